This design comes from an exercise in tuning for small area, a short achievable clock period and few clock cycles per item on the open sky130 flow, not from production work. The RTL was checked by simulation tests, not by an equivalence proof against the original design. The runs stand in the order in which they began. Some may have run side by side, so a run need not build on the results above it, and the first need not be the original design. Some runs may be left out. An edit can pass the tests and still lose a function that they never use. Power is estimated from default activity; no workload was simulated.

File: design/flow/run.sh
#!/bin/bash
# synth_recipe.tcl (not shown) runs the flow's synth.tcl, then flattens the netlist and writes it again
# the make line also repeats each setting of config.mk as NAME=value (left out here)
make -C /OpenROAD-flow-scripts/flow DESIGN_CONFIG=/design/flow/config.mk WORK_HOME=/design/flow/orfs CLKGATE_MAP_FILE= SYNTH_SCRIPT=/design/flow/synth_recipe.tcl finish
File: design/flow/config.mk
export PLATFORM = sky130hd
export DESIGN_NAME = script_lexer_byte_stream_core
export DESIGN_NICKNAME = script_lexer_byte_stream_core
export VERILOG_FILES = /design/flow/design.v
export SDC_FILE = /design/flow/constraint.sdc
export NUM_CORES = 4
export LEC_CHECK = 0
export CAP_MARGIN = 20
export CORE_MARGIN = 2
export CORE_UTILIZATION = 40
export SLEW_MARGIN = 20
File: design/flow/constraint.sdc
create_clock -name core_clock -period 9.0 [get_ports {clk}]
set_input_delay 1.8000 -clock core_clock [delete_from_list [all_inputs] [get_ports {clk}]]
set_output_delay 1.8000 -clock core_clock [all_outputs]
set_load 0.01 [all_outputs]
File: design/flow/design.v
package slx_pkg;
  localparam logic [62:0] VAL_MAX = {63{1'b1}};
  localparam logic [5:0] K_DOT    = 6'd7;
  localparam logic [5:0] K_MINUS  = 6'd8;
  localparam logic [5:0] K_DEC    = 6'd9;
  localparam logic [5:0] K_ARROW  = 6'd10;
  localparam logic [5:0] K_PLUS   = 6'd11;
  localparam logic [5:0] K_INC    = 6'd12;
  localparam logic [5:0] K_STAR   = 6'd14;
  localparam logic [5:0] K_SLASH  = 6'd26;
  localparam logic [5:0] K_STRING = 6'd27;
  localparam logic [5:0] K_INT    = 6'd28;
  localparam logic [5:0] K_FLOAT  = 6'd29;
  localparam logic [5:0] K_IDENT  = 6'd30;
  localparam logic [5:0] K_END    = 6'd31;
  localparam logic [5:0] K_ERROR  = 6'd32;
  localparam logic [2:0] E_NONE     = 3'd0;
  localparam logic [2:0] E_BAD_CHAR = 3'd1;
  localparam logic [2:0] E_STRING   = 3'd2;
  localparam logic [2:0] E_COMMENT  = 3'd3;
  localparam logic [2:0] E_OVERFLOW = 3'd4;
  localparam logic [7:0] CH_QUOTE = 8'h22;
  localparam logic [7:0] CH_NL    = 8'h0A;
  localparam logic [7:0] CH_DOT   = 8'h2E;
  localparam logic [7:0] CH_SLASH = 8'h2F;
  localparam logic [7:0] CH_STAR  = 8'h2A;
  localparam logic [7:0] CH_EQ    = 8'h3D;
  localparam logic [7:0] CH_USCORE = 8'h5F;
  localparam logic [7:0] CH_MINUS = 8'h2D;
  localparam logic [7:0] CH_PLUS  = 8'h2B;
  localparam logic [7:0] CH_GT    = 8'h3E;
  localparam logic [7:0] CH_LT    = 8'h3C;
  localparam logic [7:0] CH_BANG  = 8'h21;
  localparam logic [7:0] CH_SP    = 8'h20;
  localparam logic [7:0] CH_CR    = 8'h0D;
  localparam logic [7:0] CH_TAB   = 8'h09;
  typedef struct packed {
    logic [5:0]  kind;
    logic [15:0] start;
    logic [15:0] len;
    logic [15:0] line;
    logic [62:0] val;
    logic [2:0]  err;
    logic        last;
  } token_t;
  localparam int TOK_W = 121;
  localparam int GRP_W = 3 * TOK_W + 2;
  function automatic logic is_digit(input logic [7:0] c);
    is_digit = (c >= 8'h30) && (c <= 8'h39);
  endfunction
  function automatic logic is_alpha(input logic [7:0] c);
    is_alpha = ((c >= 8'h61) && (c <= 8'h7A)) || ((c >= 8'h41) && (c <= 8'h5A)) ||
               (c == CH_USCORE);
  endfunction
  function automatic logic [6:0] single_kind(input logic [7:0] c);
    case (c)
      8'h28:   single_kind = {1'b1, 6'd0};
      8'h29:   single_kind = {1'b1, 6'd1};
      8'h5B:   single_kind = {1'b1, 6'd2};
      8'h5D:   single_kind = {1'b1, 6'd3};
      8'h7B:   single_kind = {1'b1, 6'd4};
      8'h7D:   single_kind = {1'b1, 6'd5};
      8'h2C:   single_kind = {1'b1, 6'd6};
      CH_DOT:  single_kind = {1'b1, K_DOT};
      8'h3B:   single_kind = {1'b1, 6'd13};
      8'h3F:   single_kind = {1'b1, 6'd15};
      8'h7C:   single_kind = {1'b1, 6'd16};
      8'h3A:   single_kind = {1'b1, 6'd17};
      default: single_kind = 7'd0;
    endcase
  endfunction
  function automatic logic [5:0] cmp_base(input logic [7:0] c);
    if (c == CH_BANG) cmp_base = 6'd18;
    else if (c == CH_EQ) cmp_base = 6'd20;
    else if (c == CH_LT) cmp_base = 6'd22;
    else cmp_base = 6'd24;
  endfunction
  function automatic token_t mk_tok(input logic [5:0] kind, input logic [15:0] start,
                                    input logic [15:0] len, input logic [15:0] line,
                                    input logic [62:0] val, input logic [2:0] err);
    token_t t;
    t.kind  = kind;
    t.start = start;
    t.len   = len;
    t.line  = line;
    t.val   = val;
    t.err   = err;
    t.last  = 1'b0;
    mk_tok = t;
  endfunction
endpackage
module slx_fifo (
  input  logic            clk,
  input  logic            rst_n,
  input  logic            push,
  input  logic [slx_pkg::GRP_W-1:0] wdata,
  output logic            full,
  input  logic            pop,
  output logic            empty,
  output logic [slx_pkg::GRP_W-1:0] rdata
);
  logic [1:0][slx_pkg::GRP_W-1:0] mem_r;
  logic       wp_r, rp_r;
  logic [1:0] cnt_r;
  assign full  = (cnt_r == 2'd2);
  assign empty = (cnt_r == 2'd0);
  assign rdata = mem_r[rp_r];
  always_ff @(posedge clk) begin
    if (push) mem_r[wp_r] <= wdata;
  end
  always_ff @(posedge clk) begin
    if (!rst_n) begin
      wp_r  <= 1'b0;
      rp_r  <= 1'b0;
      cnt_r <= 2'd0;
    end else begin
      if (push) wp_r <= ~wp_r;
      if (pop) rp_r <= ~rp_r;
      cnt_r <= cnt_r + {1'b0, push} - {1'b0, pop};
    end
  end
endmodule
module slx_front #(
  parameter int OFFSET_BITS       = 16,
  parameter int MAX_COMMENT_DEPTH = 15
) (
  input  logic             clk,
  input  logic             rst_n,
  input  logic             in_valid,
  output logic             in_ready,
  input  logic [7:0]       in_ch,
  input  logic             in_end_of_source,
  input  logic             cfg_we,
  input  logic [15:0]      cfg_wdata,
  input  logic             q_full,
  output logic             q_push,
  output logic [slx_pkg::GRP_W-1:0] q_data
);
  localparam int OB = OFFSET_BITS;
  localparam int DW = $clog2(MAX_COMMENT_DEPTH + 1);
  localparam logic [DW-1:0] DMAX = DW'(MAX_COMMENT_DEPTH);
  localparam logic [3:0] M_IDLE = 4'd0, M_MINUS = 4'd1, M_PLUS = 4'd2, M_STAR = 4'd3,
                         M_CMP = 4'd4, M_SLASH = 4'd5, M_LINE_C = 4'd6, M_BLOCK = 4'd7,
                         M_BLOCK_STAR = 4'd8, M_BLOCK_SLASH = 4'd9, M_STRING = 4'd10,
                         M_INT = 4'd11, M_INT_DOT = 4'd12, M_FLOAT = 4'd13,
                         M_IDENT = 4'd14;
  logic [3:0]    mode_r, mode_nxt;
  logic [7:0]    pend_r, pend_nxt;
  logic [OB-1:0] tstart_r, tstart_nxt, pos_r, pos_nxt;
  logic [15:0]   line_r, line_nxt, first_r, len_r, len_nxt;
  logic [62:0]   acc_r, acc_nxt;
  logic          ovf_r, ovf_nxt;
  logic [DW-1:0] depth_r, depth_nxt;
  logic          fire, eos, consumed;
  logic [7:0]    c;
  logic [66:0]   prod;
  logic [15:0]   pos16, pos1_16, tst16, pm1_16;
  logic [OB-1:0] pos_inc;
  logic [6:0]    sk;
  localparam int TW = slx_pkg::TOK_W;
  logic [6*TW-1:0] slot;
  logic [5:0]    sv;
  logic [1:0]    cnt;
  logic [slx_pkg::GRP_W-1:0] grp;
  slx_pkg::token_t tend, g0, g1, g2;
  assign in_ready = !q_full;
  assign fire = in_valid && in_ready;
  assign c    = in_ch;
  assign eos  = in_end_of_source;
  assign prod = ({4'b0, acc_r} << 3) + ({4'b0, acc_r} << 1) + 67'(c - 8'h30);
  assign pos_inc = pos_r + OB'(1);
  assign pos16   = 16'(32'(pos_r));
  assign pos1_16 = 16'(32'(pos_inc));
  assign pm1_16  = 16'(32'(OB'(pos_r - OB'(1))));
  assign sk = slx_pkg::single_kind(c);
  function automatic logic [15:0] sat_inc(input logic [15:0] v);
    sat_inc = (v == 16'hFFFF) ? v : v + 16'd1;
  endfunction
  always_comb begin
    mode_nxt  = mode_r;
    pend_nxt  = pend_r;
    tstart_nxt = tstart_r;
    len_nxt   = len_r;
    line_nxt  = line_r;
    acc_nxt   = acc_r;
    ovf_nxt   = ovf_r;
    depth_nxt = depth_r;
    consumed  = 1'b0;
    sv        = '0;
    slot      = '0;
    tend      = '0;
    tst16     = 16'(32'(tstart_r));
    case (mode_r)
      M_MINUS: begin
        if (c == slx_pkg::CH_MINUS || c == slx_pkg::CH_GT) begin
          len_nxt = sat_inc(len_r);
          consumed = 1'b1;
          mode_nxt = M_IDLE;
          slot[0*TW +: TW] = slx_pkg::mk_tok((c == slx_pkg::CH_MINUS) ? slx_pkg::K_DEC :
                    slx_pkg::K_ARROW, tst16, len_nxt, line_r, '0, slx_pkg::E_NONE);
        end else begin
          slot[0*TW +: TW] = slx_pkg::mk_tok(slx_pkg::K_MINUS, tst16, len_r, line_r, '0,
                                    slx_pkg::E_NONE);
        end
        sv[0] = 1'b1;
      end
      M_PLUS, M_STAR, M_CMP: begin
        if ((mode_r == M_PLUS && c == slx_pkg::CH_PLUS) ||
            (mode_r == M_STAR && c == slx_pkg::CH_STAR) ||
            (mode_r == M_CMP && c == slx_pkg::CH_EQ)) begin
          len_nxt = sat_inc(len_r);
          consumed = 1'b1;
          mode_nxt = M_IDLE;
        end
        slot[0*TW +: TW] = slx_pkg::mk_tok(
          (mode_r == M_PLUS) ? (consumed ? slx_pkg::K_INC : slx_pkg::K_PLUS) :
          (mode_r == M_STAR) ? slx_pkg::K_STAR :
          slx_pkg::cmp_base(pend_r) + {5'd0, consumed},
          tst16, len_nxt, line_r, '0, slx_pkg::E_NONE);
        sv[0] = 1'b1;
      end
      M_SLASH: begin
        if (c == slx_pkg::CH_SLASH) begin
          len_nxt = sat_inc(len_r);
          consumed = 1'b1;
          mode_nxt = M_LINE_C;
        end else if (c == slx_pkg::CH_STAR) begin
          len_nxt = sat_inc(len_r);
          consumed = 1'b1;
          mode_nxt = M_BLOCK;
          depth_nxt = DW'(1);
        end else begin
          slot[0*TW +: TW] = slx_pkg::mk_tok(slx_pkg::K_SLASH, tst16, len_r, line_r, '0,
                                    slx_pkg::E_NONE);
          sv[0] = 1'b1;
        end
      end
      M_LINE_C: begin
        consumed = 1'b1;
        if (c == slx_pkg::CH_NL) begin
          line_nxt = line_r + 16'd1;
          mode_nxt = M_IDLE;
        end
      end
      M_BLOCK, M_BLOCK_STAR, M_BLOCK_SLASH: begin
        consumed = 1'b1;
        len_nxt = sat_inc(len_r);
        if (mode_r == M_BLOCK_STAR && c == slx_pkg::CH_SLASH) begin
          depth_nxt = (depth_r != '0) ? depth_r - DW'(1) : depth_r;
          mode_nxt  = (depth_nxt == '0) ? M_IDLE : M_BLOCK;
        end else if (mode_r == M_BLOCK_SLASH && c == slx_pkg::CH_STAR) begin
          depth_nxt = (depth_r < DMAX) ? depth_r + DW'(1) : depth_r;
          mode_nxt  = M_BLOCK;
        end else if (c == slx_pkg::CH_NL) begin
          line_nxt = line_r + 16'd1;
          mode_nxt = M_BLOCK;
        end else if (c == slx_pkg::CH_STAR) begin
          mode_nxt = M_BLOCK_STAR;
        end else if (c == slx_pkg::CH_SLASH) begin
          mode_nxt = M_BLOCK_SLASH;
        end else begin
          mode_nxt = M_BLOCK;
        end
      end
      M_STRING: begin
        consumed = 1'b1;
        len_nxt = sat_inc(len_r);
        if (c == slx_pkg::CH_QUOTE) begin
          slot[0*TW +: TW] = slx_pkg::mk_tok(slx_pkg::K_STRING, tst16, len_nxt, line_r, '0,
                                    slx_pkg::E_NONE);
          sv[0] = 1'b1;
          mode_nxt = M_IDLE;
        end else if (c == slx_pkg::CH_NL) begin
          line_nxt = line_r + 16'd1;
        end
      end
      M_INT, M_INT_DOT: begin
        if (slx_pkg::is_digit(c)) begin
          consumed = 1'b1;
          len_nxt = sat_inc(len_r);
          if (mode_r == M_INT_DOT) begin
            len_nxt = sat_inc(len_nxt);
            mode_nxt = M_FLOAT;
          end else if (!ovf_r) begin
            if (prod > {4'b0, slx_pkg::VAL_MAX}) begin
              ovf_nxt = 1'b1;
              acc_nxt = slx_pkg::VAL_MAX;
            end else begin
              acc_nxt = prod[62:0];
            end
          end
        end else if (mode_r == M_INT && c == slx_pkg::CH_DOT) begin
          consumed = 1'b1;
          mode_nxt = M_INT_DOT;
        end else begin
          slot[0*TW +: TW] = ovf_r ?
            slx_pkg::mk_tok(slx_pkg::K_ERROR, tst16, len_r, line_r, slx_pkg::VAL_MAX,
                            slx_pkg::E_OVERFLOW) :
            slx_pkg::mk_tok(slx_pkg::K_INT, tst16, len_r, line_r, acc_r, slx_pkg::E_NONE);
          sv[0] = 1'b1;
          if (mode_r == M_INT_DOT) begin
            slot[1*TW +: TW] = slx_pkg::mk_tok(slx_pkg::K_DOT, pm1_16, 16'd1, line_r, '0,
                                      slx_pkg::E_NONE);
            sv[1] = 1'b1;
          end
        end
      end
      M_FLOAT, M_IDENT: begin
        if (slx_pkg::is_digit(c) || (mode_r == M_IDENT && slx_pkg::is_alpha(c))) begin
          consumed = 1'b1;
          len_nxt = sat_inc(len_r);
        end else begin
          slot[0*TW +: TW] = slx_pkg::mk_tok((mode_r == M_FLOAT) ? slx_pkg::K_FLOAT :
                    slx_pkg::K_IDENT, tst16, len_r, line_r, '0, slx_pkg::E_NONE);
          sv[0] = 1'b1;
        end
      end
      default: consumed = 1'b0;
    endcase
    if (!consumed) begin
      mode_nxt = M_IDLE;
      if (sk[6]) begin
        slot[2*TW +: TW] = slx_pkg::mk_tok(sk[5:0], pos16, 16'd1, line_nxt, '0, slx_pkg::E_NONE);
        sv[2] = 1'b1;
      end else begin
        case (c)
          slx_pkg::CH_MINUS: mode_nxt = M_MINUS;
          slx_pkg::CH_PLUS:  mode_nxt = M_PLUS;
          slx_pkg::CH_STAR:  mode_nxt = M_STAR;
          slx_pkg::CH_BANG, slx_pkg::CH_EQ, slx_pkg::CH_LT, slx_pkg::CH_GT: begin
            mode_nxt = M_CMP;
            pend_nxt = c;
          end
          slx_pkg::CH_SLASH: mode_nxt = M_SLASH;
          slx_pkg::CH_SP, slx_pkg::CH_CR, slx_pkg::CH_TAB: mode_nxt = M_IDLE;
          slx_pkg::CH_NL:    line_nxt = line_r + 16'd1;
          slx_pkg::CH_QUOTE: mode_nxt = M_STRING;
          default: begin
            if (slx_pkg::is_digit(c)) begin
              mode_nxt = M_INT;
              acc_nxt = 63'(c - 8'h30);
              ovf_nxt = 1'b0;
            end else if (slx_pkg::is_alpha(c)) begin
              mode_nxt = M_IDENT;
            end else begin
              slot[2*TW +: TW] = slx_pkg::mk_tok(slx_pkg::K_ERROR, pos16, 16'd1, line_nxt, '0,
                                        slx_pkg::E_BAD_CHAR);
              sv[2] = 1'b1;
            end
          end
        endcase
        if (mode_nxt != M_IDLE) begin
          tstart_nxt = pos_r;
          len_nxt = 16'd1;
        end
      end
    end
    if (eos) begin
      tst16 = 16'(32'(tstart_nxt));
      case (mode_nxt)
        M_MINUS: slot[3*TW +: TW] = slx_pkg::mk_tok(slx_pkg::K_MINUS, tst16, len_nxt, line_nxt,
                                           '0, slx_pkg::E_NONE);
        M_PLUS:  slot[3*TW +: TW] = slx_pkg::mk_tok(slx_pkg::K_PLUS, tst16, len_nxt, line_nxt,
                                           '0, slx_pkg::E_NONE);
        M_STAR:  slot[3*TW +: TW] = slx_pkg::mk_tok(slx_pkg::K_STAR, tst16, len_nxt, line_nxt,
                                           '0, slx_pkg::E_NONE);
        M_CMP:   slot[3*TW +: TW] = slx_pkg::mk_tok(slx_pkg::cmp_base(pend_nxt), tst16, len_nxt,
                                           line_nxt, '0, slx_pkg::E_NONE);
        M_SLASH: slot[3*TW +: TW] = slx_pkg::mk_tok(slx_pkg::K_SLASH, tst16, len_nxt, line_nxt,
                                           '0, slx_pkg::E_NONE);
        M_BLOCK, M_BLOCK_STAR, M_BLOCK_SLASH:
          slot[3*TW +: TW] = slx_pkg::mk_tok(slx_pkg::K_ERROR, tst16, len_nxt, line_nxt, '0,
                                    slx_pkg::E_COMMENT);
        M_STRING: slot[3*TW +: TW] = slx_pkg::mk_tok(slx_pkg::K_ERROR, tst16, len_nxt, line_nxt,
                                            '0, slx_pkg::E_STRING);
        M_INT, M_INT_DOT: slot[3*TW +: TW] = ovf_nxt ?
          slx_pkg::mk_tok(slx_pkg::K_ERROR, tst16, len_nxt, line_nxt, slx_pkg::VAL_MAX,
                          slx_pkg::E_OVERFLOW) :
          slx_pkg::mk_tok(slx_pkg::K_INT, tst16, len_nxt, line_nxt, acc_nxt,
                          slx_pkg::E_NONE);
        M_FLOAT: slot[3*TW +: TW] = slx_pkg::mk_tok(slx_pkg::K_FLOAT, tst16, len_nxt, line_nxt,
                                           '0, slx_pkg::E_NONE);
        M_IDENT: slot[3*TW +: TW] = slx_pkg::mk_tok(slx_pkg::K_IDENT, tst16, len_nxt, line_nxt,
                                           '0, slx_pkg::E_NONE);
        default: slot[3*TW +: TW] = '0;
      endcase
      sv[3] = (mode_nxt != M_IDLE) && (mode_nxt != M_LINE_C);
      if (mode_nxt == M_INT_DOT) begin
        slot[4*TW +: TW] = slx_pkg::mk_tok(slx_pkg::K_DOT, pos16, 16'd1, line_nxt, '0,
                                  slx_pkg::E_NONE);
        sv[4] = 1'b1;
      end
      tend = slx_pkg::mk_tok(slx_pkg::K_END, pos1_16, 16'd0, line_nxt, '0,
                             slx_pkg::E_NONE);
      tend.last = 1'b1;
      slot[5*TW +: TW] = tend;
      sv[5] = 1'b1;
    end
    g0 = '0;
    g1 = '0;
    g2 = '0;
    cnt = 2'd0;
    for (int i = 0; i < 6; i++) begin
      if (sv[i] && cnt != 2'd3) begin
        case (cnt)
          2'd0:    g0 = slot[i*TW +: TW];
          2'd1:    g1 = slot[i*TW +: TW];
          default: g2 = slot[i*TW +: TW];
        endcase
        cnt = cnt + 2'd1;
      end
    end
    if (eos && $countones(sv[4:0]) >= 3) g2.last = 1'b1;
    grp = {g2, g1, g0, cnt};
  end
  assign q_push = fire && (cnt != 2'd0);
  assign q_data = grp;
  always_ff @(posedge clk) begin
    if (!rst_n) begin
      mode_r   <= M_IDLE;
      pend_r   <= '0;
      tstart_r <= '0;
      pos_r    <= '0;
      first_r  <= 16'd1;
      line_r   <= 16'd1;
      acc_r    <= '0;
      ovf_r    <= 1'b0;
      depth_r  <= '0;
      len_r    <= '0;
    end else if (cfg_we) begin
      first_r <= cfg_wdata;
      line_r  <= cfg_wdata;
    end else if (fire) begin
      if (eos) begin
        mode_r   <= M_IDLE;
        pend_r   <= '0;
        tstart_r <= '0;
        pos_r    <= '0;
        line_r   <= first_r;
        acc_r    <= '0;
        ovf_r    <= 1'b0;
        depth_r  <= '0;
        len_r    <= '0;
      end else begin
        mode_r   <= mode_nxt;
        pend_r   <= pend_nxt;
        tstart_r <= tstart_nxt;
        pos_r    <= pos_inc;
        line_r   <= line_nxt;
        acc_r    <= acc_nxt;
        ovf_r    <= ovf_nxt;
        depth_r  <= depth_nxt;
        len_r    <= len_nxt;
      end
    end
  end
endmodule
module slx_back (
  input  logic            clk,
  input  logic            rst_n,
  input  logic            q_empty,
  input  logic [slx_pkg::GRP_W-1:0] q_data,
  output logic            q_pop,
  output logic            out_valid,
  input  logic            out_ready,
  output logic [5:0]      out_kind,
  output logic [15:0]     out_start_offset,
  output logic [15:0]     out_length,
  output logic [15:0]     out_line,
  output logic [62:0]     out_int_value,
  output logic [2:0]      out_error_code,
  output logic            out_last
);
  logic [slx_pkg::GRP_W-1:0] grp_r;
  logic            gvalid_r;
  logic [1:0]      idx_r;
  logic            fire, at_end;
  slx_pkg::token_t t;
  always_comb begin
    case (idx_r)
      2'd0:    t = grp_r[122:2];
      2'd1:    t = grp_r[243:123];
      default: t = grp_r[364:244];
    endcase
  end
  assign fire   = out_valid && out_ready;
  assign at_end = (idx_r == grp_r[1:0] - 2'd1);
  assign q_pop  = !q_empty && (!gvalid_r || (fire && at_end));
  assign out_valid        = gvalid_r;
  assign out_kind         = t.kind;
  assign out_start_offset = t.start;
  assign out_length       = t.len;
  assign out_line         = t.line;
  assign out_int_value    = t.val;
  assign out_error_code   = t.err;
  assign out_last         = t.last;
  always_ff @(posedge clk) begin
    if (q_pop) grp_r <= q_data;
  end
  always_ff @(posedge clk) begin
    if (!rst_n) begin
      gvalid_r <= 1'b0;
      idx_r    <= 2'd0;
    end else if (q_pop) begin
      gvalid_r <= 1'b1;
      idx_r    <= 2'd0;
    end else if (fire) begin
      if (at_end) gvalid_r <= 1'b0;
      else idx_r <= idx_r + 2'd1;
    end
  end
endmodule
module script_lexer_byte_stream_core #(
  parameter int OFFSET_BITS       = 16,
  parameter int MAX_COMMENT_DEPTH = 15
) (
  input  logic        clk,
  input  logic        rst_n,
  input  logic        in_valid,
  output logic        in_ready,
  input  logic [7:0]  in_ch,
  input  logic        in_end_of_source,
  output logic        out_valid,
  input  logic        out_ready,
  output logic [5:0]  out_kind,
  output logic [15:0] out_start_offset,
  output logic [15:0] out_length,
  output logic [15:0] out_line,
  output logic [62:0] out_int_value,
  output logic [2:0]  out_error_code,
  output logic        out_last,
  input  logic        cfg_we,
  input  logic [15:0] cfg_wdata
);
  logic            q_push, q_full, q_pop, q_empty;
  logic [slx_pkg::GRP_W-1:0] q_wdata, q_rdata;
  slx_front #(.OFFSET_BITS(OFFSET_BITS), .MAX_COMMENT_DEPTH(MAX_COMMENT_DEPTH)) u_front (
    .clk(clk), .rst_n(rst_n), .in_valid(in_valid), .in_ready(in_ready), .in_ch(in_ch),
    .in_end_of_source(in_end_of_source), .cfg_we(cfg_we), .cfg_wdata(cfg_wdata),
    .q_full(q_full), .q_push(q_push), .q_data(q_wdata));
  slx_fifo u_fifo (
    .clk(clk), .rst_n(rst_n), .push(q_push), .wdata(q_wdata), .full(q_full),
    .pop(q_pop), .empty(q_empty), .rdata(q_rdata));
  slx_back u_back (
    .clk(clk), .rst_n(rst_n), .q_empty(q_empty), .q_data(q_rdata), .q_pop(q_pop),
    .out_valid(out_valid), .out_ready(out_ready), .out_kind(out_kind),
    .out_start_offset(out_start_offset), .out_length(out_length), .out_line(out_line),
    .out_int_value(out_int_value), .out_error_code(out_error_code), .out_last(out_last));
endmodule
==> flow_summary_export.csv, run 1 <==
group,metric,value,unit
status,status,"timing/DRC/antenna clean",
final_layout,fin_cells,7627,
grt,globalRouteTotalUtil,23.1,%
routing,vias_per_cell,5.84,
floorplanning,io_pins,153,
floorplanning,coreArea,154000,um^2
logic_synthesis,synth.distinct_cells,84,
logic_synthesis,ys_ff_latch,1262,
final_layout,multi_input_area,24100,um^2
critical_path,reg2regPathDepth,30,
clock_network,cts.clk_slew.worst_paths,60,ps
floorplanning,die-area,158000,um^2
min_path,hold_depth,2,
timing,setup_viol,0,
routing,drt_iter0_markers,4582,
final_layout,register_area,36200,um^2
final_layout,fill_cells,13800,
final_layout,drive_gt1_share,16.5,%
clock_network,holdBufCountCts,0,
placed_design,portBuffers,152,
power_and_ir_drop,p_per_area,261,nW/um^2
clock_network,cts_inserted_buffers,136,
final_layout,area_growth,15.6,%
clock_network,clock_latency,790,ps
logic_synthesis,synth_edf_count,1095,
critical_path,cp_slowest_cell,"clkdlybuf4s50_1",
clock_network,h-tree-depth,4,
routing,first_pass_iters,6,
timing,fin_crit,8560,ps
min_path,worstHoldStart,"u_front.first_r[0]$_SDFFE_PN1P_",
critical_path,worstSetupStartpointType,"input pin",
grt,antenna_found_initial,2,
floorplanning,die_h,397,um
floorplanning,rows,144,
critical_path,rr_startpoint,"u_front.mode_r[2]$_SDFFE_PN0P_",
timing,worstMarginPinSlew,1250,ps
routing,antenna_left,0,
min_path,whs_endpoint,"u_front.first_r[0]$_SDFFE_PN1P_",
job,maxCapViolations,0,
critical_path,criticalPathCategory,"in2reg",
min_path,hold_path.class,"reg2reg",
clock_network,post_cts_buffers,0,
final_layout,fin_nets,5669,
grt,grt_overflow,0,
routing,drc,0,
clock_network,ctsResizeCount,0,
power_and_ir_drop,fin_total_pwr,18.6,mW
logic_synthesis,yosys_warnings,3,
placed_design,dp_hpwl,124000,um
critical_path,path_max_fanout,33,
critical_path,path_buf_inv,7,
logic_synthesis,netlist_instances,5335,
timing,finalCritPeriodShare,95.1,%
logic_synthesis,synth_area,61800,um^2
clock_network,max-clock-path-buffers,3,
routing,vias,44600,
timing,clock_skew,38.2,ps
final_layout,fin_util,46.5,%
timing,rsz0062_at_grt,"false",
routing,route.final.wire_length,186000,um
timing,tns,0,ps
timing,fmax,0.117,GHz
clock_network,cts_tree,"built",
grt,grt_pass1_wl,278000,um
placed_design,gp_congestion,0.985,
critical_path,critPathCaptureType,"flop",
final_layout,final_cell_mix,"edfxtp_1 (1095), nand2_1 (681), nor2_1 (502)",
critical_path,reg2reg_slack,1610,ps
logic_synthesis,syn_nets,5529,
power_and_ir_drop,leakage,24.8,nW
clock_network,clockRootBuffer,"clkbuf_16",
clock_network,cts.sinks,1262,
routing,avgRoutedWirePerCell,24.3,um
timing,relSlewSlack,16.4,%
power_and_ir_drop,ir_drop,239,uV
timing,finalHoldViolCount,0,
final_layout,num_antenna_cells,0,
floorplanning,die_w,397,um
critical_path,max_stage_delay,630,ps
logic_synthesis,avgSynthCellArea,11.6,um^2
grt,grt_pass1_vias,43200,
placed_design,post-place-cells,7381,
critical_path,arrival,9100,ps
final_layout,layout_commonest_cell,"edfxtp_1",
timing,maxSlewViolCount,0,
logic_synthesis,ys.flop_type,"edfxtp_1",
critical_path,crit_family,"simple AND/OR/NAND/NOR gates",
critical_path,crit_required,9540,ps
logic_synthesis,synthArstFlopShare,0,%
floorplanning,start_util,40.2,%
logic_synthesis,ys_seq_area_share,58.6,%
grt,grt_max_degree,156,
critical_path,cpMostUsedCell,"nand2_1",
[synthesized netlist by cell type (42+ instances only)]
library cell	n	area [um^2]
edfxtp_1	1095	32900
clkbuf_1	334	1250
o22ai_1	42	263
dfxtp_1	167	3340
nand2b_1	43	269
a22oi_1	184	1380
xnor2_1	64	561
inv_1	79	297
ha_1	98	1230
mux2_2	374	4210
nor3_1	81	405
nor2_1	511	1920
nand3_1	81	405
nand2_1	685	2570
a221oi_1	59	517
o221a_2	47	529
o21ai_0	321	1610
fa_1	66	1320
a21oi_1	287	1440
[worst max path at each step]
stage | slack [ps] | cells after the start | end | startpoint
5_1_grt | 160 | 31 | flop | in_ch[4]
2_1_floorplan | -3880 | 29 | flop | in_ch[4]
4_1_cts | 560 | 31 | flop | in_ch[4]
6_report | 440 | 31 | flop | in_ch[4]
3_3_place_gp | -370 | 30 | flop | in_ch[4]
3_5_place_dp | -240 | 31 | flop | in_ch[4]
[kinds of logic after synthesis]
| kind of cell | count (synthesis) | share of synthesized area [%] |
|---|---|---|
| and+or+nand+nor | 1640 | 11.6 |
| buffers and inverters | 455 | 2.82 |
| DFF | 1262 | 58.6 |
| xor gates and xnor gates | 105 | 1.49 |
| AOI/OAI and AO/OA | 1301 | 13.9 |
| muxes | 408 | 7.38 |
| adders and majority gates | 164 | 4.12 |
[layer usage]
metal | GRT usage [%] | wire (um) | vias to the layer above
met5 | 0 | 0 | -
met3 | 4.33 | 13700 | 272
met2 | 34.9 | 82000 | 1720
li1 | - | - | 20300
met1 | 33.8 | 85500 | 22300
met4 | 6.52 | 4460 | 0
[layout make-up]
type | count | share of cell area (%)
timing repair buffer | 376 | 5.37
clock inverter | 75 | 0.932
clock buffer | 171 | 5.17
inverter | 81 | 0.434
multi-input combinational | 3618 | 33.8
tap | 2044 | 3.58
sequential | 1262 | 50.7
[worst min-delay path: cells and delay by family (launching register included)]
kind,cells,cell delay (ps)
flip-flops,1,310
AO/OA/AOI/OAI,1,60
buffers and inverters,1,40
[power by group]
group          switching [mW]  internal, mW  leakage, nW
Clock                    2.37          3.11         2.10
Sequential              0.345          8.09         11.8
Combinational            2.80          1.91         10.9
[through the flow]
step / instance area, um^2 / hold WS, ps / setup slack, ps
2_1_floorplan: 62000 / 430 / -3880
3_3_place_gp: 67100 / 443 / -370
3_5_place_dp: 67100 / 445 / -241
4_1_cts: 71400 / 457 / 560
5_1_grt: 71400 / 493 / 162
6_report: 71400 / 457 / 442
Testbench counts, summed over its fixed seeds: cycles 21,556, bytes 21,524.
==> run 2: changes to the inputs <==
==> design/flow/design.v (replaced) <==
module script_lexer_byte_stream_core #(
  parameter int OFFSET_BITS       = 16,
  parameter int MAX_COMMENT_DEPTH = 15
) (
  input  logic        clk,
  input  logic        rst_n,
  input  logic        in_valid,
  output logic        in_ready,
  input  logic [7:0]  in_ch,
  input  logic        in_end_of_source,
  output logic        out_valid,
  input  logic        out_ready,
  output logic [5:0]  out_kind,
  output logic [15:0] out_start_offset,
  output logic [15:0] out_length,
  output logic [15:0] out_line,
  output logic [62:0] out_int_value,
  output logic [2:0]  out_error_code,
  output logic        out_last,
  input  logic        cfg_we,
  input  logic [15:0] cfg_wdata
);
  localparam logic [3:0] M_IDLE = 4'd0, M_MINUS = 4'd1, M_PLUS = 4'd2, M_STAR = 4'd3,
                         M_CMP = 4'd4, M_SLASH = 4'd5, M_LINE_C = 4'd6, M_BLOCK = 4'd7,
                         M_BLOCK_STAR = 4'd8, M_BLOCK_SLASH = 4'd9, M_STRING = 4'd10,
                         M_INT = 4'd11, M_INT_DOT = 4'd12, M_FLOAT = 4'd13,
                         M_IDENT = 4'd14;
  localparam logic [62:0] VAL_MAX = {63{1'b1}};
  localparam logic [62:0] ACC_LIM = 63'd922337203685477580;
  localparam logic [5:0] K_DOT = 6'd7, K_MINUS = 6'd8, K_DEC = 6'd9, K_ARROW = 6'd10,
                         K_PLUS = 6'd11, K_INC = 6'd12, K_STAR = 6'd14, K_SLASH = 6'd26,
                         K_STRING = 6'd27, K_INT = 6'd28, K_FLOAT = 6'd29, K_IDENT = 6'd30,
                         K_END = 6'd31, K_ERROR = 6'd32;
  logic       r0_v, r1_v, r0_e, r1_e;
  logic       fl_r;                        
  logic [1:0] sub_r;                       
  logic [1:0] n1_r;                        
  logic [7:0] r0_c, r1_c;
  logic       cons;                        
  logic       take;
  logic       eos_in;                      
  assign eos_in   = (r0_v && r0_e) || (r1_v && r1_e) || fl_r;
  assign in_ready = !r1_v && !eos_in;
  assign take     = in_valid && in_ready;
  always_ff @(posedge clk) begin
    if (!rst_n) begin
      r0_v <= 1'b0;
      r1_v <= 1'b0;
    end else begin
      if (!r0_v || cons) begin
        r0_v <= r1_v || take;
        r1_v <= 1'b0;
      end else if (take) begin
        r1_v <= 1'b1;
      end
    end
  end
  always_ff @(posedge clk) begin
    if (!r0_v || cons) begin
      r0_c <= r1_v ? r1_c : in_ch;
      r0_e <= r1_v ? r1_e : in_end_of_source;
    end
    if (!r1_v) begin
      r1_c <= in_ch;
      r1_e <= in_end_of_source;
    end
  end
  logic [3:0]  mode_r, mode_nxt;
  logic [1:0]  pend_r, pend_nxt;           
  logic [15:0] tstart_r, pos_r, len_r, line_r, first_r, len_nxt, line_nxt;
  logic [62:0] acc_r;
  logic        ovf_r;
  logic [3:0]  depth_r, depth_nxt;
  logic [7:0] c;
  logic dig, alpha, c_minus, c_plus, c_star, c_slash, c_quote, c_nl, c_eq, c_gt, c_lt,
        c_bang, c_dot, c_ws, c_cmp, sk_hit;
  logic [5:0] sk_kind;
  assign c       = r0_c;
  assign dig     = (c >= 8'h30) && (c <= 8'h39);
  assign alpha   = ((c >= 8'h61) && (c <= 8'h7A)) || ((c >= 8'h41) && (c <= 8'h5A)) ||
                   (c == 8'h5F);
  assign c_minus = (c == 8'h2D);
  assign c_plus  = (c == 8'h2B);
  assign c_star  = (c == 8'h2A);
  assign c_slash = (c == 8'h2F);
  assign c_quote = (c == 8'h22);
  assign c_nl    = (c == 8'h0A);
  assign c_eq    = (c == 8'h3D);
  assign c_gt    = (c == 8'h3E);
  assign c_lt    = (c == 8'h3C);
  assign c_bang  = (c == 8'h21);
  assign c_dot   = (c == 8'h2E);
  assign c_ws    = (c == 8'h20) || (c == 8'h0D) || (c == 8'h09);
  assign c_cmp   = c_bang || c_eq || c_lt || c_gt;
  always_comb begin
    sk_hit  = 1'b1;
    sk_kind = 6'd0;
    case (c)
      8'h28:   sk_kind = 6'd0;
      8'h29:   sk_kind = 6'd1;
      8'h5B:   sk_kind = 6'd2;
      8'h5D:   sk_kind = 6'd3;
      8'h7B:   sk_kind = 6'd4;
      8'h7D:   sk_kind = 6'd5;
      8'h2C:   sk_kind = 6'd6;
      8'h2E:   sk_kind = K_DOT;
      8'h3B:   sk_kind = 6'd13;
      8'h3F:   sk_kind = 6'd15;
      8'h7C:   sk_kind = 6'd16;
      8'h3A:   sk_kind = 6'd17;
      default: sk_hit = 1'b0;
    endcase
  end
  logic [15:0] len_inc, len_inc2, pos_inc, pos_dec;
  logic [5:0]  cmp_kind, lex_kind;
  logic        s0, s1, s2, consumed, lex_long, lex_val;
  logic [2:0]  lex_err;
  logic [62:0] prod;
  logic        ovf_d, acc_we, acc_start;
  assign len_inc  = (len_r == 16'hFFFF) ? len_r : len_r + 16'd1;
  assign len_inc2 = (len_r[15:1] == 15'h7FFF) ? 16'hFFFF : len_r + 16'd2;
  assign pos_inc  = pos_r + 16'd1;
  assign pos_dec  = pos_r - 16'd1;
  assign cmp_kind = 6'd18 + {3'd0, pend_r, 1'b0};
  assign prod     = {acc_r[59:0], 3'b000} + {acc_r[61:0], 1'b0} + {59'd0, c[3:0]};
  assign ovf_d    = (acc_r > ACC_LIM) || ((acc_r == ACC_LIM) && c[3] && !c[2] && !c[1]);
  always_comb begin
    mode_nxt  = mode_r;
    pend_nxt  = pend_r;
    len_nxt   = len_r;
    line_nxt  = line_r;
    depth_nxt = depth_r;
    consumed  = 1'b0;
    s0        = 1'b0;
    s1        = 1'b0;
    lex_long  = 1'b0;                       
    lex_kind  = 6'd0;
    acc_we    = 1'b0;
    acc_start = 1'b0;
    case (mode_r)
      M_MINUS, M_PLUS, M_STAR, M_CMP: mode_nxt = M_IDLE;
      default: ;
    endcase
    case (mode_r)
      M_MINUS: begin
        s0 = 1'b1;
        lex_kind = K_MINUS;
        if (c_minus || c_gt) begin
          consumed = 1'b1;
          lex_long = 1'b1;
          lex_kind = c_minus ? K_DEC : K_ARROW;
        end
      end
      M_PLUS: begin
        s0 = 1'b1;
        consumed = c_plus;
        lex_long = c_plus;
        lex_kind = c_plus ? K_INC : K_PLUS;
      end
      M_STAR: begin
        s0 = 1'b1;
        consumed = c_star;
        lex_long = c_star;
        lex_kind = K_STAR;
      end
      M_CMP: begin
        s0 = 1'b1;
        consumed = c_eq;
        lex_long = c_eq;
        lex_kind = cmp_kind + {5'd0, c_eq};
      end
      M_SLASH: begin
        lex_kind = K_SLASH;
        if (c_slash) begin
          consumed = 1'b1;
          mode_nxt = M_LINE_C;
        end else if (c_star) begin
          consumed = 1'b1;
          len_nxt = len_inc;
          mode_nxt = M_BLOCK;
          depth_nxt = 4'd1;
        end else begin
          s0 = 1'b1;
        end
      end
      M_LINE_C: begin
        consumed = 1'b1;
        if (c_nl) begin
          line_nxt = line_r + 16'd1;
          mode_nxt = M_IDLE;
        end
      end
      M_BLOCK, M_BLOCK_STAR, M_BLOCK_SLASH: begin
        consumed = 1'b1;
        len_nxt = len_inc;
        if (mode_r == M_BLOCK_STAR && c_slash) begin
          depth_nxt = (depth_r != 4'd0) ? depth_r - 4'd1 : depth_r;
          mode_nxt  = (depth_nxt == 4'd0) ? M_IDLE : M_BLOCK;
        end else if (mode_r == M_BLOCK_SLASH && c_star) begin
          depth_nxt = (depth_r != 4'(MAX_COMMENT_DEPTH)) ? depth_r + 4'd1 : depth_r;
          mode_nxt  = M_BLOCK;
        end else if (c_nl) begin
          line_nxt = line_r + 16'd1;
          mode_nxt = M_BLOCK;
        end else if (c_star) begin
          mode_nxt = M_BLOCK_STAR;
        end else if (c_slash) begin
          mode_nxt = M_BLOCK_SLASH;
        end else begin
          mode_nxt = M_BLOCK;
        end
      end
      M_STRING: begin
        consumed = 1'b1;
        len_nxt = len_inc;
        lex_kind = K_STRING;
        if (c_quote) begin
          s0 = 1'b1;
          lex_long = 1'b1;
          mode_nxt = M_IDLE;
        end else if (c_nl) begin
          line_nxt = line_r + 16'd1;
        end
      end
      M_INT, M_INT_DOT: begin
        lex_kind = ovf_r ? K_ERROR : K_INT;
        if (dig) begin
          consumed = 1'b1;
          if (mode_r == M_INT_DOT) begin
            len_nxt = len_inc2;
            mode_nxt = M_FLOAT;
          end else begin
            len_nxt = len_inc;
            acc_we = !ovf_r;
          end
        end else if (mode_r == M_INT && c_dot) begin
          consumed = 1'b1;
          mode_nxt = M_INT_DOT;
        end else begin
          s0 = 1'b1;
          s1 = (mode_r == M_INT_DOT);
        end
      end
      M_FLOAT, M_IDENT: begin
        lex_kind = (mode_r == M_FLOAT) ? K_FLOAT : K_IDENT;
        if (dig || (mode_r == M_IDENT && alpha)) begin
          consumed = 1'b1;
          len_nxt = len_inc;
        end else begin
          s0 = 1'b1;
        end
      end
      default: consumed = 1'b0;
    endcase
    if (!consumed) begin
      mode_nxt = M_IDLE;
      len_nxt  = 16'd1;
      if (c_minus) mode_nxt = M_MINUS;
      else if (c_plus) mode_nxt = M_PLUS;
      else if (c_star) mode_nxt = M_STAR;
      else if (c_cmp) begin
        mode_nxt = M_CMP;
        pend_nxt = c_bang ? 2'd0 : c_eq ? 2'd1 : c_lt ? 2'd2 : 2'd3;
      end
      else if (c_slash) mode_nxt = M_SLASH;
      else if (c_nl) line_nxt = line_r + 16'd1;
      else if (c_quote) mode_nxt = M_STRING;
      else if (dig) begin
        mode_nxt  = M_INT;
        acc_we    = 1'b1;
        acc_start = 1'b1;
      end
      else if (alpha) mode_nxt = M_IDENT;
    end
  end
  assign s2 = !consumed && !c_minus && !c_plus && !c_star && !c_cmp && !c_slash && !c_ws &&
              !c_nl && !c_quote && !dig && !alpha;
  logic       f3, f4;
  logic [5:0] fl_kind;
  logic [2:0] fl_err;
  always_comb begin
    f3 = 1'b1;
    fl_err = 3'd0;
    case (mode_r)
      M_MINUS:  fl_kind = K_MINUS;
      M_PLUS:   fl_kind = K_PLUS;
      M_STAR:   fl_kind = K_STAR;
      M_CMP:    fl_kind = cmp_kind;
      M_SLASH:  fl_kind = K_SLASH;
      M_BLOCK, M_BLOCK_STAR, M_BLOCK_SLASH: begin
        fl_kind = K_ERROR;
        fl_err  = 3'd3;
      end
      M_STRING: begin
        fl_kind = K_ERROR;
        fl_err  = 3'd2;
      end
      M_INT, M_INT_DOT: begin
        fl_kind = ovf_r ? K_ERROR : K_INT;
        fl_err  = ovf_r ? 3'd4 : 3'd0;
      end
      M_FLOAT:  fl_kind = K_FLOAT;
      M_IDENT:  fl_kind = K_IDENT;
      default: begin
        fl_kind = 6'd0;
        f3 = 1'b0;
      end
    endcase
  end
  assign f4 = (mode_r == M_INT_DOT);
  logic [1:0] k1;
  logic       t_lex, t_dot, t_one, t_end, last1, last2;
  assign k1 = {1'b0, s0} + {1'b0, s1} + {1'b0, s2};
  always_comb begin
    t_lex = 1'b0;
    t_dot = 1'b0;
    t_one = 1'b0;
    t_end = 1'b0;
    if (!fl_r) begin
      case (sub_r)
        2'd0:    begin t_lex = s0;  t_one = !s0; end
        2'd1:    begin t_dot = s1;  t_one = !s1; end
        default: t_one = 1'b1;
      endcase
    end else begin
      case (sub_r)
        2'd0:    begin t_lex = f3;  t_end = !f3; end
        2'd1:    begin t_dot = f4;  t_end = !f4; end
        default: t_end = 1'b1;
      endcase
    end
  end
  assign last1 = r0_e && (sub_r == 2'd2);
  assign last2 = t_end || (n1_r + sub_r == 2'd2);
  assign out_valid = fl_r || (r0_v && (k1 != 2'd0));
  assign out_line  = line_r;
  assign out_start_offset = t_lex ? tstart_r : t_dot ? pos_dec : pos_r;
  assign out_length = t_lex ? ((lex_long && !fl_r) ? len_inc : len_r) :
                      t_end ? 16'd0 : 16'd1;
  assign lex_val = (mode_r == M_INT) || (mode_r == M_INT_DOT);
  assign out_int_value = (t_lex && lex_val) ? acc_r : 63'd0;
  assign lex_err = (fl_r ? fl_err : (ovf_r && lex_val) ? 3'd4 : 3'd0);
  assign out_kind = t_lex ? (fl_r ? fl_kind : lex_kind) :
                    t_dot ? K_DOT :
                    t_end ? K_END :
                    sk_hit ? sk_kind : K_ERROR;
  assign out_error_code = t_lex ? lex_err : (t_one && !sk_hit) ? 3'd1 : 3'd0;
  assign out_last = fl_r ? last2 : last1;
  logic step_done, fl_done, src_done, busy;
  assign step_done = r0_v && !fl_r && ((k1 == 2'd0) || (out_ready && (sub_r == k1 - 2'd1)));
  assign cons      = step_done;
  assign fl_done   = fl_r && out_ready && last2;
  assign src_done  = fl_done || (cons && r0_e && (k1 == 2'd3));
  assign busy      = r0_v || r1_v || fl_r;
  always_ff @(posedge clk) begin
    if (!rst_n) begin
      fl_r  <= 1'b0;
      sub_r <= 2'd0;
    end else if (src_done) begin
      fl_r  <= 1'b0;
      sub_r <= 2'd0;
    end else if (cons) begin
      fl_r  <= r0_e;
      sub_r <= 2'd0;
    end else if (out_valid && out_ready) begin
      sub_r <= sub_r + 2'd1;
    end
  end
  always_ff @(posedge clk) begin
    if (cons) n1_r <= k1;
  end
  always_ff @(posedge clk) begin
    if (!rst_n) begin
      mode_r  <= M_IDLE;
      pos_r   <= 16'd0;
      line_r  <= 16'd1;
      first_r <= 16'd1;
    end else begin
      if (cfg_we) first_r <= cfg_wdata;
      if (cfg_we && (!busy || src_done)) line_r <= cfg_wdata;
      else if (src_done) line_r <= first_r;
      else if (cons) line_r <= line_nxt;
      if (src_done) begin
        mode_r <= M_IDLE;
        pos_r  <= 16'd0;
      end else if (cons) begin
        mode_r <= mode_nxt;
        pos_r  <= pos_inc;
      end
    end
  end
  always_ff @(posedge clk) begin
    if (cons) begin
      pend_r  <= pend_nxt;
      len_r   <= len_nxt;
      depth_r <= depth_nxt;
      if (!consumed) tstart_r <= pos_r;
    end
    if (cons && acc_we) begin
      acc_r <= acc_start ? {59'd0, c[3:0]} : ovf_d ? VAL_MAX : prod;
      ovf_r <= acc_start ? 1'b0 : ovf_d;
    end
  end
endmodule
==> flow_summary_export.csv, run 2 <==
group,metric,value,unit
routing,wl_met2,20200,um
final_layout,multi_input_area,10000,um^2
timing,rsz0062_at_grt,"false",
logic_synthesis,netlist_top_cells_area,"edfxtp_1 (22%), ha_1 (11%), dfxtp_1 (8.6%)",
logic_synthesis,synth_area,15400,um^2
placed_design,dp_slack,1860,ps
clock_network,clockRootBuffer,"clkbuf_16",
critical_path,path_max_fanout,44,
critical_path,cpMostUsedCell,"inv_1",
power_and_ir_drop,leakage,6.74,nW
logic_synthesis,ys.flop_type,"edfxtp_1",
clock_network,cts.clk_slew.worst_paths,70,ps
floorplanning,die-area,40100,um^2
timing,relSlewSlack,34.0,%
floorplanning,start_util,40.7,%
floorplanning,die_h,200,um
final_layout,register_area,4710,um^2
critical_path,crit_family,"simple AND/OR/NAND/NOR gates",
clock_network,cts_tree,"built",
timing,tns,0,ps
logic_synthesis,ys_seq_area_share,30.6,%
placed_design,post-place-cells,2403,
routing,route.final.wire_length,43900,um
routing,antenna_left,0,
clock_network,cts.sinks,179,
placed_design,portBuffers,152,
critical_path,cp_slowest_cell,"edfxtp_1",
clock_network,max-clock-path-buffers,2,
timing,maxSlewViolCount,0,
final_layout,fill_cells,3721,
clock_network,ctsResizeCount,0,
routing,drc,0,
final_layout,num_antenna_cells,0,
floorplanning,rows,71,
clock_network,clock_latency,460,ps
power_and_ir_drop,ir_drop,182,uV
logic_synthesis,syn_nets,2006,
grt,antenna_found_initial,0,
timing,clock_skew,12.9,ps
grt,grt_max_degree,65,
final_layout,regMostFlops,"acc_r",
routing,drt_iter0_markers,1137,
routing,avgRoutedWirePerCell,18.0,um
final_layout,fin_cells,2435,
timing,fmax,0.137,GHz
logic_synthesis,yosysTopAreaCellShare,22.0,%
routing,top_layer,"met4",
grt,globalRouteTotalUtil,21.2,%
job,maxCapViolations,0,
critical_path,worstSetupStartpointType,"flop",
clock_network,cts_inserted_buffers,17,
clock_network,holdBufCountCts,0,
critical_path,crit_required,9090,ps
logic_synthesis,synth.top_cells.by_count,"a21oi_1 (193), nor2_1 (177), nand2_1 (162)",
floorplanning,coreArea,37800,um^2
grt,grt_pass1_vias,13300,
logic_synthesis,netlist_instances,1839,
logic_synthesis,synth.largest_area_cell,"edfxtp_1",
min_path,hold_path.class,"reg2reg",
final_layout,fin_nets,2078,
final_layout,layout_commonest_cell,"a21oi_1",
routing,wl_met1,20200,um
logic_synthesis,avgSynthCellArea,8.38,um^2
grt,grt_overflow,0,
logic_synthesis,synth_edf_count,113,
routing,vias,14100,
final_layout,area_growth,15.6,%
routing,vias_per_cell,5.78,
logic_synthesis,synthArstFlopShare,0,%
critical_path,critPathCaptureType,"flop",
critical_path,arrival,7370,ps
clock_network,post_cts_buffers,0,
critical_path,max_stage_delay,960,ps
final_layout,drive_gt1_share,5.20,%
routing,wl_met3,2450,um
logic_synthesis,ys_ff_latch,179,
timing,fin_crit,7270,ps
routing,first_pass_iters,5,
floorplanning,die_w,200,um
timing,worst_slack,1730,ps
timing,setup_viol,0,
power_and_ir_drop,p_per_area,254,nW/um^2
critical_path,path_cells,"nand3_1 > o21ai_1 > and2_1 > o21ai_0 > a31oi_2 > buf_4 > nand3_1 > a211oi_1 > fa_1 > inv_1 > ha_1 > xor2_1 > a31oi_1 > inv_1 > nand3b_1 > inv_1 > and3_2 > buf_4",
logic_synthesis,yosys_warnings,1,
timing,finalHoldViolCount,0,
placed_design,dp_hpwl,32500,um
floorplanning,io_pins,153,
logic_synthesis,synth_most_common_cell,"a21oi_1",
timing,finalCritPeriodShare,80.8,%
critical_path,path_buf_inv,5,
logic_synthesis,synth.distinct_cells,92,
critical_path,criticalPathCategory,"reg2reg",
final_layout,final_cell_mix,"a21oi_1 (193), nor2_1 (175), nand2_1 (162)",
final_layout,largest_reg_flops,63,
grt,grt_pass1_wl,70400,um
clock_network,h-tree-depth,4,
timing,worstMarginPinSlew,988,ps
status,status,"timing/DRC/antenna clean",
placed_design,gp_congestion,0.963,
run 2: path summary, 6_finish.rpt:
path,startpoint,to,slack [ps],cells after the start
setup / recovery,r0_c[3]$_DFFE_PP_,acc_r[4]$_SDFFCE_PP0P_,1730,18
hold / removal,r1_e$_DFF_P_,r1_e$_DFF_P_,480,1
setup reg to reg,r0_c[3]$_DFFE_PP_,acc_r[4]$_SDFFCE_PP0P_,1730,18
hold reg to reg,r1_e$_DFF_P_,r1_e$_DFF_P_,480,1
run 2: logic make-up after synthesis:
group,after synthesis,synth area share (%)
multiplexers,49,3.29
buffers and inverters,165,4.71
flip-flops,179,30.6
XOR/XNOR,117,6.65
AND/OR/NAND/NOR,680,22.0
AO/OA/AOI/OAI,512,21.5
adder cells (fa/ha/maj),137,11.3
run 2: final cells by class:
type                    instances  area share [%]
well taps                     511            3.59
inverters                      51            1.07
clock buffers                  19            2.60
flip-flops and latches        179            26.5
multi-input cells            1495            56.2
repair buffers                167            9.17
clock inverters                13           0.913
run 2: power by group:
group          leakage (nW)  internal (mW)  switching, mW
sequential             1.56           1.11          0.221
combinational          4.88           1.01           1.38
clock                 0.308          0.422          0.375
run 2: metrics by stage:
stage / area, um^2 / power (mW) / util, % / hold WS [ps]
floorplan: 15400 / 2.85 / - / 406
global placement: 17200 / 3.70 / 45.4 / 455
detailed placement: 17200 / 3.72 / 45.4 / 463
CTS: 17800 / 4.54 / 47.1 / 481
global route: 17800 / 4.82 / 47.1 / 502
finish: 17800 / 4.52 / 47.1 / 478
run 2: layer usage:
metal,up-vias,global-route usage (%)
li1,6894,-
met1,6718,28.6
met2,404,34.3
met3,69,3.77
met4,0,7.30
met5,-,0
Testbench counts for the RTL of run 2, summed over its fixed seeds: cycles 22,094, bytes 21,524.
==> run 3: changes to the inputs <==
==> design/flow/design.v (replaced) <==
module script_lexer_byte_stream_core #(
  parameter int OFFSET_BITS       = 16,
  parameter int MAX_COMMENT_DEPTH = 15
) (
  input  logic        clk,
  input  logic        rst_n,
  input  logic        in_valid,
  output logic        in_ready,
  input  logic [7:0]  in_ch,
  input  logic        in_end_of_source,
  output logic        out_valid,
  input  logic        out_ready,
  output logic [5:0]  out_kind,
  output logic [15:0] out_start_offset,
  output logic [15:0] out_length,
  output logic [15:0] out_line,
  output logic [62:0] out_int_value,
  output logic [2:0]  out_error_code,
  output logic        out_last,
  input  logic        cfg_we,
  input  logic [15:0] cfg_wdata
);
  localparam logic [3:0] M_IDLE = 4'd0, M_MINUS = 4'd1, M_PLUS = 4'd2, M_STAR = 4'd3,
                         M_CMP = 4'd4, M_SLASH = 4'd5, M_LINE_C = 4'd6, M_BLOCK = 4'd7,
                         M_BLOCK_STAR = 4'd8, M_BLOCK_SLASH = 4'd9, M_STRING = 4'd10,
                         M_INT = 4'd11, M_INT_DOT = 4'd12, M_FLOAT = 4'd13,
                         M_IDENT = 4'd14, M_STR_END = 4'd15;
  localparam logic [62:0] VAL_MAX = {63{1'b1}};
  localparam logic [62:0] ACC_LIM = 63'd922337203685477580;
  localparam logic [5:0] K_DOT = 6'd7, K_MINUS = 6'd8, K_DEC = 6'd9, K_ARROW = 6'd10,
                         K_PLUS = 6'd11, K_INC = 6'd12, K_STAR = 6'd14, K_SLASH = 6'd26,
                         K_STRING = 6'd27, K_INT = 6'd28, K_FLOAT = 6'd29, K_IDENT = 6'd30,
                         K_END = 6'd31, K_ERROR = 6'd32;
  localparam int F_DIG = 12, F_ALPHA = 11, F_MINUS = 10, F_PLUS = 9, F_STAR = 8, F_SLASH = 7,
                 F_QUOTE = 6, F_NL = 5, F_CMP = 4, F_EQ = 3, F_GT = 2, F_DOT = 1, F_ONE = 0;
  function automatic logic [5:0] step_of(input logic [3:0] mode, input logic [12:0] f);
    logic s0, s1, s2, cons_b, long_b;    
    s0 = 1'b0;
    s1 = 1'b0;
    cons_b = 1'b0;
    long_b = 1'b0;
    case (mode)
      M_MINUS: begin
        s0 = 1'b1;
        cons_b = f[F_MINUS] || f[F_GT];
      end
      M_PLUS: begin
        s0 = 1'b1;
        cons_b = f[F_PLUS];
      end
      M_STAR: begin
        s0 = 1'b1;
        cons_b = f[F_STAR];
      end
      M_CMP: begin
        s0 = 1'b1;
        cons_b = f[F_EQ];
      end
      M_SLASH: begin
        cons_b = f[F_SLASH] || f[F_STAR];
        s0 = !cons_b;
      end
      M_LINE_C, M_BLOCK, M_BLOCK_STAR, M_BLOCK_SLASH: cons_b = 1'b1;
      M_STRING: cons_b = 1'b1;
      M_STR_END: s0 = 1'b1;
      M_INT: begin
        cons_b = f[F_DIG] || f[F_DOT];
        s0 = !cons_b;
      end
      M_INT_DOT: begin
        cons_b = f[F_DIG];
        s0 = !cons_b;
        s1 = !cons_b;
      end
      M_FLOAT: begin
        cons_b = f[F_DIG];
        s0 = !cons_b;
      end
      M_IDENT: begin
        cons_b = f[F_DIG] || f[F_ALPHA];
        s0 = !cons_b;
      end
      default: ;
    endcase
    long_b = s0 && cons_b;
    s2 = !cons_b && f[F_ONE];
    step_of = {long_b, cons_b, s2, s1, s0, 1'b0};
  endfunction
  function automatic logic [5:0] cmp_kind(input logic [1:0] pend);
    case (pend)
      2'd0:    cmp_kind = 6'd18;
      2'd1:    cmp_kind = 6'd20;
      2'd2:    cmp_kind = 6'd22;
      default: cmp_kind = 6'd24;
    endcase
  endfunction
  localparam int TI_W = 19;
  function automatic logic [TI_W-1:0] tok_info(
      input logic [3:0] mode, input logic [1:0] pend, input logic ovf, input logic [12:0] f,
      input logic [5:0] p, input logic e, input logic v, input logic [1:0] sub,
      input logic fl, input logic [1:0] n1);
    logic [5:0] st;
    logic s0, s1, s2, long_b;
    logic t_lex, t_dot, t_one, t_end;
    logic valid, last, is_val, empty, step_last, src_last;
    logic [5:0] kind, lkind;
    logic [2:0] err, lerr;
    st = step_of(mode, f);
    {s2, s1, s0} = st[3:1];
    long_b = st[5];
    is_val = (mode == M_INT) || (mode == M_INT_DOT);
    lerr = 3'd0;
    case (mode)
      M_MINUS:  lkind = (fl || !long_b) ? K_MINUS : f[F_MINUS] ? K_DEC : K_ARROW;
      M_PLUS:   lkind = (fl || !long_b) ? K_PLUS : K_INC;
      M_STAR:   lkind = K_STAR;
      M_CMP:    lkind = cmp_kind(pend) | {5'd0, long_b && !fl};
      M_SLASH:  lkind = K_SLASH;
      M_BLOCK, M_BLOCK_STAR, M_BLOCK_SLASH: begin
        lkind = K_ERROR;
        lerr  = 3'd3;
      end
      M_STRING: begin
        lkind = K_ERROR;
        lerr  = 3'd2;
      end
      M_STR_END: lkind = K_STRING;
      M_INT, M_INT_DOT: begin
        lkind = ovf ? K_ERROR : K_INT;
        lerr  = ovf ? 3'd4 : 3'd0;
      end
      M_FLOAT:  lkind = K_FLOAT;
      default:  lkind = K_IDENT;
    endcase
    t_lex = 1'b0;
    t_dot = 1'b0;
    t_one = 1'b0;
    t_end = 1'b0;
    if (!fl) begin
      valid = v && (s0 || s2);
      empty = v && !s0 && !s2;
      case (sub)
        2'd0: begin
          t_lex = s0;
          t_one = !s0;
          step_last = !s0 || (!s1 && !s2);
        end
        2'd1: begin
          t_dot = s1;
          t_one = !s1;
          step_last = !s1 || !s2;
        end
        default: begin
          t_one = 1'b1;
          step_last = 1'b1;
        end
      endcase
      last = e && (sub == 2'd2);
      src_last = last;
    end else begin
      valid = 1'b1;
      empty = 1'b0;
      case (sub)
        2'd0: begin
          t_lex = (mode != M_IDLE) && (mode != M_LINE_C);
          t_end = !t_lex;
        end
        2'd1: begin
          t_dot = (mode == M_INT_DOT);
          t_end = !t_dot;
        end
        default: t_end = 1'b1;
      endcase
      last = t_end || (n1 == 2'd2 && sub == 2'd0) || (n1 == 2'd1 && sub == 2'd1) ||
             (n1 == 2'd0 && sub == 2'd2);
      step_last = last;
      src_last = last;
    end
    kind = t_lex ? lkind : t_dot ? K_DOT : t_end ? K_END : p;
    err  = t_lex ? lerr : {2'b00, t_one && p[5]};
    tok_info = {valid, kind, err, last, t_lex || t_dot,
                t_lex && !(long_b && !fl), t_lex && long_b && !fl, t_dot || t_one,
                t_lex && is_val, empty, step_last, src_last};
  endfunction
  logic        r0_v, r1_v, r0_e, r1_e;
  logic [7:0]  r1_c;
  logic [12:0] r0_f;
  logic [5:0]  r0_p;                       
  logic [3:0]  mode_r;
  logic [1:0]  pend_r;                     
  logic [15:0] tstart_r, pos_r, len_r, line_r, first_r;
  logic [62:0] acc_r;
  logic        ovf_r;
  logic [3:0]  depth_r;
  logic        fl_r;                       
  logic [1:0]  sub_r;                      
  logic [1:0]  n1_r;                       
  logic        o_valid, o_last, o_st_lex, o_ln_len, o_ln_two, o_ln_one;
  logic        o_is_val, o_empty, o_step_last, o_src_last;
  logic [5:0]  o_kind;
  logic [2:0]  o_err;
  logic take_o, cons, src_done, val_taken, busy, eos_in, take, r0_ld;
  assign take_o    = o_valid && out_ready;
  assign cons      = o_empty || (take_o && o_step_last && !fl_r);
  assign src_done  = take_o && o_src_last;
  assign val_taken = take_o && o_is_val;
  assign busy      = r0_v || r1_v || fl_r;
  assign eos_in    = (r0_v && r0_e) || (r1_v && r1_e) || fl_r;
  assign in_ready  = !r1_v && !eos_in;
  assign take      = in_valid && in_ready;
  assign r0_ld     = !r0_v || cons;
  logic [7:0]  nc;
  logic [12:0] nf;
  logic [5:0]  np;
  assign nc = r1_v ? r1_c : in_ch;
  always_comb begin
    nf = 13'd0;
    np = {2'b00, nc[3:0]};
    if ((nc >= 8'h30) && (nc <= 8'h39)) nf[F_DIG] = 1'b1;
    else if (((nc >= 8'h61) && (nc <= 8'h7A)) || ((nc >= 8'h41) && (nc <= 8'h5A)) ||
             (nc == 8'h5F)) nf[F_ALPHA] = 1'b1;
    else begin
      case (nc)
        8'h2D: nf[F_MINUS] = 1'b1;
        8'h2B: nf[F_PLUS] = 1'b1;
        8'h2A: nf[F_STAR] = 1'b1;
        8'h2F: nf[F_SLASH] = 1'b1;
        8'h22: nf[F_QUOTE] = 1'b1;
        8'h0A: nf[F_NL] = 1'b1;
        8'h21: begin nf[F_CMP] = 1'b1; np = 6'd0; end
        8'h3D: begin nf[F_CMP] = 1'b1; nf[F_EQ] = 1'b1; np = 6'd1; end
        8'h3C: begin nf[F_CMP] = 1'b1; np = 6'd2; end
        8'h3E: begin nf[F_CMP] = 1'b1; nf[F_GT] = 1'b1; np = 6'd3; end
        8'h20, 8'h0D, 8'h09: ;
        8'h28: begin nf[F_ONE] = 1'b1; np = 6'd0; end
        8'h29: begin nf[F_ONE] = 1'b1; np = 6'd1; end
        8'h5B: begin nf[F_ONE] = 1'b1; np = 6'd2; end
        8'h5D: begin nf[F_ONE] = 1'b1; np = 6'd3; end
        8'h7B: begin nf[F_ONE] = 1'b1; np = 6'd4; end
        8'h7D: begin nf[F_ONE] = 1'b1; np = 6'd5; end
        8'h2C: begin nf[F_ONE] = 1'b1; np = 6'd6; end
        8'h2E: begin nf[F_ONE] = 1'b1; nf[F_DOT] = 1'b1; np = K_DOT; end
        8'h3B: begin nf[F_ONE] = 1'b1; np = 6'd13; end
        8'h3F: begin nf[F_ONE] = 1'b1; np = 6'd15; end
        8'h7C: begin nf[F_ONE] = 1'b1; np = 6'd16; end
        8'h3A: begin nf[F_ONE] = 1'b1; np = 6'd17; end
        default: begin nf[F_ONE] = 1'b1; np = K_ERROR; end
      endcase
    end
  end
  logic [5:0]  st;
  logic        s0, s1, s2, consumed;
  logic [1:0]  k1;
  logic [3:0]  mode_nxt, depth_nxt;
  logic [1:0]  pend_nxt;
  logic        new_lex, len_up, len_up2, line_up, acc_we, acc_clr;
  logic [15:0] len_inc, len_inc2, pos_dec;
  logic [14:0] len_hi_inc;
  logic [62:0] prod;
  logic        ovf_d;
  assign st = step_of(mode_r, r0_f);
  assign {consumed, s2, s1, s0} = st[4:1];
  assign k1 = {s0 && (s1 || s2), s0 ^ s1 ^ s2};
  assign len_hi_inc = len_r[15:1] + 15'd1;
  assign len_inc  = (len_r == 16'hFFFF) ? len_r :
                    len_r[0] ? {len_hi_inc, 1'b0} : {len_r[15:1], 1'b1};
  assign len_inc2 = (len_r[15:1] == 15'h7FFF) ? 16'hFFFF : {len_hi_inc, len_r[0]};
  assign pos_dec  = pos_r - 16'd1;
  assign prod     = {acc_r[59:0], 3'b000} + {acc_r[61:0], 1'b0} + {59'd0, r0_p[3:0]};
  assign ovf_d    = (acc_r > ACC_LIM) || ((acc_r == ACC_LIM) && r0_p[3]);
  always_comb begin
    mode_nxt  = mode_r;
    pend_nxt  = pend_r;
    depth_nxt = depth_r;
    new_lex   = 1'b0;
    len_up    = 1'b0;
    len_up2   = 1'b0;
    line_up   = 1'b0;
    acc_we    = 1'b0;
    acc_clr   = 1'b0;
    case (mode_r)
      M_MINUS, M_PLUS, M_STAR, M_CMP: mode_nxt = M_IDLE;
      M_SLASH: begin
        if (r0_f[F_SLASH]) mode_nxt = M_LINE_C;
        else if (r0_f[F_STAR]) begin
          mode_nxt  = M_BLOCK;
          depth_nxt = 4'd1;
          len_up    = 1'b1;
        end
      end
      M_LINE_C: begin
        if (r0_f[F_NL]) begin
          line_up  = 1'b1;
          mode_nxt = M_IDLE;
        end
      end
      M_BLOCK, M_BLOCK_STAR, M_BLOCK_SLASH: begin
        len_up = 1'b1;
        if (mode_r == M_BLOCK_STAR && r0_f[F_SLASH]) begin
          depth_nxt = (depth_r != 4'd0) ? depth_r - 4'd1 : depth_r;
          mode_nxt  = (depth_nxt == 4'd0) ? M_IDLE : M_BLOCK;
        end else if (mode_r == M_BLOCK_SLASH && r0_f[F_STAR]) begin
          depth_nxt = (depth_r != 4'(MAX_COMMENT_DEPTH)) ? depth_r + 4'd1 : depth_r;
          mode_nxt  = M_BLOCK;
        end else if (r0_f[F_NL]) begin
          line_up  = 1'b1;
          mode_nxt = M_BLOCK;
        end else if (r0_f[F_STAR]) begin
          mode_nxt = M_BLOCK_STAR;
        end else if (r0_f[F_SLASH]) begin
          mode_nxt = M_BLOCK_SLASH;
        end else begin
          mode_nxt = M_BLOCK;
        end
      end
      M_STRING: begin
        len_up = 1'b1;
        if (r0_f[F_QUOTE]) mode_nxt = M_STR_END;
        else if (r0_f[F_NL]) line_up = 1'b1;
      end
      M_INT: begin
        if (r0_f[F_DIG]) begin
          len_up = 1'b1;
          acc_we = 1'b1;
        end else if (r0_f[F_DOT]) mode_nxt = M_INT_DOT;
      end
      M_INT_DOT: begin
        if (r0_f[F_DIG]) begin
          len_up2  = 1'b1;
          mode_nxt = M_FLOAT;
          acc_clr  = 1'b1;                  
        end
      end
      M_FLOAT, M_IDENT: len_up = 1'b1;
      default: ;
    endcase
    if (!consumed) begin
      mode_nxt = M_IDLE;
      new_lex  = 1'b1;
      len_up   = 1'b0;
      if (r0_f[F_MINUS]) mode_nxt = M_MINUS;
      else if (r0_f[F_PLUS]) mode_nxt = M_PLUS;
      else if (r0_f[F_STAR]) mode_nxt = M_STAR;
      else if (r0_f[F_CMP]) begin
        mode_nxt = M_CMP;
        pend_nxt = r0_p[1:0];
      end
      else if (r0_f[F_SLASH]) mode_nxt = M_SLASH;
      else if (r0_f[F_NL]) line_up = 1'b1;
      else if (r0_f[F_QUOTE]) mode_nxt = M_STRING;
      else if (r0_f[F_DIG]) begin
        mode_nxt = M_INT;
        acc_we   = 1'b1;
      end
      else if (r0_f[F_ALPHA]) mode_nxt = M_IDENT;
    end
  end
  logic        r0v_d, r1v_d, r0e_d, fl_d, ovf_nd;
  logic [12:0] r0f_d;
  logic [5:0]  r0p_d;
  logic [3:0]  mode_d;
  logic [1:0]  pend_d, sub_d, n1_d;
  always_comb begin
    r0v_d = r0_v;
    r1v_d = r1_v;
    r0f_d = r0_f;
    r0p_d = r0_p;
    r0e_d = r0_e;
    if (r0_ld) begin
      r0v_d = r1_v || take;
      r1v_d = 1'b0;
      r0f_d = nf;
      r0p_d = np;
      r0e_d = r1_v ? r1_e : in_end_of_source;
    end else if (take) begin
      r1v_d = 1'b1;
    end
    mode_d = mode_r;
    pend_d = pend_r;
    n1_d   = n1_r;
    fl_d   = fl_r;
    sub_d  = sub_r;
    ovf_nd = ovf_r;
    if (cons) begin
      mode_d = mode_nxt;
      pend_d = pend_nxt;
      n1_d   = k1;
      fl_d   = r0_e;
      sub_d  = 2'd0;
      if (acc_we) ovf_nd = ovf_d;
    end else if (take_o) begin
      sub_d = sub_r + 2'd1;
    end
    if (src_done) begin
      mode_d = M_IDLE;
      fl_d   = 1'b0;
      sub_d  = 2'd0;
    end
    if (!rst_n) begin
      r0v_d  = 1'b0;
      r1v_d  = 1'b0;
      mode_d = M_IDLE;
      fl_d   = 1'b0;
      sub_d  = 2'd0;
    end
  end
  always_ff @(posedge clk) begin
    r0_v   <= r0v_d;
    r1_v   <= r1v_d;
    r0_f   <= r0f_d;
    r0_p   <= r0p_d;
    r0_e   <= r0e_d;
    mode_r <= mode_d;
    pend_r <= pend_d;
    n1_r   <= n1_d;
    fl_r   <= fl_d;
    sub_r  <= sub_d;
    ovf_r  <= ovf_nd;
    if (!r1_v) begin
      r1_c <= in_ch;
      r1_e <= in_end_of_source;
    end
  end
  always_ff @(posedge clk) begin
    {o_valid, o_kind, o_err, o_last, o_st_lex, o_ln_len, o_ln_two, o_ln_one,
     o_is_val, o_empty, o_step_last, o_src_last} <=
      tok_info(mode_d, pend_d, ovf_nd, r0f_d, r0p_d, r0e_d, r0v_d, sub_d, fl_d, n1_d);
  end
  always_ff @(posedge clk) begin
    if (!rst_n) begin
      pos_r   <= 16'd0;
      line_r  <= 16'd1;
      first_r <= 16'd1;
    end else begin
      if (cfg_we) first_r <= cfg_wdata;
      if (cfg_we && (!busy || src_done)) line_r <= cfg_wdata;
      else if (src_done) line_r <= first_r;
      else if (cons && line_up) line_r <= line_r + 16'd1;
      if (src_done) pos_r <= 16'd0;
      else if (cons) pos_r <= pos_r + 16'd1;
    end
  end
  logic dot_next;
  assign dot_next = take_o && o_st_lex && (mode_r == M_INT_DOT);
  always_ff @(posedge clk) begin
    if (dot_next && !cons) tstart_r <= pos_dec;
    if (cons) begin
      depth_r <= depth_nxt;
      if (new_lex) begin
        tstart_r <= pos_r;
        len_r    <= 16'd1;
      end else if (len_up2) begin
        len_r    <= len_inc2;
      end else if (len_up) begin
        len_r    <= len_inc;
      end
    end
  end
  always_ff @(posedge clk) begin
    if (!rst_n || val_taken || (cons && acc_clr)) acc_r <= 63'd0;
    else if (cons && acc_we) acc_r <= ovf_d ? VAL_MAX : prod;
  end
  assign out_valid        = o_valid;
  assign out_kind         = o_kind;
  assign out_error_code   = o_err;
  assign out_last         = o_last;
  assign out_line         = line_r;
  assign out_int_value    = acc_r;
  assign out_start_offset = o_st_lex ? tstart_r : pos_r;
  assign out_length       = o_ln_len ? len_r : {14'd0, o_ln_two, o_ln_one};
endmodule
--- a/design/flow/config.mk
+++ b/design/flow/config.mk
@@ -9,3 +9,4 @@
 export CORE_MARGIN = 2
 export CORE_UTILIZATION = 40
+export SETUP_SLACK_MARGIN = 5
 export SLEW_MARGIN = 20
==> flow_summary_export.csv, run 3 <==
group,metric,value,unit
final_layout,fin_nets,2190,
logic_synthesis,synth_most_common_cell,"dfxtp_1",
logic_synthesis,synth_area,15200,um^2
final_layout,largest_reg_flops,63,
clock_network,max-clock-path-buffers,3,
final_layout,num_antenna_cells,0,
critical_path,max_stage_delay,510,ps
logic_synthesis,synth.distinct_cells,100,
critical_path,criticalPathCategory,"in2reg",
floorplanning,coreArea,37500,um^2
status,status,"timing/DRC/antenna clean",
logic_synthesis,ys_seq_area_share,29.0,%
routing,vias,14900,
clock_network,clock_latency,540,ps
final_layout,drive_gt1_share,14.0,%
clock_network,cts.sinks,208,
grt,grt_overflow,0,
job,maxCapViolations,0,
logic_synthesis,ys.flop_type,"dfxtp_1",
routing,drc,0,
floorplanning,start_util,40.5,%
routing,drt_iter0_markers,1223,
routing,wl_met2,22000,um
logic_synthesis,synth.largest_area_cell,"dfxtp_1",
routing,top_layer,"met4",
timing,tns,0,ps
clock_network,cts_tree,"built",
logic_synthesis,synthArstFlopShare,0,%
final_layout,area_growth,26.4,%
critical_path,crit_required,9420,ps
final_layout,fill_cells,3641,
critical_path,worstSetupStartpointType,"input pin",
logic_synthesis,ys_ff_latch,208,
placed_design,portBuffers,152,
clock_network,cts.clk_slew.worst_paths,60,ps
floorplanning,die-area,39500,um^2
critical_path,path_max_fanout,8,
timing,fmax,0.232,GHz
grt,antenna_found_initial,0,
critical_path,crit_family,"compound AO/OA/AOI/OAI gates",
critical_path,cp_slowest_cell,"or4_4",
routing,antenna_left,0,
logic_synthesis,yosysTopAreaCellShare,24.4,%
final_layout,fin_cells,2562,
power_and_ir_drop,leakage,7.97,nW
timing,setup_viol,0,
routing,route.final.wire_length,48400,um
timing,finalCritPeriodShare,48.0,%
placed_design,dp_slack,2650,ps
grt,globalRouteTotalUtil,24.0,%
timing,finalHoldViolCount,0,
logic_synthesis,netlist_instances,1876,
grt,grt_pass1_wl,77200,um
timing,worstMarginPinSlew,869,ps
critical_path,path_cells,"buf_8 > or3b_4 > a21oi_4 > a2111oi_4 > a32o_2 > or4_4 > o2bb2a_4 > a21bo_4 > o21ai_4 > buf_6 > or3_1 > o211a_1",
placed_design,dp_hpwl,33700,um
clock_network,h-tree-depth,1,
logic_synthesis,synth.top_cells.by_count,"dfxtp_1 (185), a21oi_1 (182), o21ai_0 (164)",
routing,wl_met1,22600,um
final_layout,final_cell_mix,"dfxtp_1 (174), a21oi_1 (172), o21ai_0 (157)",
power_and_ir_drop,p_per_area,229,nW/um^2
timing,worst_slack,4680,ps
critical_path,arrival,4740,ps
critical_path,path_buf_inv,2,
final_layout,multi_input_area,10800,um^2
routing,vias_per_cell,5.82,
placed_design,post-place-cells,2447,
power_and_ir_drop,fin_total_pwr,4.40,mW
logic_synthesis,yosys_warnings,1,
floorplanning,io_pins,153,
grt,grt_pass1_vias,14200,
critical_path,critPathCaptureType,"flop",
grt,grt_max_degree,80,
logic_synthesis,netlist_top_cells_area,"dfxtp_1 (24%), ha_1 (10%), a21oi_1 (6.0%)",
clock_network,holdBufCountCts,0,
final_layout,layout_commonest_cell,"dfxtp_1",
timing,relSlewSlack,41.3,%
min_path,hold_path.class,"reg2reg",
routing,first_pass_iters,5,
floorplanning,die_h,199,um
final_layout,register_area,4420,um^2
timing,whs,480,ps
routing,avgRoutedWirePerCell,18.9,um
clock_network,cts_inserted_buffers,26,
timing,maxSlewViolCount,0,
logic_synthesis,syn_nets,2035,
final_layout,regMostFlops,"acc_r",
timing,fin_crit,4320,ps
floorplanning,rows,71,
clock_network,clockRootBuffer,"clkbuf_16",
timing,rsz0062_at_grt,"true",
routing,wl_met3,2680,um
timing,clock_skew,12.3,ps
placed_design,gp_congestion,0.940,
floorplanning,die_w,199,um
power_and_ir_drop,ir_drop,151,uV
logic_synthesis,avgSynthCellArea,8.08,um^2
logic_synthesis,synth_edf_count,23,
==> run 3: changes by cell type after synthesis, moves of 16 or more <==
cell,delta
a22oi_1,+19
nor2b_1,-19
o21ai_0,+77
nand2_1,-31
nor2_1,-27
edfxtp_1,-90
a31oi_1,+16
a21o_1,+30
and2_1,-44
dfxtp_1,+119
==> run 3: area by class of cell <==
class / instances / share of cell area (%)
Timing Repair inverter: 1 / 0.0261
Clock inverter: 8 / 0.659
Sequential cell: 208 / 23.0
Multi-Input combinational cell: 1516 / 56.4
Clock buffer: 40 / 4.20
Tap cell: 511 / 3.34
Timing Repair Buffer: 223 / 11.2
Inverter: 55 / 1.13
==> run 3: what timing repair did <==
item                       in CTS  in global routing
hold endpoints to repair        0                  0
setup buffers                  47                 14
setup endpoints to repair      99                 66
cloned                          6                  0
gates resized for setup       127                 59
pin swaps                      39                 28
==> run 3: cell families after synthesis <==
kind of cell	after synthesis	share of synthesized area, %
xor gates and xnor gates	96	5.54
buffers and inverters	157	4.27
adders and majority gates	129	10.7
and+or+nand+nor	590	19.3
muxes	48	3.35
AOI/OAI and AO/OA	648	27.8
DFF	208	29.0
==> run 3: power by group <==
group | switching [mW] | total (mW) | internal [mW]
Combinational | 1.03 | 1.90 | 0.864
Clock | 0.424 | 1.13 | 0.702
Sequential | 0.238 | 1.37 | 1.14
==> run 3: routing by layer <==
metal	vias to the layer above	track usage [%]
met4	0	6.36
met1	7132	34.2
met3	67	2.64
met2	409	38.4
li1	7315	-
met5	-	0
==> run 3: per-stage QoR <==
stage,cell area [um^2],util (%)
floorplan,15400,-
global placement,17100,45.7
CTS,18800,50.2
finish,19200,51.1
detailed placement,17100,45.7
global route,19200,51.1
==> run 3: worst paths after layout <==
check / start / slack (ps) / end / cells past startpoint
max: in_ch[7] / 4680 / o_kind[1]$_DFF_P_ / 12
min: r1_e$_DFF_P_ / 480 / r1_e$_DFF_P_ / 1
max reg2reg: depth_r[0]$_SDFFCE_PN1P_ / 4780 / o_kind[1]$_DFF_P_ / 15
min reg2reg: r1_e$_DFF_P_ / 480 / r1_e$_DFF_P_ / 1
Testbench counts for the RTL of run 3, summed over its fixed seeds: cycles 22,113, bytes 21,524.
==> run 4: changes to the inputs <==
--- a/design/flow/design.v
+++ b/design/flow/design.v
@@ -267,5 +267,33 @@
   assign len_inc2 = (len_r[15:1] == 15'h7FFF) ? 16'hFFFF : {len_hi_inc, len_r[0]};
   assign pos_dec  = pos_r - 16'd1;
-  assign prod     = {acc_r[59:0], 3'b000} + {acc_r[61:0], 1'b0} + {59'd0, r0_p[3:0]};
+  logic [2:0]  d_a;
+  logic [62:0] ax, ay, ag, ap, pg, pp;
+  assign d_a = r0_p[3] ? 3'd7 : r0_p[2:0];
+  assign ax  = {acc_r[59:0], d_a};
+  assign ay  = {acc_r[61:0], r0_p[3]};
+  always_comb begin
+    ag = ax & ay;
+    ap = ax ^ ay;
+    pg = ag;
+    pg[0] = ag[0] | (ap[0] & r0_p[3] & r0_p[0]);
+    pp = ap;
+    for (int l = 0; l < 6; l++) begin
+      for (int i = 0; i < 63; i++) begin
+        if (((i + 1) % (2 << l)) == 0) begin
+          pg[i] = pg[i] | (pp[i] & pg[i - (1 << l)]);
+          pp[i] = pp[i] & pp[i - (1 << l)];
+        end
+      end
+    end
+    for (int l = 4; l >= 0; l--) begin
+      for (int i = 0; i < 63; i++) begin
+        if ((((i + 1) % (2 << l)) == (1 << l)) && (i >= (2 << l))) begin
+          pg[i] = pg[i] | (pp[i] & pg[i - (1 << l)]);
+          pp[i] = pp[i] & pp[i - (1 << l)];
+        end
+      end
+    end
+  end
+  assign prod = ap ^ {pg[61:0], r0_p[3] & r0_p[0]};
   assign ovf_d    = (acc_r > ACC_LIM) || ((acc_r == ACC_LIM) && r0_p[3]);
   always_comb begin
@@ -299,5 +327,5 @@
         if (mode_r == M_BLOCK_STAR && r0_f[F_SLASH]) begin
           depth_nxt = (depth_r != 4'd0) ? depth_r - 4'd1 : depth_r;
-          mode_nxt  = (depth_nxt == 4'd0) ? M_IDLE : M_BLOCK;
+          mode_nxt  = (depth_r[3:1] == 3'd0) ? M_IDLE : M_BLOCK;
         end else if (mode_r == M_BLOCK_SLASH && r0_f[F_STAR]) begin
           depth_nxt = (depth_r != 4'(MAX_COMMENT_DEPTH)) ? depth_r + 4'd1 : depth_r;
==> flow_summary_export.csv, run 4 <==
group,metric,value,unit
placed_design,dp_hpwl,27900,um
clock_network,clockRootBuffer,"clkbuf_16",
critical_path,crit_family,"compound AO/OA/AOI/OAI gates",
floorplanning,die-area,36800,um^2
routing,antenna_left,0,
final_layout,final_cell_mix,"nor2_1 (197), dfxtp_1 (176), clkdlybuf4s50_1 (142)",
grt,grt_overflow,0,
grt,grt_use_met1,32.1,%
power_and_ir_drop,p_per_area,200,nW/um^2
critical_path,path_buf_inv,4,
logic_synthesis,synth_most_common_cell,"nor2_1",
logic_synthesis,yosys_warnings,1,
grt,use_met3,3.33,%
grt,antenna_found_initial,0,
min_path,hold_path.class,"reg2reg",
final_layout,regMostFlops,"acc_r",
min_path,hold_depth,2,
logic_synthesis,synth-xor-area-share,4.65,%
final_layout,fin_nets,1960,
timing,tns,0,ps
min_path,whs_endpoint,"r0_p[4]$_DFF_P_",
timing,clock_skew,16.6,ps
placed_design,portBuffers,152,
timing,setup_viol,0,
final_layout,stdcell_area,17500,um^2
floorplanning,die_h,192,um
logic_synthesis,synth.top_cells.by_count,"nor2_1 (201), dfxtp_1 (185), nand2_1 (123)",
logic_synthesis,netlist_top_cells_area,"dfxtp_1 (26%), ha_1 (5.9%), nor2_1 (5.3%)",
clock_network,cts.clk_slew.worst_paths,50,ps
floorplanning,rows,68,
critical_path,reg2regPathDepth,17,
final_layout,num_antenna_cells,0,
logic_synthesis,synth-simple-area-share,22.8,%
placed_design,gp_congestion,0.899,
critical_path,arrival,4450,ps
timing,whs,457,ps
logic_synthesis,syn_nets,1842,
clock_network,cts_inserted_buffers,27,
power_and_ir_drop,ir_drop,141,uV
clock_network,holdBufCountCts,0,
clock_network,clock_latency,550,ps
grt,top_usage_layer,"met2",
floorplanning,die_w,192,um
timing,maxSlewViolCount,0,
min_path,worstHoldStart,"r0_p[4]$_DFF_P_",
critical_path,critPathCaptureType,"flop",
clock_network,cts.sinks,208,
routing,drt_iter0_markers,711,
logic_synthesis,netlist_instances,1713,
critical_path,timing.rr.end,"acc_r[47]$_SDFFE_PP0P_",
job,maxCapViolations,0,
logic_synthesis,synth_comb_area_leader,"simple AND/OR/NAND/NOR gates",
final_layout,area_growth,23.8,%
logic_synthesis,synth_fa_ha_area_share,10.5,%
placed_design,placed_cell_area,15500,um^2
critical_path,path_max_fanout,6,
logic_synthesis,ys_seq_area_share,31.1,%
logic_synthesis,synth_area,14100,um^2
logic_synthesis,synth.area.mux_share,3.85,%
power_and_ir_drop,leakage,7.36,nW
clock_network,cts_tree,"built",
logic_synthesis,yosysTopAreaCellShare,26.2,%
logic_synthesis,synth_edf_count,23,
clock_network,h-tree-depth,1,
routing,first_pass_iters,6,
clock_network,max-clock-path-buffers,3,
grt,grt_pass1_vias,12100,
grt,use_met2,34.7,%
floorplanning,coreArea,34600,um^2
critical_path,rr_startpoint,"r0_p[3]$_DFF_P_",
routing,vias_per_cell,5.64,
critical_path,max_stage_delay,480,ps
grt,globalRouteTotalUtil,22.2,%
logic_synthesis,synth.distinct_cells,88,
timing,relSlewSlack,40.2,%
final_layout,largest_reg_flops,63,
logic_synthesis,ys_ff_latch,208,
logic_synthesis,synth.largest_area_cell,"dfxtp_1",
grt,grt_pass1_wl,66200,um
final_layout,layout_commonest_cell,"nor2_1",
routing,vias,13000,
timing,finalCritPeriodShare,44.4,%
critical_path,reg2reg_slack,5230,ps
floorplanning,start_util,40.8,%
timing,worstMarginPinSlew,874,ps
timing,rsz0062_at_grt,"true",
routing,drc,0,
critical_path,crit_required,9450,ps
final_layout,drive_gt1_share,15.1,%
timing,fmax,0.250,GHz
logic_synthesis,ys.flop_type,"dfxtp_1",
routing,route.final.wire_length,41500,um
logic_synthesis,avgSynthCellArea,8.24,um^2
timing,fin_crit,4000,ps
floorplanning,io_pins,153,
logic_synthesis,synth_compound_area_share,20.2,%
status,status,"timing/DRC/antenna clean",
critical_path,path_cells,"buf_8 > nand4b_1 > buf_4 > nor2b_4 > and2_4 > clkinvlp_4 > nand2_2 > o21ai_2 > nand2b_4 > o41a_1 > a2bb2oi_4 > a311oi_4 > buf_6 > nand4_1 > a221oi_2",
critical_path,cp_slowest_cell,"o41a_1",
logic_synthesis,synthArstFlopShare,0,%
timing,finalHoldViolCount,0,
critical_path,criticalPathCategory,"in2reg",
grt,grt_max_degree,83,
routing,avgRoutedWirePerCell,18.0,um
critical_path,worstSetupStartpointType,"input pin",
-- run 4: logic make-up (layout without fill, tap and decap cells) --
group                    Yosys count  in the layout
adder cells (fa/ha/maj)           99             99
AO/OA/AOI/OAI                    427            427
multiplexers                      51             51
flip-flops                       208            208
XOR/XNOR                          75             75
buffers and inverters            188            318
AND/OR/NAND/NOR                  665            671
-- run 4: worst register-to-register path: cells and delay by family, from the launching register on --
kind / cells / cell delay, ps
compound gates: 7 / 1570
simple gates: 7 / 920
fa+ha+maj: 2 / 650
flops: 1 / 350
xor+xnor: 1 / 170
-- run 4: what timing repair did --
item | in CTS | in global routing
setup buffers | 44 | 26
pin swaps | 29 | 20
setup endpoints to repair | 56 | 37
cloned | 7 | 0
gates resized for setup | 93 | 55
-- run 4: final cells by class --
type,instances,area [um^2]
clock inverter,7,88.8
inverter,36,154
sequential,208,4420
tap,455,569
clock buffer,40,734
multi-input combinational,1323,9290
fill,3259,17200
timing repair buffer,235,2210
-- run 4: per-layer routing --
layer	part of all wire (%)	wire [um]
met1	48	19800
met2	45	18500
met3	5.9	2440
met5	0	0
met4	1.7	711
-- run 4: where the power goes --
part	internal [mW]	switching, mW	total, mW	leakage, nW
registers	1.08	0.173	1.25	1.74
clock network	0.617	0.419	1.04	0.403
logic	0.565	0.646	1.21	5.22
total	2.26	1.24	3.50	7.36
-- run 4: worst max path at each step --
stage                   start           endpoint  depth (start not counted)
floorplan           out_ready  o_kind[0]$_DFF_P_                         13
global placement    out_ready  o_kind[0]$_DFF_P_                         12
detailed placement  out_ready  o_kind[0]$_DFF_P_                         12
CTS                 out_ready  o_kind[0]$_DFF_P_                         13
global route        out_ready  o_kind[0]$_DFF_P_                         15
finish              out_ready  o_kind[0]$_DFF_P_                         15
-- run 4: metrics by stage --
| stage | power (mW) | setup WS [ps] | cells | utilization [%] |
|---|---|---|---|---|
| after floorplan | 1.91 | 4860 | 1713 | - |
| after CTS | 3.44 | 4960 | 2278 | 49.4 |
| after detailed placement | 2.24 | 2790 | 2180 | 44.9 |
| after global routing | 3.69 | 4910 | 2304 | 50.4 |
| final | 3.50 | 5000 | 2304 | 50.4 |
| after global placement | 2.23 | 2790 | 2179 | 44.9 |
Testbench counts for the RTL of run 4, summed over its fixed seeds: cycles 22,113, bytes 21,524.
==> run 5: changes to the inputs <==
--- a/design/flow/design.v
+++ b/design/flow/design.v
@@ -95,13 +95,13 @@
     endcase
   endfunction
-  localparam int TI_W = 19;
+  localparam int TI_W = 20;
   function automatic logic [TI_W-1:0] tok_info(
       input logic [3:0] mode, input logic [1:0] pend, input logic ovf, input logic [12:0] f,
       input logic [5:0] p, input logic e, input logic v, input logic [1:0] sub,
-      input logic fl, input logic [1:0] n1);
+      input logic fl, input logic [1:0] n1, input logic pnd, input logic [5:0] pk);
     logic [5:0] st;
     logic s0, s1, s2, long_b;
     logic t_lex, t_dot, t_one, t_end;
-    logic valid, last, is_val, empty, step_last, src_last;
+    logic valid, last, is_val, empty, step_last, src_last, pendable;
     logic [5:0] kind, lkind;
     logic [2:0] err, lerr;
@@ -137,4 +137,5 @@
     t_one = 1'b0;
     t_end = 1'b0;
+    pendable = !e && s2 && s0;
     if (!fl) begin
       valid = v && (s0 || s2);
@@ -144,10 +145,10 @@
           t_lex = s0;
           t_one = !s0;
-          step_last = !s0 || (!s1 && !s2);
+          step_last = !s0 || (!s1 && (!s2 || pendable));
         end
         2'd1: begin
           t_dot = s1;
           t_one = !s1;
-          step_last = !s1 || !s2;
+          step_last = !s1 || !s2 || pendable;
         end
         default: begin
@@ -181,5 +182,7 @@
     tok_info = {valid, kind, err, last, t_lex || t_dot,
                 t_lex && !(long_b && !fl), t_lex && long_b && !fl, t_dot || t_one,
-                t_lex && is_val, empty, step_last, src_last};
+                t_lex && is_val, empty, step_last, src_last, pendable && !fl};
+    if (pnd) tok_info = {1'b1, pk, {2'b00, pk[5]}, 1'b0, 1'b1, 1'b0, 1'b0, 1'b1,
+                         1'b0, empty && !fl, 1'b0, 1'b0, 1'b0};
   endfunction
   logic        r0_v, r1_v, r0_e, r1_e;
@@ -197,10 +200,10 @@
   logic [1:0]  n1_r;                       
   logic        o_valid, o_last, o_st_lex, o_ln_len, o_ln_two, o_ln_one;
-  logic        o_is_val, o_empty, o_step_last, o_src_last;
+  logic        o_is_val, o_empty, o_step_last, o_src_last, o_to_pend, pnd_r;
   logic [5:0]  o_kind;
   logic [2:0]  o_err;
   logic take_o, cons, src_done, val_taken, busy, eos_in, take, r0_ld;
   assign take_o    = o_valid && out_ready;
-  assign cons      = o_empty || (take_o && o_step_last && !fl_r);
+  assign cons      = (o_empty && (!pnd_r || take_o)) || (take_o && o_step_last && !fl_r);
   assign src_done  = take_o && o_src_last;
   assign val_taken = take_o && o_is_val;
@@ -384,5 +387,6 @@
     end
   end
-  logic        r0v_d, r1v_d, r0e_d, fl_d, ovf_nd;
+  logic        r0v_d, r1v_d, r0e_d, fl_d, ovf_nd, pnd_d;
+  logic [5:0]  pk_d;
   logic [12:0] r0f_d;
   logic [5:0]  r0p_d;
@@ -404,4 +408,6 @@
       r1v_d = 1'b1;
     end
+    pnd_d  = (pnd_r && !take_o) || (take_o && o_step_last && !fl_r && o_to_pend);
+    pk_d   = pnd_r ? o_kind : r0_p;
     mode_d = mode_r;
     pend_d = pend_r;
@@ -417,5 +423,5 @@
       sub_d  = 2'd0;
       if (acc_we) ovf_nd = ovf_d;
-    end else if (take_o) begin
+    end else if (take_o && !pnd_r) begin
       sub_d = sub_r + 2'd1;
     end
@@ -426,4 +432,5 @@
     end
     if (!rst_n) begin
+      pnd_d  = 1'b0;
       r0v_d  = 1'b0;
       r1v_d  = 1'b0;
@@ -439,4 +446,5 @@
     r0_p   <= r0p_d;
     r0_e   <= r0e_d;
+    pnd_r  <= pnd_d;
     mode_r <= mode_d;
     pend_r <= pend_d;
@@ -452,6 +460,7 @@
   always_ff @(posedge clk) begin
     {o_valid, o_kind, o_err, o_last, o_st_lex, o_ln_len, o_ln_two, o_ln_one,
-     o_is_val, o_empty, o_step_last, o_src_last} <=
-      tok_info(mode_d, pend_d, ovf_nd, r0f_d, r0p_d, r0e_d, r0v_d, sub_d, fl_d, n1_d);
+     o_is_val, o_empty, o_step_last, o_src_last, o_to_pend} <=
+      tok_info(mode_d, pend_d, ovf_nd, r0f_d, r0p_d, r0e_d, r0v_d, sub_d, fl_d, n1_d,
+               pnd_d, pk_d);
   end
   always_ff @(posedge clk) begin
@@ -470,5 +479,5 @@
   end
   logic dot_next;
-  assign dot_next = take_o && o_st_lex && (mode_r == M_INT_DOT);
+  assign dot_next = take_o && o_st_lex && !pnd_r && (mode_r == M_INT_DOT);
   always_ff @(posedge clk) begin
     if (dot_next && !cons) tstart_r <= pos_dec;
==> design/flow/flow/run.sh (new file) <==
#!/bin/bash
# Layout flow: the standard flow (standard.sh, all ORFS steps to finish) with one change:
# the buffers that ORFS puts on every input and output port are the smallest buffer cell,
# sky130_fd_sc_hd__buf_1, instead of the cell ORFS picks by default (a 10 um2 delay buffer).
# Timing repair still upsizes any of them that a path needs. make's output goes to
# standard.log in this folder; ORFS keeps each step's log under orfs/logs/.
set -euo pipefail
cd "$(dirname "$0")/.."
bash standard.sh "BUFFER_PORTS_ARGS=-buffer_cell sky130_fd_sc_hd__buf_1" finish > standard.log 2>&1
==> design/flow/standard.sh (new file) <==
#!/bin/bash
# synth_recipe.tcl (not shown) runs the flow's synth.tcl, then flattens the netlist and writes it again
# the make line also repeats each setting of config.mk as NAME=value (left out here)
make -C /OpenROAD-flow-scripts/flow DESIGN_CONFIG=/design/flow/config.mk WORK_HOME=/design/flow/orfs CLKGATE_MAP_FILE= SYNTH_SCRIPT=/design/flow/synth_recipe.tcl "${@:-finish}"
removed: design/flow/run.sh
==> flow_summary_export.csv, run 5 <==
group,metric,value,unit
logic_synthesis,ys_seq_area_share,32.2,%
critical_path,crit_required,9270,ps
critical_path,crit_family,"compound AO/OA/AOI/OAI gates",
power_and_ir_drop,combinationalPowerShare,37.4,%
routing,drc,0,
min_path,worstHoldStart,"pend_r[1]$_DFF_P_",
critical_path,timing.rr.end,"o_kind[0]$_DFFE_PP_",
floorplanning,die_w,191,um
logic_synthesis,synth_area,13900,um^2
placed_design,portBuffers,152,
min_path,whs_endpoint,"pend_r[1]$_DFF_P_",
floorplanning,start_util,40.5,%
final_layout,area_growth,16.9,%
logic_synthesis,ys.flop_type,"dfxtp_1",
power_and_ir_drop,p_switching,1.42,mW
critical_path,cp_slowest_cell,"a221o_1",
critical_path,criticalPathCategory,"in2reg",
logic_synthesis,ys_ff_latch,210,
critical_path,path_max_fanout,5,
routing,vias_per_cell,5.70,
status,status,"timing/DRC/antenna clean",
clock_network,holdBufCountCts,0,
clock_network,clock_latency,530,ps
final_layout,layout_commonest_cell,"dfxtp_1",
routing,route.final.wire_length,39900,um
power_and_ir_drop,fin_total_pwr,3.75,mW
critical_path,worstSetupStartpointType,"input pin",
logic_synthesis,synth.largest_area_cell,"dfxtp_1",
placed_design,gp_congestion,0.864,
power_and_ir_drop,leakage,6.66,nW
critical_path,max_stage_delay,350,ps
timing,finalHoldViolCount,0,
grt,grt_overflow,0,
grt,globalRouteTotalUtil,21.4,%
power_and_ir_drop,swShare,38.0,%
final_layout,fin_nets,1850,
critical_path,arrival,4510,ps
floorplanning,die_h,191,um
timing,clock_skew,13.7,ps
clock_network,clockRootBuffer,"clkbuf_16",
critical_path,reg2regPathDepth,12,
clock_network,cts.sinks,210,
job,maxCapViolations,0,
floorplanning,rows,68,
power_and_ir_drop,clockPowerShare,26.6,%
critical_path,rr_startpoint,"mode_r[1]$_DFF_P_",
timing,fmax,0.236,GHz
routing,vias,12500,
power_and_ir_drop,p_per_area,230,nW/um^2
routing,drt_iter0_markers,1115,
clock_network,cts.clk_slew.worst_paths,60,ps
logic_synthesis,synth_edf_count,28,
routing,first_pass_iters,5,
clock_network,max-clock-path-buffers,3,
placed_design,dp_hpwl,26800,um
min_path,hold_path.class,"reg2reg",
timing,setup_viol,0,
critical_path,critPathCaptureType,"flop",
logic_synthesis,synth.top_cells.by_count,"dfxtp_1 (182), a21oi_1 (141), nor2_1 (129)",
final_layout,fill_cells,3342,
power_and_ir_drop,p_int,2.32,mW
grt,antenna_found_initial,1,
routing,antenna_left,0,
timing,tns,0,ps
routing,avgRoutedWirePerCell,18.2,um
clock_network,cts_tree,"built",
logic_synthesis,synth.distinct_cells,86,
floorplanning,io_pins,153,
power_and_ir_drop,sequentialPowerShare,36.0,%
timing,finalCritPeriodShare,47.1,%
timing,worstMarginPinSlew,936,ps
logic_synthesis,synthArstFlopShare,0,%
clock_network,h-tree-depth,1,
logic_synthesis,syn_nets,1752,
timing,relSlewSlack,37.1,%
logic_synthesis,yosysTopAreaCellShare,26.1,%
timing,fin_crit,4240,ps
critical_path,path_buf_inv,2,
final_layout,drive_gt1_share,15.5,%
grt,grt_pass1_vias,11700,
grt,grt_pass1_wl,63700,um
final_layout,largest_reg_flops,63,
timing,rsz0062_at_grt,"true",
logic_synthesis,avgSynthCellArea,8.59,um^2
logic_synthesis,netlist_top_cells_area,"dfxtp_1 (26%), edfxtp_1 (6.0%), ha_1 (6.0%)",
timing,maxSlewViolCount,0,
min_path,hold_depth,1,
final_layout,regMostFlops,"acc_r",
critical_path,reg2reg_slack,4910,ps
grt,grt_max_degree,67,
power_and_ir_drop,ir_drop,143,uV
floorplanning,die-area,36400,um^2
final_layout,final_cell_mix,"dfxtp_1 (175), buf_1 (145), a21oi_1 (136)",
clock_network,cts_inserted_buffers,26,
floorplanning,coreArea,34500,um^2
logic_synthesis,netlist_instances,1623,
logic_synthesis,yosys_warnings,1,
logic_synthesis,synth_most_common_cell,"dfxtp_1",
critical_path,path_cells,"buf_6 > mux2_4 > a21boi_2 > a221oi_2 > a41o_2 > buf_6 > nor3_4 > a221o_1 > and3_1 > o21a_1 > nor4_4 > nor3_4 > mux2i_1 > o31a_1",
==> run 5: cell types whose count changed in the layout (fill, tap and decap cells not counted), sizes merged, moves of 9 or more <==
cell           change
and2              -10
nor3              -80
nor2              -72
a21oi             +28
clkdlybuf4s50    -142
clkbuf             -9
buf              +131
o221a             +27
xnor2             +28
xor2              -29
==> run 5: worst max-delay path by stage <==
stage | to | slack [ps] | start | depth (start not counted)
floorplan | o_kind[0]$_DFFE_PP_ | 4490 | in_ch[4] | 13
global placement | o_kind[0]$_DFFE_PP_ | 2830 | out_ready | 12
detailed placement | o_kind[0]$_DFFE_PP_ | 2780 | out_ready | 12
CTS | o_kind[0]$_DFFE_PP_ | 4830 | in_ch[4] | 13
global route | o_kind[1]$_DFFE_PP_ | 4690 | in_ch[1] | 17
finish | o_kind[0]$_DFFE_PP_ | 4760 | in_ch[4] | 14
==> run 5: power groups by stage <==
stage          clock (mW)  combinational, mW  sequential (mW)
2_1_floorplan           0              0.886             1.27
3_3_place_gp            0               1.11             1.35
3_5_place_dp            0               1.12             1.35
4_1_cts              1.02               1.28             1.34
5_1_grt              1.06               1.54             1.38
6_report            0.996               1.40             1.35
==> run 5: per-stage QoR <==
stage / hold WS (ps) / util [%] / std cells / setup slack, ps / area, um^2
final: 476 / 47.3 / 2196 / 4760 / 16300
after global routing: 498 / 47.3 / 2195 / 4690 / 16300
after CTS: 478 / 46.2 / 2177 / 4830 / 15900
after detailed placement: 464 / 41.9 / 2092 / 2780 / 14500
after global placement: 455 / 41.9 / 2092 / 2830 / 14500
after floorplan: 442 / - / 1623 / 4490 / 14000
==> run 5: cell families (layout without fill, tap and decap cells) <==
family / Yosys count / after routing / synth area share [%]
compound gates: 475 / 475 / 22.6
buf+inv: 191 / 306 / 7.01
other cells: 0 / 1 / 0
fa+ha+maj: 99 / 99 / 10.6
mux: 51 / 51 / 3.94
xor+xnor: 74 / 74 / 4.65
flops: 210 / 210 / 32.2
simple gates: 523 / 525 / 19.1
==> run 5: routing by layer <==
| layer | share of wire [%] | vias up | GRT usage (%) |
|---|---|---|---|
| met4 | 2.3 | 0 | 5.40 |
| met1 | 47 | 5963 | 30.2 |
| li1 | - | 6094 | - |
| met3 | 7.0 | 67 | 4.32 |
| met2 | 44 | 401 | 33.3 |
| met5 | 0 | - | 0 |
==> run 5: final cells by class <==
type	count	area [um^2]	share of cell area [%]
clock buffer	37	754	4.63
inverter	43	181	1.11
sequential	210	4490	27.6
antenna	1	2.50	0.0154
tap	455	569	3.49
timing repair buffer	216	1170	7.19
multi-input combinational	1224	9070	55.7
clock inverter	10	50.0	0.307
==> run 5: repair_timing <==
action                                  CTS  global route
endpoints found under the setup margin   83            22
pin swaps                                31            21
gates cloned                              3             0
gates resized for setup                  88            56
setup buffers                            35            18
==> run 5: worst register-to-register path: cells and delay by family, from the launching register on <==
family | cells | cell delay [ps]
AOI/OAI and AO/OA | 6 | 1770
and+or+nand+nor | 3 | 790
DFF | 1 | 650
muxes | 2 | 450
buffers and inverters | 1 | 180
Testbench counts for the RTL of run 5, summed over its fixed seeds: cycles 21,970, bytes 21,524.
==> run 6: changes to the inputs <==
==> design/flow/design.v (replaced) <==
module script_lexer_byte_stream_core #(
  parameter int OFFSET_BITS       = 16,
  parameter int MAX_COMMENT_DEPTH = 15
) (
  input  logic        clk,
  input  logic        rst_n,
  input  logic        in_valid,
  output logic        in_ready,
  input  logic [7:0]  in_ch,
  input  logic        in_end_of_source,
  output logic        out_valid,
  input  logic        out_ready,
  output logic [5:0]  out_kind,
  output logic [15:0] out_start_offset,
  output logic [15:0] out_length,
  output logic [15:0] out_line,
  output logic [62:0] out_int_value,
  output logic [2:0]  out_error_code,
  output logic        out_last,
  input  logic        cfg_we,
  input  logic [15:0] cfg_wdata
);
  localparam logic [3:0] M_IDLE = 4'd0, M_MINUS = 4'd1, M_PLUS = 4'd2, M_STAR = 4'd3,
                         M_CMP = 4'd4, M_SLASH = 4'd5, M_LINE_C = 4'd6, M_BLOCK = 4'd7,
                         M_BLOCK_STAR = 4'd8, M_BLOCK_SLASH = 4'd9, M_STRING = 4'd10,
                         M_INT = 4'd11, M_INT_DOT = 4'd12, M_FLOAT = 4'd13,
                         M_IDENT = 4'd14, M_STR_END = 4'd15;
  localparam logic [62:0] VAL_MAX = {63{1'b1}};
  localparam logic [62:0] ACC_LIM = 63'd922337203685477580;
  localparam logic [5:0] K_DOT = 6'd7, K_MINUS = 6'd8, K_DEC = 6'd9, K_ARROW = 6'd10,
                         K_PLUS = 6'd11, K_INC = 6'd12, K_STAR = 6'd14, K_SLASH = 6'd26,
                         K_STRING = 6'd27, K_INT = 6'd28, K_FLOAT = 6'd29, K_IDENT = 6'd30,
                         K_END = 6'd31, K_ERROR = 6'd32;
  localparam int F_DIG = 12, F_ALPHA = 11, F_MINUS = 10, F_PLUS = 9, F_STAR = 8, F_SLASH = 7,
                 F_QUOTE = 6, F_NL = 5, F_CMP = 4, F_EQ = 3, F_GT = 2, F_DOT = 1, F_ONE = 0;
  function automatic logic [5:0] cmp_kind(input logic [1:0] pend);
    case (pend)
      2'd0:    cmp_kind = 6'd18;
      2'd1:    cmp_kind = 6'd20;
      2'd2:    cmp_kind = 6'd22;
      default: cmp_kind = 6'd24;
    endcase
  endfunction
  logic        r0_v, r1_v, r0_e, r1_e;
  logic [7:0]  r1_c;
  logic [12:0] r0_f;
  logic [5:0]  r0_p;                       
  logic [3:0]  mode_r;
  logic [1:0]  pend_r;                     
  logic [3:0]  depth_r;
  localparam int D_W = 24;
  logic        d_v, d_e, d_s0, d_s1, d_s2, d_two;
  logic [5:0]  d_k0, d_k2;                 
  logic        d_new, d_up, d_up2, d_line, d_accwe, d_accclr;
  logic [15:0] tstart_r, pos_r, len_r, line_r, first_r;
  logic [62:0] acc_r;
  logic        ovf_r;
  logic        fl_r;                       
  logic [1:0]  sub_r;                      
  logic [1:0]  n1_r;                       
  logic        o_valid, o_last, o_st_lex, o_ln_len, o_ln_two, o_ln_one;
  logic        o_is_val, o_pre_dot, o_empty, o_step_last, o_src_last, o_to_pend;
  logic        pnd_r;
  logic [5:0]  o_kind;
  logic [2:0]  o_err;
  logic take_o, b_cons, src_done, val_taken, d_free, a_adv, eos_in, take, r0_ld, busy;
  assign take_o    = o_valid && out_ready;
  assign b_cons    = (o_empty && (!pnd_r || take_o)) || (take_o && o_step_last && !fl_r);
  assign src_done  = take_o && o_src_last;
  assign val_taken = take_o && o_is_val;
  assign d_free    = !d_v || (b_cons && !d_e) || src_done;
  assign a_adv     = r0_v && d_free;
  assign busy      = r0_v || r1_v || d_v;
  assign eos_in    = (r0_v && r0_e) || (r1_v && r1_e) || (d_v && d_e);
  assign in_ready  = !r1_v && !eos_in;
  assign take      = in_valid && in_ready;
  assign r0_ld     = !r0_v || a_adv;
  logic [7:0]  nc;
  logic [12:0] nf;
  logic [5:0]  np;
  assign nc = r1_v ? r1_c : in_ch;
  always_comb begin
    nf = 13'd0;
    np = {2'b00, nc[3:0]};
    if ((nc >= 8'h30) && (nc <= 8'h39)) nf[F_DIG] = 1'b1;
    else if (((nc >= 8'h61) && (nc <= 8'h7A)) || ((nc >= 8'h41) && (nc <= 8'h5A)) ||
             (nc == 8'h5F)) nf[F_ALPHA] = 1'b1;
    else begin
      case (nc)
        8'h2D: nf[F_MINUS] = 1'b1;
        8'h2B: nf[F_PLUS] = 1'b1;
        8'h2A: nf[F_STAR] = 1'b1;
        8'h2F: nf[F_SLASH] = 1'b1;
        8'h22: nf[F_QUOTE] = 1'b1;
        8'h0A: nf[F_NL] = 1'b1;
        8'h21: begin nf[F_CMP] = 1'b1; np = 6'd0; end
        8'h3D: begin nf[F_CMP] = 1'b1; nf[F_EQ] = 1'b1; np = 6'd1; end
        8'h3C: begin nf[F_CMP] = 1'b1; np = 6'd2; end
        8'h3E: begin nf[F_CMP] = 1'b1; nf[F_GT] = 1'b1; np = 6'd3; end
        8'h20, 8'h0D, 8'h09: ;
        8'h28: begin nf[F_ONE] = 1'b1; np = 6'd0; end
        8'h29: begin nf[F_ONE] = 1'b1; np = 6'd1; end
        8'h5B: begin nf[F_ONE] = 1'b1; np = 6'd2; end
        8'h5D: begin nf[F_ONE] = 1'b1; np = 6'd3; end
        8'h7B: begin nf[F_ONE] = 1'b1; np = 6'd4; end
        8'h7D: begin nf[F_ONE] = 1'b1; np = 6'd5; end
        8'h2C: begin nf[F_ONE] = 1'b1; np = 6'd6; end
        8'h2E: begin nf[F_ONE] = 1'b1; nf[F_DOT] = 1'b1; np = K_DOT; end
        8'h3B: begin nf[F_ONE] = 1'b1; np = 6'd13; end
        8'h3F: begin nf[F_ONE] = 1'b1; np = 6'd15; end
        8'h7C: begin nf[F_ONE] = 1'b1; np = 6'd16; end
        8'h3A: begin nf[F_ONE] = 1'b1; np = 6'd17; end
        default: begin nf[F_ONE] = 1'b1; np = K_ERROR; end
      endcase
    end
  end
  always_ff @(posedge clk) begin
    if (!rst_n) begin
      r0_v <= 1'b0;
      r1_v <= 1'b0;
    end else if (r0_ld) begin
      r0_v <= r1_v || take;
      r1_v <= 1'b0;
    end else if (take) begin
      r1_v <= 1'b1;
    end
    if (r0_ld) begin
      r0_f <= nf;
      r0_p <= np;
      r0_e <= r1_v ? r1_e : in_end_of_source;
    end
    if (!r1_v) begin
      r1_c <= in_ch;
      r1_e <= in_end_of_source;
    end
  end
  logic        s0, s1, s2, consumed, two;
  logic [3:0]  mode_nxt, depth_nxt;
  logic [1:0]  pend_nxt;
  logic [5:0]  k0;
  logic        new_lex, len_up, len_up2, line_up, acc_we, acc_clr;
  logic [D_W-1:0] desc_a;
  always_comb begin
    s0 = 1'b0;
    s1 = 1'b0;
    consumed = 1'b0;
    case (mode_r)
      M_MINUS: begin
        s0 = 1'b1;
        consumed = r0_f[F_MINUS] || r0_f[F_GT];
      end
      M_PLUS: begin
        s0 = 1'b1;
        consumed = r0_f[F_PLUS];
      end
      M_STAR: begin
        s0 = 1'b1;
        consumed = r0_f[F_STAR];
      end
      M_CMP: begin
        s0 = 1'b1;
        consumed = r0_f[F_EQ];
      end
      M_SLASH: begin
        consumed = r0_f[F_SLASH] || r0_f[F_STAR];
        s0 = !consumed;
      end
      M_LINE_C, M_BLOCK, M_BLOCK_STAR, M_BLOCK_SLASH, M_STRING: consumed = 1'b1;
      M_STR_END: s0 = 1'b1;
      M_INT: begin
        consumed = r0_f[F_DIG] || r0_f[F_DOT];
        s0 = !consumed;
      end
      M_INT_DOT: begin
        consumed = r0_f[F_DIG];
        s0 = !consumed;
        s1 = !consumed;
      end
      M_FLOAT: begin
        consumed = r0_f[F_DIG];
        s0 = !consumed;
      end
      M_IDENT: begin
        consumed = r0_f[F_DIG] || r0_f[F_ALPHA];
        s0 = !consumed;
      end
      default: ;
    endcase
    two = s0 && consumed;                   
    s2  = !consumed && r0_f[F_ONE];
    case (mode_r)
      M_MINUS:  k0 = !two ? K_MINUS : r0_f[F_MINUS] ? K_DEC : K_ARROW;
      M_PLUS:   k0 = two ? K_INC : K_PLUS;
      M_STAR:   k0 = K_STAR;
      M_CMP:    k0 = cmp_kind(pend_r) | {5'd0, two};
      M_SLASH:  k0 = K_SLASH;
      M_STR_END: k0 = K_STRING;
      M_INT, M_INT_DOT: k0 = K_INT;
      M_FLOAT:  k0 = K_FLOAT;
      default:  k0 = K_IDENT;
    endcase
    mode_nxt  = mode_r;
    pend_nxt  = pend_r;
    depth_nxt = depth_r;
    new_lex   = 1'b0;
    len_up    = 1'b0;
    len_up2   = 1'b0;
    line_up   = 1'b0;
    acc_we    = 1'b0;
    acc_clr   = 1'b0;
    case (mode_r)
      M_MINUS, M_PLUS, M_STAR, M_CMP: mode_nxt = M_IDLE;
      M_SLASH: begin
        if (r0_f[F_SLASH]) mode_nxt = M_LINE_C;
        else if (r0_f[F_STAR]) begin
          mode_nxt  = M_BLOCK;
          depth_nxt = 4'd1;
          len_up    = 1'b1;
        end
      end
      M_LINE_C: begin
        if (r0_f[F_NL]) begin
          line_up  = 1'b1;
          mode_nxt = M_IDLE;
        end
      end
      M_BLOCK, M_BLOCK_STAR, M_BLOCK_SLASH: begin
        len_up = 1'b1;
        if (mode_r == M_BLOCK_STAR && r0_f[F_SLASH]) begin
          depth_nxt = (depth_r != 4'd0) ? depth_r - 4'd1 : depth_r;
          mode_nxt  = (depth_r[3:1] == 3'd0) ? M_IDLE : M_BLOCK;
        end else if (mode_r == M_BLOCK_SLASH && r0_f[F_STAR]) begin
          depth_nxt = (depth_r != 4'(MAX_COMMENT_DEPTH)) ? depth_r + 4'd1 : depth_r;
          mode_nxt  = M_BLOCK;
        end else if (r0_f[F_NL]) begin
          line_up  = 1'b1;
          mode_nxt = M_BLOCK;
        end else if (r0_f[F_STAR]) begin
          mode_nxt = M_BLOCK_STAR;
        end else if (r0_f[F_SLASH]) begin
          mode_nxt = M_BLOCK_SLASH;
        end else begin
          mode_nxt = M_BLOCK;
        end
      end
      M_STRING: begin
        len_up = 1'b1;
        if (r0_f[F_QUOTE]) mode_nxt = M_STR_END;
        else if (r0_f[F_NL]) line_up = 1'b1;
      end
      M_INT: begin
        if (r0_f[F_DIG]) begin
          len_up = 1'b1;
          acc_we = 1'b1;
        end else if (r0_f[F_DOT]) mode_nxt = M_INT_DOT;
      end
      M_INT_DOT: begin
        if (r0_f[F_DIG]) begin
          len_up2  = 1'b1;
          mode_nxt = M_FLOAT;
          acc_clr  = 1'b1;                  
        end
      end
      M_FLOAT, M_IDENT: len_up = 1'b1;
      default: ;
    endcase
    if (!consumed) begin
      mode_nxt = M_IDLE;
      new_lex  = 1'b1;
      len_up   = 1'b0;
      if (r0_f[F_MINUS]) mode_nxt = M_MINUS;
      else if (r0_f[F_PLUS]) mode_nxt = M_PLUS;
      else if (r0_f[F_STAR]) mode_nxt = M_STAR;
      else if (r0_f[F_CMP]) begin
        mode_nxt = M_CMP;
        pend_nxt = r0_p[1:0];
      end
      else if (r0_f[F_SLASH]) mode_nxt = M_SLASH;
      else if (r0_f[F_NL]) line_up = 1'b1;
      else if (r0_f[F_QUOTE]) mode_nxt = M_STRING;
      else if (r0_f[F_DIG]) begin
        mode_nxt = M_INT;
        acc_we   = 1'b1;
      end
      else if (r0_f[F_ALPHA]) mode_nxt = M_IDENT;
    end
    desc_a = {r0_v, r0_e, s0, s1, s2, two, k0, r0_p,
              new_lex, len_up, len_up2, line_up, acc_we, acc_clr};
  end
  always_ff @(posedge clk) begin
    if (!rst_n || src_done) mode_r <= M_IDLE;
    else if (a_adv) mode_r <= mode_nxt;
    if (a_adv) begin
      pend_r  <= pend_nxt;
      depth_r <= depth_nxt;
    end
  end
  logic [D_W-1:0] desc_r, desc_d;
  logic           fl_d, ovf_d, ovf_nd, pnd_d;
  logic [5:0]     pk_d;
  logic [1:0]     sub_d, n1_d;
  logic [15:0]    len_inc, len_inc2, pos_dec;
  logic [14:0]    len_hi_inc;
  logic [62:0]    prod;
  assign desc_r = {d_v, d_e, d_s0, d_s1, d_s2, d_two, d_k0, d_k2,
                   d_new, d_up, d_up2, d_line, d_accwe, d_accclr};
  always_comb begin
    desc_d = desc_r;
    if (a_adv) desc_d = desc_a;
    else if (d_free) desc_d[D_W-1] = 1'b0;
  end
  always_ff @(posedge clk) begin
    {d_v, d_e, d_s0, d_s1, d_s2, d_two, d_k0, d_k2,
     d_new, d_up, d_up2, d_line, d_accwe, d_accclr} <= desc_d;
    if (!rst_n) d_v <= 1'b0;
  end
  logic [2:0]  d_a;
  logic [62:0] ax, ay, ag, ap, pg, pp;
  logic        cin;
  assign d_a = d_k2[3] ? 3'd7 : d_k2[2:0];
  assign cin = d_k2[3] & d_k2[0];
  assign ax  = {acc_r[59:0], d_a};
  assign ay  = {acc_r[61:0], d_k2[3]};
  always_comb begin
    ag = ax & ay;
    ap = ax ^ ay;
    pg = ag;
    pg[0] = ag[0] | (ap[0] & cin);
    pp = ap;
    for (int l = 0; l < 6; l++) begin
      for (int i = 0; i < 63; i++) begin
        if (((i + 1) % (2 << l)) == 0) begin
          pg[i] = pg[i] | (pp[i] & pg[i - (1 << l)]);
          pp[i] = pp[i] & pp[i - (1 << l)];
        end
      end
    end
    for (int l = 4; l >= 0; l--) begin
      for (int i = 0; i < 63; i++) begin
        if ((((i + 1) % (2 << l)) == (1 << l)) && (i >= (2 << l))) begin
          pg[i] = pg[i] | (pp[i] & pg[i - (1 << l)]);
          pp[i] = pp[i] & pp[i - (1 << l)];
        end
      end
    end
  end
  assign prod  = ap ^ {pg[61:0], cin};
  assign ovf_d = (acc_r > ACC_LIM) || ((acc_r == ACC_LIM) && d_k2[3]);
  assign len_hi_inc = len_r[15:1] + 15'd1;
  assign len_inc  = (len_r == 16'hFFFF) ? len_r :
                    len_r[0] ? {len_hi_inc, 1'b0} : {len_r[15:1], 1'b1};
  assign len_inc2 = (len_r[15:1] == 15'h7FFF) ? 16'hFFFF : {len_hi_inc, len_r[0]};
  assign pos_dec  = pos_r - 16'd1;
  always_comb begin
    fl_d   = fl_r;
    sub_d  = sub_r;
    n1_d   = n1_r;
    ovf_nd = ovf_r;
    if (b_cons) begin
      fl_d   = d_e;
      sub_d  = 2'd0;
      n1_d   = {d_s0 && (d_s1 || d_s2), d_s0 ^ d_s1 ^ d_s2};
      if (d_accwe) ovf_nd = ovf_d;
    end else if (take_o && !pnd_r) begin
      sub_d = sub_r + 2'd1;
    end
    pnd_d = (pnd_r && !take_o) || (take_o && o_step_last && !fl_r && o_to_pend);
    pk_d  = pnd_r ? o_kind : d_k2;
    if (src_done) begin
      fl_d  = 1'b0;
      sub_d = 2'd0;
    end
  end
  always_ff @(posedge clk) begin
    fl_r  <= fl_d;
    sub_r <= sub_d;
    n1_r  <= n1_d;
    ovf_r <= ovf_nd;
    pnd_r <= pnd_d;
    if (!rst_n) begin
      fl_r  <= 1'b0;
      sub_r <= 2'd0;
      pnd_r <= 1'b0;
    end
  end
  logic        o_valid_d, o_last_d, o_st_lex_d, o_ln_len_d, o_ln_two_d, o_ln_one_d;
  logic        o_is_val_d, o_pre_dot_d, o_empty_d, o_step_last_d, o_src_last_d, o_to_pend_d;
  logic [5:0]  o_kind_d;
  logic [2:0]  o_err_d;
  logic       v, e, t0, t1, t2, tw, f3, f4;
  logic [5:0] k0_, k2_, kf_;
  logic [1:0] kferr_;
  logic       t_lex, t_fl, t_dot, t_one, t_end, int_tok, pendable;
  always_comb begin
    {v, e, t0, t1, t2, tw} = desc_d[D_W-1:D_W-6];
    {k0_, k2_} = desc_d[D_W-7:D_W-18];
    f3 = (mode_r != M_IDLE) && (mode_r != M_LINE_C);
    f4 = (mode_r == M_INT_DOT);
    kferr_ = 2'd0;
    case (mode_r)
      M_MINUS:  kf_ = K_MINUS;
      M_PLUS:   kf_ = K_PLUS;
      M_STAR:   kf_ = K_STAR;
      M_CMP:    kf_ = cmp_kind(pend_r);
      M_SLASH:  kf_ = K_SLASH;
      M_BLOCK, M_BLOCK_STAR, M_BLOCK_SLASH: begin
        kf_    = K_ERROR;
        kferr_ = 2'd3;
      end
      M_STRING: begin
        kf_    = K_ERROR;
        kferr_ = 2'd2;
      end
      M_STR_END: kf_ = K_STRING;
      M_INT, M_INT_DOT: kf_ = K_INT;
      M_FLOAT:  kf_ = K_FLOAT;
      default:  kf_ = K_IDENT;
    endcase
    pendable = !e && t2 && t0;
    t_lex = 1'b0;
    t_fl  = 1'b0;
    t_dot = 1'b0;
    t_one = 1'b0;
    t_end = 1'b0;
    if (!fl_d) begin
      o_valid_d = v && (t0 || t2);
      o_empty_d = v && !t0 && !t2;
      case (sub_d)
        2'd0: begin
          t_lex = t0;
          t_one = !t0;
          o_step_last_d = !t0 || (!t1 && (!t2 || pendable));
        end
        2'd1: begin
          t_dot = t1;
          t_one = !t1;
          o_step_last_d = !t1 || !t2 || pendable;
        end
        default: begin
          t_one = 1'b1;
          o_step_last_d = 1'b1;
        end
      endcase
      o_last_d = e && (sub_d == 2'd2);
      o_pre_dot_d = t_lex && t1;
    end else begin
      o_valid_d = 1'b1;
      o_empty_d = 1'b0;
      case (sub_d)
        2'd0: begin
          t_fl  = f3;
          t_end = !f3;
        end
        2'd1: begin
          t_dot = f4;
          t_end = !f4;
        end
        default: t_end = 1'b1;
      endcase
      o_last_d = t_end || (n1_d == 2'd2 && sub_d == 2'd0) || (n1_d == 2'd1 && sub_d == 2'd1) ||
                 (n1_d == 2'd0 && sub_d == 2'd2);
      o_step_last_d = o_last_d;
      o_pre_dot_d = t_fl && f4;
    end
    o_src_last_d = o_last_d;
    int_tok = (t_lex && k0_ == K_INT) || (t_fl && kf_ == K_INT);
    o_is_val_d = int_tok;
    if (int_tok && ovf_nd) begin
      o_kind_d = K_ERROR;
      o_err_d  = 3'd4;
    end else begin
      o_kind_d = t_lex ? k0_ : t_fl ? kf_ : t_dot ? K_DOT : t_end ? K_END : k2_;
      o_err_d  = t_fl ? {1'b0, kferr_} : {2'b00, t_one && k2_[5]};
    end
    o_st_lex_d = t_lex || t_fl || t_dot;
    o_ln_len_d = (t_lex && !tw) || t_fl;
    o_ln_two_d = t_lex && tw;
    o_ln_one_d = t_dot || t_one;
    o_to_pend_d = pendable && !fl_d;
    if (pnd_d) begin
      o_valid_d     = 1'b1;
      o_kind_d      = pk_d;
      o_err_d       = {2'b00, pk_d[5]};
      o_last_d      = 1'b0;
      o_st_lex_d    = 1'b1;
      o_ln_len_d    = 1'b0;
      o_ln_two_d    = 1'b0;
      o_ln_one_d    = 1'b1;
      o_is_val_d    = 1'b0;
      o_pre_dot_d   = 1'b0;
      o_empty_d     = o_empty_d && !fl_d;
      o_step_last_d = 1'b0;
      o_src_last_d  = 1'b0;
      o_to_pend_d   = 1'b0;
    end
  end
  always_ff @(posedge clk) begin
    o_valid     <= o_valid_d && rst_n;
    o_last      <= o_last_d;
    o_st_lex    <= o_st_lex_d;
    o_ln_len    <= o_ln_len_d;
    o_ln_two    <= o_ln_two_d;
    o_ln_one    <= o_ln_one_d;
    o_is_val    <= o_is_val_d;
    o_pre_dot   <= o_pre_dot_d;
    o_empty     <= o_empty_d && rst_n;
    o_step_last <= o_step_last_d;
    o_src_last  <= o_src_last_d;
    o_to_pend   <= o_to_pend_d;
    o_kind      <= o_kind_d;
    o_err       <= o_err_d;
  end
  always_ff @(posedge clk) begin
    if (!rst_n) begin
      pos_r   <= 16'd0;
      line_r  <= 16'd1;
      first_r <= 16'd1;
    end else begin
      if (cfg_we) first_r <= cfg_wdata;
      if (cfg_we && (!busy || src_done)) line_r <= cfg_wdata;
      else if (src_done) line_r <= first_r;
      else if (b_cons && d_line) line_r <= line_r + 16'd1;
      if (src_done) pos_r <= 16'd0;
      else if (b_cons) pos_r <= pos_r + 16'd1;
    end
  end
  always_ff @(posedge clk) begin
    if (take_o && o_pre_dot) tstart_r <= pos_dec;
    else if (b_cons && d_new) tstart_r <= pos_r;
    if (b_cons) begin
      if (d_new) len_r <= 16'd1;
      else if (d_up2) len_r <= len_inc2;
      else if (d_up) len_r <= len_inc;
    end
  end
  always_ff @(posedge clk) begin
    if (!rst_n || val_taken || (b_cons && d_accclr)) acc_r <= 63'd0;
    else if (b_cons && d_accwe) acc_r <= ovf_d ? VAL_MAX : prod;
  end
  assign out_valid        = o_valid;
  assign out_kind         = o_kind;
  assign out_error_code   = o_err;
  assign out_last         = o_last;
  assign out_line         = line_r;
  assign out_int_value    = acc_r;
  assign out_start_offset = o_st_lex ? tstart_r : pos_r;
  assign out_length       = o_ln_len ? len_r : {14'd0, o_ln_two, o_ln_one};
endmodule
--- a/design/flow/config.mk
+++ b/design/flow/config.mk
@@ -8,5 +8,7 @@
 export CAP_MARGIN = 20
 export CORE_MARGIN = 2
-export CORE_UTILIZATION = 40
+export CORE_UTILIZATION = 55
+export CTS_CLUSTER_DIAMETER = 100
+export CTS_CLUSTER_SIZE = 25
 export SETUP_SLACK_MARGIN = 5
 export SLEW_MARGIN = 20
==> flow_summary_export.csv, run 6 <==
group,metric,value,unit
status,status,"timing/DRC/antenna clean",
grt,grt_pass1_wl,58400,um
routing,vias_per_cell,5.88,
floorplanning,die_w,166,um
clock_network,h-tree-depth,1,
grt,antenna_found_initial,0,
final_layout,area_growth,8.69,%
clock_network,cts_tree,"built",
min_path,hold_path.class,"reg2reg",
logic_synthesis,synth_edf_count,68,
final_layout,drive_gt1_share,10.7,%
routing,drt_iter0_markers,972,
timing,maxSlewViolCount,0,
clock_network,cts.clk_slew.worst_paths,100,ps
final_layout,fill_cells,2334,
routing,route.final.wire_length,35600,um
logic_synthesis,synth.largest_area_cell,"dfxtp_1",
timing,finalHoldViolCount,0,
floorplanning,rows,59,
clock_network,clockRootBuffer,"clkbuf_16",
timing,relSlewSlack,28.4,%
clock_network,max-clock-path-buffers,3,
routing,drc,0,
critical_path,criticalPathCategory,"reg2reg",
logic_synthesis,yosys_warnings,1,
critical_path,critPathCaptureType,"flop",
logic_synthesis,syn_nets,1744,
power_and_ir_drop,sequentialPowerShare,46.2,%
power_and_ir_drop,clockPowerShare,22.4,%
timing,finalCritPeriodShare,44.6,%
grt,grt_pass1_vias,11100,
power_and_ir_drop,p_int,1.96,mW
grt,grt_overflow,0,
final_layout,layout_commonest_cell,"nor2_1",
grt,globalRouteTotalUtil,25.2,%
clock_network,clock_latency,490,ps
floorplanning,die-area,27600,um^2
min_path,hold_depth,0,
floorplanning,die_h,166,um
critical_path,cpMostUsedCell,"or2_4",
final_layout,fin_nets,1811,
timing,worstMarginPinSlew,1070,ps
final_layout,largest_reg_flops,63,
critical_path,path_max_fanout,4,
logic_synthesis,ys_ff_latch,234,
power_and_ir_drop,p_per_area,198,nW/um^2
clock_network,holdBufCountCts,0,
logic_synthesis,synthArstFlopShare,0,%
floorplanning,start_util,55.8,%
final_layout,final_cell_mix,"nor2_1 (169), dfxtp_1 (164), buf_1 (152)",
power_and_ir_drop,p_switching,1.15,mW
final_layout,regMostFlops,"acc_r",
logic_synthesis,synth.distinct_cells,85,
timing,clock_skew,29.7,ps
logic_synthesis,synth.top_cells.by_count,"nor2_1 (171), dfxtp_1 (166), nand2_1 (140)",
routing,antenna_left,0,
floorplanning,io_pins,153,
logic_synthesis,yosysTopAreaCellShare,23.0,%
critical_path,cp_slowest_cell,"fa_1",
placed_design,dp_hpwl,25200,um
routing,vias,11900,
grt,grt_max_degree,64,
critical_path,arrival,4400,ps
logic_synthesis,synth_most_common_cell,"nor2_1",
final_layout,num_antenna_cells,0,
critical_path,max_stage_delay,440,ps
logic_synthesis,ys_seq_area_share,37.1,%
logic_synthesis,synth_area,14500,um^2
timing,setup_viol,0,
critical_path,worstSetupStartpointType,"flop",
placed_design,portBuffers,152,
timing,rsz0062_at_grt,"true",
timing,whs,459,ps
clock_network,cts_inserted_buffers,14,
logic_synthesis,netlist_top_cells_area,"dfxtp_1 (23%), edfxtp_1 (14%), ha_1 (6.1%)",
power_and_ir_drop,leakage,6.45,nW
clock_network,cts.sinks,234,
timing,fin_crit,4010,ps
power_and_ir_drop,combinationalPowerShare,31.4,%
logic_synthesis,avgSynthCellArea,8.97,um^2
floorplanning,coreArea,25900,um^2
routing,avgRoutedWirePerCell,17.6,um
critical_path,reg2regPathDepth,16,
logic_synthesis,netlist_instances,1612,
power_and_ir_drop,swShare,37.1,%
placed_design,gp_congestion,0.892,
job,maxCapViolations,0,
logic_synthesis,ys.flop_type,"dfxtp_1",
routing,first_pass_iters,7,
critical_path,crit_required,9380,ps
critical_path,path_cells,"and2_4 > ha_4 > or2_4 > fa_2 > a211o_1 > a211oi_2 > or4_4 > a31o_1 > a21oi_2 > buf_4 > or2_4 > a31oi_4 > o21ai_2 > a31o_2 > fa_1 > o221a_2",
timing,tns,0,ps
power_and_ir_drop,ir_drop,173,uV
timing,fmax,0.249,GHz
[run 6: critical path: cells and delay by family, from the launching register on]
kind | cells | cell delay, ps
AOI/OAI and AO/OA | 8 | 1630
adders and majority gates | 3 | 920
buffers and inverters | 1 | 150
DFF | 1 | 370
and+or+nand+nor | 4 | 820
[run 6: cell type report]
class,instances,area [um^2],area share (%)
Inverter,47,176,1.12
Clock buffer,20,394,2.51
Timing Repair Buffer,191,891,5.67
Multi-Input combinational cell,1191,8410,53.5
Sequential cell,234,5370,34.2
Clock inverter,4,46.3,0.295
Tap cell,335,419,2.67
[run 6: repair_timing]
item                       4_1_cts  5_1_grt
hold endpoints to repair         0        0
gates cloned                     1        0
setup buffers                    6       17
resized for setup               25       37
pin swaps                       14       30
setup endpoints to repair      132       28
[run 6: layer usage]
metal	vias to the layer above	part of all wire (%)	track usage [%]
met4	0	1.8	5.86
met5	-	0	0
met2	334	46	41.2
li1	5876	-	-
met1	5651	47	35.9
met3	37	5.3	3.19
[run 6: path summary, 6_finish.rpt]
check,from,to,slack [ps]
max,d_k2[0]$_DFF_P_,acc_r[38]$_SDFFE_PP0P_,4990
min,r0_p[1]$_DFFE_PP_,pend_r[1]$_DFFE_PP_,460
max reg2reg,d_k2[0]$_DFF_P_,acc_r[38]$_SDFFE_PP0P_,4990
min reg2reg,r0_p[1]$_DFFE_PP_,pend_r[1]$_DFFE_PP_,460
[run 6: logic make-up (layout without fill, tap and decap cells)]
group / after synthesis / after routing / share of synthesized area [%]
DFF: 234 / 234 / 37.1
xor gates and xnor gates: 92 / 92 / 5.57
buffers and inverters: 188 / 262 / 6.68
adders and majority gates: 102 / 102 / 10.5
AOI/OAI and AO/OA: 409 / 410 / 19.0
muxes: 50 / 50 / 3.65
and+or+nand+nor: 537 / 537 / 17.5
[run 6: per-stage QoR]
step	cell area [um^2]	worst slack (ps)	cells	utilization (%)	power (mW)
after CTS	15400	5010	2003	59.3	3.10
after detailed placement	14800	3040	1972	57.1	2.38
after global routing	15700	4820	2022	60.6	3.31
final	15700	4990	2022	60.6	3.11
after floorplan	14500	5090	1612	-	2.13
after global placement	14800	3160	1972	57.1	2.37
[run 6: power groups by stage]
stage / Clock (mW) / Combinational (mW) / Sequential [mW]
after detailed placement: 0 / 0.926 / 1.46
after CTS: 0.723 / 0.945 / 1.43
after global placement: 0 / 0.912 / 1.46
after global routing: 0.754 / 1.09 / 1.46
after floorplan: 0 / 0.738 / 1.39
final: 0.697 / 0.978 / 1.44
Testbench counts for the RTL of run 6, summed over its fixed seeds: cycles 22,098, bytes 21,524.
==> run 7: changes to the inputs <==
--- a/design/flow/design.v
+++ b/design/flow/design.v
@@ -73,5 +73,5 @@
   assign busy      = r0_v || r1_v || d_v;
   assign eos_in    = (r0_v && r0_e) || (r1_v && r1_e) || (d_v && d_e);
-  assign in_ready  = !r1_v && !eos_in;
+  assign in_ready  = !r1_v && (!eos_in || (o_valid && o_src_last && out_ready));
   assign take      = in_valid && in_ready;
   assign r0_ld     = !r0_v || a_adv;
==> flow_summary_export.csv, run 7 <==
group,metric,value,unit
logic_synthesis,netlist_top_cells_area,"dfxtp_1 (23%), edfxtp_1 (14%), ha_1 (6.0%)",
timing,finalHoldViolCount,0,
critical_path,path_buf_inv,0,
clock_network,cts_inserted_buffers,13,
logic_synthesis,ys.flop_type,"dfxtp_1",
timing,maxSlewViolCount,0,
logic_synthesis,yosys_warnings,1,
final_layout,area_growth,8.30,%
final_layout,largest_reg_flops,63,
routing,drt_iter0_markers,902,
logic_synthesis,synth.top_cells.by_count,"nor2_1 (173), dfxtp_1 (166), a21oi_1 (125)",
final_layout,layout_commonest_cell,"nor2_1",
grt,grt_max_degree,67,
routing,wl_met1,16700,um
min_path,worstHoldStart,"r0_p[0]$_DFFE_PP_",
logic_synthesis,synth-xor-area-share,5.45,%
logic_synthesis,avgSynthCellArea,9.02,um^2
critical_path,criticalPathCategory,"reg2reg",
final_layout,num_antenna_cells,0,
clock_network,cts.sinks,234,
logic_synthesis,synthArstFlopShare,0,%
placed_design,placed_cell_area,14900,um^2
critical_path,arrival,4560,ps
routing,drc,0,
routing,vias,11900,
power_and_ir_drop,p_per_area,203,nW/um^2
clock_network,clockRootBuffer,"clkbuf_16",
critical_path,crit_required,9390,ps
critical_path,path_max_fanout,4,
final_layout,stdcell_area,15900,um^2
logic_synthesis,yosysTopAreaCellShare,22.7,%
floorplanning,start_util,56.2,%
critical_path,reg2reg_slack,4830,ps
grt,grt_pass1_wl,58800,um
logic_synthesis,synth_most_common_cell,"nor2_1",
timing,relSlewSlack,27.0,%
floorplanning,die-area,27900,um^2
logic_synthesis,ys_seq_area_share,36.7,%
final_layout,fin_cells,2025,
floorplanning,die_h,167,um
timing,setup_viol,0,
logic_synthesis,netlist_instances,1622,
routing,first_pass_iters,5,
min_path,hold_path.class,"reg2reg",
logic_synthesis,synth_comb_area_leader,"compound AO/OA/AOI/OAI gates",
clock_network,cts_tree,"built",
final_layout,fin_nets,1816,
floorplanning,die_w,167,um
logic_synthesis,synth-simple-area-share,17.2,%
grt,grt_overflow,0,
routing,antenna_left,0,
clock_network,clock_latency,490,ps
logic_synthesis,synth_compound_area_share,19.9,%
timing,clock_skew,12.4,ps
clock_network,h-tree-depth,1,
final_layout,drive_gt1_share,12.0,%
status,status,"timing/DRC/antenna clean",
critical_path,worstSetupStartpoint,"d_k2[0]$_DFF_P_",
grt,antenna_found_initial,0,
power_and_ir_drop,fin_total_pwr,3.22,mW
clock_network,holdBufCountCts,0,
floorplanning,coreArea,26100,um^2
placed_design,portBuffers,152,
critical_path,crit_family,"compound AO/OA/AOI/OAI gates",
power_and_ir_drop,ir_drop,168,uV
routing,route.final.wire_length,36100,um
routing,avgRoutedWirePerCell,17.8,um
timing,fin_crit,4170,ps
timing,tns,0,ps
critical_path,rr_startpoint,"d_k2[0]$_DFF_P_",
grt,globalRouteTotalUtil,25.2,%
logic_synthesis,synth.largest_area_cell,"dfxtp_1",
power_and_ir_drop,leakage,6.57,nW
logic_synthesis,synth.distinct_cells,95,
logic_synthesis,synth_edf_count,68,
final_layout,final_cell_mix,"nor2_1 (170), dfxtp_1 (164), buf_1 (150)",
timing,finalCritPeriodShare,46.4,%
placed_design,post-place-cells,1976,
timing,fmax,0.240,GHz
routing,wl_met2,16700,um
floorplanning,rows,59,
routing,top_layer,"met4",
logic_synthesis,synth_area,14600,um^2
logic_synthesis,ys_ff_latch,234,
timing,worstMarginPinSlew,1090,ps
routing,wl_met3,1830,um
critical_path,cp_slowest_cell,"fa_2",
final_layout,regMostFlops,"acc_r",
logic_synthesis,synth_fa_ha_area_share,10.4,%
job,maxCapViolations,0,
logic_synthesis,synth.area.mux_share,3.53,%
grt,grt_pass1_vias,11200,
critical_path,max_stage_delay,460,ps
floorplanning,io_pins,153,
placed_design,dp_hpwl,25500,um
timing,rsz0062_at_grt,"true",
critical_path,worstSetupStartpointType,"flop",
clock_network,cts.clk_slew.worst_paths,100,ps
critical_path,critPathCaptureType,"flop",
placed_design,gp_congestion,0.896,
clock_network,max-clock-path-buffers,3,
logic_synthesis,syn_nets,1754,
routing,vias_per_cell,5.90,
critical_path,path_cells,"and2_4 > ha_4 > or2_4 > fa_2 > a211o_1 > a211oi_2 > or4_4 > a31oi_4 > o211a_1 > nand2b_4 > a21bo_4 > a21bo_4 > a21o_1 > a21o_1 > fa_2 > o221a_4",
run 7: changes by cell type after synthesis, sizes merged, moves of 5 or more:
| cell | previous run | this run |
|---|---|---|
| and2 | 22 | 27 |
| nand3 | 43 | 37 |
| xor2 | 35 | 40 |
| a22oi | 2 | 9 |
| nand3b | 8 | 1 |
| a211oi | 21 | 27 |
| buf | 83 | 89 |
| and3 | 13 | 19 |
| a21oi | 118 | 125 |
| xnor2 | 57 | 51 |
| nand2 | 140 | 124 |
| nor3 | 44 | 33 |
run 7: logic make-up (layout without fill, tap and decap cells):
kind of cell             Yosys count  in the layout
adder cells (fa/ha/maj)          102            102
buffers and inverters            196            262
AO/OA/AOI/OAI                    432            432
AND/OR/NAND/NOR                  519            521
flip-flops                       234            234
multiplexers                      48             48
XOR/XNOR                          91             91
run 7: stage by stage:
stage                     util [%]  hold slack [ps]  setup slack (ps)
after global placement        57.3              451              3740
final                         60.8              482              4830
after detailed placement      57.3              459              3690
after floorplan                  -              420              4950
after CTS                     60.1              477              4810
after global routing          60.8              498              4800
run 7: final timing paths:
path                                 end  cells after the start
setup / recovery  acc_r[42]$_SDFFE_PP0P_                     16
setup reg to reg  acc_r[42]$_SDFFE_PP0P_                     16
hold reg to reg      pend_r[0]$_DFFE_PP_                      0
hold / removal       pend_r[0]$_DFFE_PP_                      0
run 7: timing repair:
action                                  in CTS  in global routing
setup buffers                               16                 10
pin swaps                                   33                 22
endpoints found under the setup margin      76                 44
gates cloned                                 1                  1
resized for setup                           52                 23
run 7: power by group:
part	internal, mW	switching (mW)
logic	0.441	0.652
clock network	0.300	0.358
registers	1.26	0.206
total	2.00	1.22
run 7: routing by layer:
layer	track usage (%)	vias up
met2	40.7	331
met1	36.2	5647
met3	2.91	52
met4	6.30	0
met5	0	-
li1	-	5914
run 7: cell type report:
cell class / count / area [um^2]
clock buffers: 16 / 337
clock inverters: 5 / 51.3
fillers: 2366 / 10200
inverters: 50 / 195
multi-input cells: 1194 / 8580
flip-flops and latches: 234 / 5370
well taps: 335 / 419
repair buffers: 191 / 891
Testbench counts for the RTL of run 7, summed over its fixed seeds: cycles 21,978, bytes 21,524.

-- separate check: timing with driven ports --
The flow's constraints put no driver on any port. The routed layouts listed below were extracted and timed again, unchanged, in two steps. Step 1 (the two cells are an assumption about what drives the block):
set clk [get_ports {clk}]
set_driving_cell -lib_cell sky130_fd_sc_hd__clkbuf_16 $clk
set_driving_cell -lib_cell sky130_fd_sc_hd__buf_2 [delete_from_list [all_inputs] $clk]
Step 2, shift: input delay + t, output delay - t, t = (earliest + latest rising clock arrival at the registers) / 2. This alone moves slack from input paths to output paths. a / b / c = ideal ports / drivers / drivers and shift; a / b = the first two.
run	t, ns	slack for setup (ns)	worst register clock-pin slew, ns
run 1	0.855	0.442 / 0.496 / -0.359	0.07 / 0.07
run 2	0.506	1.726 / 1.726 / 1.726	0.08 / 0.08
run 3	0.587	4.684 / 4.678 / 4.092	0.06 / 0.06
run 4	0.603	5.003 / 5.007 / 4.403	0.06 / 0.06
run 5	0.578	4.762 / 4.782 / 4.204	0.06 / 0.06
run 6	0.530	4.986 / 4.986 / 4.674	0.11 / 0.11
run 7	0.540	4.827 / 4.780 / 4.515	0.10 / 0.10
Met with ideal ports but missed after step 2: setup timing in run 1. For run 1, which loses most, drivers alone change the setup slack by +0.054 ns; drivers and shift together by -0.801 ns.
